Source: an optimization exercise on an open RTL-to-GDS flow (aim: small area, a short achievable clock period and few clock cycles). Production flows keep margins and buffers that such runs may drop.
Function was checked by simulation only, so behaviour that the tests miss may differ from the original.
The runs stand in the order in which they began. Some may have run side by side, so a run need not build on the results above it, and the first need not be the original design.
Some runs may be left out. An edit can pass the tests and still lose a function that they never use.
Power figures rest on the tool's default switching activity, not on a simulated workload.

$ cat config.mk
export PLATFORM = sky130hd
export DESIGN_NAME = llc_core
export DESIGN_NICKNAME = llc_core
export VERILOG_FILES = /design/flow/design.v
export SDC_FILE = /design/flow/constraint.sdc
export NUM_CORES = 4
export LEC_CHECK = 0
export CAP_MARGIN = 20
export CORE_MARGIN = 2
export CORE_UTILIZATION = 40
export SLEW_MARGIN = 20
$ cat constraint.sdc
create_clock -name core_clock -period 6.5 [get_ports {clk}]
set_input_delay 1.3000 -clock core_clock [delete_from_list [all_inputs] [get_ports {clk}]]
set_output_delay 1.3000 -clock core_clock [all_outputs]
set_load 0.01 [all_outputs]
$ cat design.v
package llc_pkg;
    localparam int LLC_WAYS      = 4;
    localparam int LLC_SETS      = 16;
    localparam int LLC_SET_BITS  = 4;
    localparam int LLC_TAG_BITS  = 8;
    localparam int LLC_WAY_BITS  = 2;
    localparam int LLC_LINE_BITS = 32;
    typedef logic [LLC_TAG_BITS+LLC_SET_BITS-1:0] line_addr_t;
    typedef logic [LLC_SET_BITS-1:0]              llc_set_t;
    typedef logic [LLC_TAG_BITS-1:0]              llc_tag_t;
    typedef logic [LLC_WAY_BITS-1:0]              llc_way_t;
    typedef logic [LLC_LINE_BITS-1:0]             line_t;
    typedef logic [LLC_WAYS-1:0]                  way_mask_t;
    typedef struct packed {
        logic       write;
        line_addr_t addr;
        line_t      data;
    } cpu_req_t;
    typedef struct packed {
        line_t data;
    } cpu_rsp_t;
    typedef struct packed {
        logic       write;
        line_addr_t addr;
        line_t      data;
    } mem_req_t;
    typedef struct packed {
        line_t data;
    } mem_rsp_t;
    typedef struct packed {
        logic     hit;
        llc_way_t hit_way;
        llc_way_t victim_way;
        logic     victim_valid;
        logic     victim_dirty;
        llc_tag_t victim_tag;
    } tag_result_t;
    typedef enum logic [2:0] {
        IDLE,
        LOOKUP,
        PROCESS,
        WRITEBACK,
        FILL_REQ,
        FILL_WAIT,
        RESPOND
    } llc_state_e;
endpackage
`timescale 1ns/1ps
module llc_tag_store (
    input  logic                 clk,
    input  logic                 rst,
    input  logic                 lookup_i,
    input  llc_pkg::line_addr_t  addr_i,
    input  logic                 tag_wr_i,
    input  llc_pkg::llc_way_t    wr_way_i,
    input  logic                 wr_dirty_i,
    output llc_pkg::tag_result_t result_o
);
    llc_pkg::way_mask_t valid_q  [llc_pkg::LLC_SETS];
    llc_pkg::way_mask_t dirty_q  [llc_pkg::LLC_SETS];
    llc_pkg::llc_way_t  victim_q [llc_pkg::LLC_SETS];
    llc_pkg::llc_tag_t  tag_q    [llc_pkg::LLC_SETS][llc_pkg::LLC_WAYS];
    llc_pkg::llc_set_t    set;
    llc_pkg::llc_tag_t    tag;
    llc_pkg::llc_way_t    victim_way;
    logic                 hit;
    llc_pkg::llc_way_t    hit_way;
    llc_pkg::tag_result_t lookup_res;
    llc_pkg::tag_result_t result_q;
    assign set        = addr_i[llc_pkg::LLC_SET_BITS-1:0];
    assign tag        = addr_i[llc_pkg::LLC_SET_BITS +: llc_pkg::LLC_TAG_BITS];
    assign victim_way = victim_q[set];
    always_comb begin
        hit     = 1'b0;
        hit_way = '0;
        for (int w = 0; w < llc_pkg::LLC_WAYS; w++) begin
            if (valid_q[set][w] && (tag_q[set][w] == tag)) begin
                hit     = 1'b1;
                hit_way = llc_pkg::llc_way_t'(w);
            end
        end
    end
    always_comb begin
        lookup_res.hit          = hit;
        lookup_res.hit_way      = hit_way;
        lookup_res.victim_way   = victim_way;
        lookup_res.victim_valid = valid_q[set][victim_way];
        lookup_res.victim_dirty = dirty_q[set][victim_way];
        lookup_res.victim_tag   = tag_q[set][victim_way];
    end
    always_ff @(posedge clk or negedge rst) begin
        if (!rst) begin
            for (int s = 0; s < llc_pkg::LLC_SETS; s++) begin
                valid_q[s]  <= '0;
                dirty_q[s]  <= '0;
                victim_q[s] <= '0;
            end
            result_q <= '0;
        end else begin
            if (lookup_i) begin
                result_q <= lookup_res;
            end
            if (tag_wr_i) begin
                valid_q[set][wr_way_i] <= 1'b1;
                dirty_q[set][wr_way_i] <= wr_dirty_i;
                if (wr_way_i == victim_way) begin
                    victim_q[set] <= victim_way + llc_pkg::llc_way_t'(1);
                end
            end
        end
    end
    always_ff @(posedge clk) begin
        if (tag_wr_i) begin
            tag_q[set][wr_way_i] <= tag;
        end
    end
    assign result_o = result_q;
endmodule
`timescale 1ns/1ps
module llc_line_store (
    input  logic              clk,
    input  logic              lookup_i,
    input  llc_pkg::llc_set_t set_i,
    input  logic              line_wr_i,
    input  llc_pkg::llc_way_t wr_way_i,
    input  llc_pkg::line_t    wr_line_i,
    output llc_pkg::line_t [llc_pkg::LLC_WAYS-1:0] lines_o
);
    llc_pkg::line_t data_q [llc_pkg::LLC_SETS][llc_pkg::LLC_WAYS];
    llc_pkg::line_t [llc_pkg::LLC_WAYS-1:0] rd_q;
    always_ff @(posedge clk) begin
        if (line_wr_i) begin
            data_q[set_i][wr_way_i] <= wr_line_i;
        end
    end
    always_ff @(posedge clk) begin
        if (lookup_i) begin
            for (int w = 0; w < llc_pkg::LLC_WAYS; w++) begin
                rd_q[w] <= data_q[set_i][w];
            end
        end
    end
    always_comb begin
        for (int w = 0; w < llc_pkg::LLC_WAYS; w++) begin
            lines_o[w] = rd_q[w];
        end
    end
endmodule
`timescale 1ns/1ps
module llc_controller (
    input  logic                 clk,
    input  logic                 rst,
    input  logic                 req_valid_i,
    output logic                 req_ready_o,
    input  llc_pkg::cpu_req_t    req_i,
    output logic                 rsp_valid_o,
    input  logic                 rsp_ready_i,
    output llc_pkg::cpu_rsp_t    rsp_o,
    output logic                 mem_req_valid_o,
    input  logic                 mem_req_ready_i,
    output llc_pkg::mem_req_t    mem_req_o,
    input  logic                 mem_rsp_valid_i,
    output logic                 mem_rsp_ready_o,
    input  llc_pkg::mem_rsp_t    mem_rsp_i,
    output logic                 lookup_o,
    output llc_pkg::line_addr_t  addr_o,
    input  llc_pkg::tag_result_t tag_result_i,
    input  llc_pkg::line_t [llc_pkg::LLC_WAYS-1:0] lines_i,
    output logic                 tag_wr_o,
    output logic                 line_wr_o,
    output llc_pkg::llc_way_t    wr_way_o,
    output logic                 wr_dirty_o,
    output llc_pkg::line_t       wr_line_o
);
    llc_pkg::llc_state_e state_q;
    llc_pkg::llc_state_e state_d;
    llc_pkg::cpu_req_t req_q;
    llc_pkg::cpu_rsp_t rsp_q;
    logic              rsp_valid_q;
    logic              rsp_load;
    llc_pkg::line_t    rsp_line;
    llc_pkg::line_t    fill_line;
    llc_pkg::line_t    victim_line;
    logic              rsp_fire;
    assign req_ready_o     = (state_q == llc_pkg::IDLE);
    assign mem_rsp_ready_o = (state_q == llc_pkg::FILL_WAIT);
    assign mem_req_valid_o = (state_q == llc_pkg::WRITEBACK) || (state_q == llc_pkg::FILL_REQ);
    assign rsp_valid_o     = rsp_valid_q;
    assign rsp_o           = rsp_q;
    assign rsp_fire        = rsp_valid_q && rsp_ready_i;
    assign lookup_o = (state_q == llc_pkg::LOOKUP);
    assign addr_o   = req_q.addr;
    assign victim_line = lines_i[tag_result_i.victim_way];
    assign fill_line   = req_q.write ? req_q.data : mem_rsp_i.data;
    always_comb begin
        if (state_q == llc_pkg::WRITEBACK) begin
            mem_req_o.write = 1'b1;
            mem_req_o.addr  = {tag_result_i.victim_tag, req_q.addr[llc_pkg::LLC_SET_BITS-1:0]};
            mem_req_o.data  = victim_line;
        end else begin
            mem_req_o.write = 1'b0;
            mem_req_o.addr  = req_q.addr;
            mem_req_o.data  = '0;
        end
    end
    always_comb begin
        state_d    = state_q;
        tag_wr_o   = 1'b0;
        line_wr_o  = 1'b0;
        wr_way_o   = tag_result_i.hit_way;
        wr_dirty_o = 1'b0;
        wr_line_o  = req_q.data;
        rsp_load   = 1'b0;
        rsp_line   = lines_i[tag_result_i.hit_way];
        case (state_q)
            llc_pkg::IDLE: begin
                if (req_valid_i) begin
                    state_d = llc_pkg::LOOKUP;
                end
            end
            llc_pkg::LOOKUP: begin
                state_d = llc_pkg::PROCESS;
            end
            llc_pkg::PROCESS: begin
                if (tag_result_i.hit) begin
                    rsp_load = 1'b1;
                    if (req_q.write) begin
                        tag_wr_o   = 1'b1;
                        line_wr_o  = 1'b1;
                        wr_dirty_o = 1'b1;
                        rsp_line   = req_q.data;
                    end
                    state_d = llc_pkg::RESPOND;
                end else if (tag_result_i.victim_valid && tag_result_i.victim_dirty) begin
                    state_d = llc_pkg::WRITEBACK;
                end else begin
                    state_d = llc_pkg::FILL_REQ;
                end
            end
            llc_pkg::WRITEBACK: begin
                if (mem_req_ready_i) begin
                    state_d = llc_pkg::FILL_REQ;
                end
            end
            llc_pkg::FILL_REQ: begin
                if (mem_req_ready_i) begin
                    state_d = llc_pkg::FILL_WAIT;
                end
            end
            llc_pkg::FILL_WAIT: begin
                if (mem_rsp_valid_i) begin
                    tag_wr_o   = 1'b1;
                    line_wr_o  = 1'b1;
                    wr_way_o   = tag_result_i.victim_way;
                    wr_dirty_o = req_q.write;
                    wr_line_o  = fill_line;
                    rsp_load   = 1'b1;
                    rsp_line   = fill_line;
                    state_d    = llc_pkg::RESPOND;
                end
            end
            llc_pkg::RESPOND: begin
                if (rsp_fire) begin
                    state_d = llc_pkg::IDLE;
                end
            end
            default: begin
                state_d = llc_pkg::IDLE;
            end
        endcase
    end
    always_ff @(posedge clk or negedge rst) begin
        if (!rst) begin
            state_q     <= llc_pkg::IDLE;
            rsp_valid_q <= 1'b0;
        end else begin
            state_q <= state_d;
            if (rsp_fire) begin
                rsp_valid_q <= 1'b0;
            end else if (state_q == llc_pkg::RESPOND) begin
                rsp_valid_q <= 1'b1;
            end
        end
    end
    always_ff @(posedge clk) begin
        if (req_valid_i && req_ready_o) begin
            req_q <= req_i;
        end
        if (rsp_load) begin
            rsp_q.data <= rsp_line;
        end
    end
endmodule
`timescale 1ns/1ps
module llc_core (
    input  logic              clk,
    input  logic              rst,
    input  logic              cpu_req_valid_i,
    output logic              cpu_req_ready_o,
    input  llc_pkg::cpu_req_t cpu_req_i,
    output logic              cpu_rsp_valid_o,
    input  logic              cpu_rsp_ready_i,
    output llc_pkg::cpu_rsp_t cpu_rsp_o,
    output logic              mem_req_valid_o,
    input  logic              mem_req_ready_i,
    output llc_pkg::mem_req_t mem_req_o,
    input  logic              mem_rsp_valid_i,
    output logic              mem_rsp_ready_o,
    input  llc_pkg::mem_rsp_t mem_rsp_i
);
    logic                 lookup;
    llc_pkg::line_addr_t  addr;
    llc_pkg::tag_result_t tag_result;
    llc_pkg::line_t [llc_pkg::LLC_WAYS-1:0] lines;
    logic                 tag_wr;
    logic                 line_wr;
    llc_pkg::llc_way_t    wr_way;
    logic                 wr_dirty;
    llc_pkg::line_t       wr_line;
    llc_tag_store tag_store_u (
        .clk        (clk),
        .rst        (rst),
        .lookup_i   (lookup),
        .addr_i     (addr),
        .tag_wr_i   (tag_wr),
        .wr_way_i   (wr_way),
        .wr_dirty_i (wr_dirty),
        .result_o   (tag_result)
    );
    llc_line_store line_store_u (
        .clk       (clk),
        .lookup_i  (lookup),
        .set_i     (addr[llc_pkg::LLC_SET_BITS-1:0]),
        .line_wr_i (line_wr),
        .wr_way_i  (wr_way),
        .wr_line_i (wr_line),
        .lines_o   (lines)
    );
    llc_controller controller_u (
        .clk             (clk),
        .rst             (rst),
        .req_valid_i     (cpu_req_valid_i),
        .req_ready_o     (cpu_req_ready_o),
        .req_i           (cpu_req_i),
        .rsp_valid_o     (cpu_rsp_valid_o),
        .rsp_ready_i     (cpu_rsp_ready_i),
        .rsp_o           (cpu_rsp_o),
        .mem_req_valid_o (mem_req_valid_o),
        .mem_req_ready_i (mem_req_ready_i),
        .mem_req_o       (mem_req_o),
        .mem_rsp_valid_i (mem_rsp_valid_i),
        .mem_rsp_ready_o (mem_rsp_ready_o),
        .mem_rsp_i       (mem_rsp_i),
        .lookup_o        (lookup),
        .addr_o          (addr),
        .tag_result_i    (tag_result),
        .lines_i         (lines),
        .tag_wr_o        (tag_wr),
        .line_wr_o       (line_wr),
        .wr_way_o        (wr_way),
        .wr_dirty_o      (wr_dirty),
        .wr_line_o       (wr_line)
    );
endmodule
$ cat run.sh
#!/bin/bash
# synth_recipe.tcl (not shown) runs the flow's synth.tcl, then flattens the netlist and writes it again
# the make line also repeats each setting of config.mk as NAME=value (left out here)
make -C /OpenROAD-flow-scripts/flow DESIGN_CONFIG=/design/flow/config.mk WORK_HOME=/design/flow/orfs CLKGATE_MAP_FILE= SYNTH_SCRIPT=/design/flow/synth_recipe.tcl finish
==> flow_summary_export.csv, run 1 <==
group,metric,value,unit
clocking,cts.sinks,2948,
detailed_routing,wire_per_inst,34.31,um
yosys,synth-seq-cells,2948,
timing,fin_crit,4.890,ns
timing,slew_violations,0,
power_and_ir_drop,p_leak,42.82,nW
yosys,synth_comb_area_leader,"multiplexers",
yosys,synthMuxAreaShare,0.1894,
final_layout,final_cell_mix,"edfxtp_1 (2765), mux4_2 (899), clkbuf_16 (319)",
placed_design,port_buffers,163,
yosys,synth_fa_ha_area_frac,0.0004280,
clocking,cts.htree.levels,5,
setup_path,path_cells,"buf_4 -> mux4_2 -> nor2b_1 -> clkdlybuf4s50_1",
setup_path,crit_end,"mem_req_o[7]",
timing,final_hold_viol_count,0,
final_layout,fillers,23925,
power_and_ir_drop,finalPower,49.80,mW
detailed_routing,first_iter_violations,8997,
timing,slew_headroom,0.1499,
setup_path,rrSetupSlack,1.84,ns
timing,worst_slew_pin_slew,1.269,ns
setup_path,critPathLaunch,"tag_store_u.result_q[10]$_DFFE_PN0P_",
power_and_ir_drop,switchingPower,13.80,mW
timing,finalSetupTns,0,ns
global_routing,grt_max_degree,117,
final_layout,nets,5802,
global_routing,grt_pass1_vias,58580,
setup_path,critPathLaunchType,"flip-flop",
yosys,ys_async_sr_fraction,0.06072,
yosys,synth_seq_area_share,0.7491,
setup_path,max_stage_delay,0.84,ns
clocking,cts.clk_slew.worst_paths,0.06,ns
setup_path,worstRegToRegCells,9,
floorplanning,die_area,296700,um2
final_layout,synthToLayoutAreaGrowth,15.24,%
clocking,cts_tree,"done",
yosys,synthXorXnorAreaFrac,0.002761,
floorplanning,die_w,544.7,um
power_and_ir_drop,power_density,369.6,nW/um2
global_routing,antenna_found_initial,25,
yosys,synth-main-ff-cell,"edfxtp_1",
clocking,cts_hold_buf,0,
clocking,clk-insertion-delay-late,0.89,ns
timing,fin_worst_skew,0.08507,ns
yosys,syn_nets,5411,
hold_path,holdCritPathClass,"input port to async pin",
placed_design,gp_congestion,0.8921,
run,drv_cap,0,
clocking,cts_resized,0,
timing,fin_crit_sh,0.7523,
timing,whs,0.4186,ns
global_routing,grt_usage,0.2273,
final_layout,final_common_cell,"edfxtp_1",
timing,setup_violations,0,
detailed_routing,drc_errors,0,
setup_path,critPathKind,"flip-flop to output port",
setup_path,endpoint_kind,"output port",
global_routing,grt_pass1_wl,470600,um
power_and_ir_drop,swShare,0.2770,
yosys,synth-edff-count,2765,
detailed_routing,via_per_inst,6.004,
detailed_routing,routed_wirelength,338400,um
detailed_routing,ant_nets,0,
floorplanning,num_rows,198,
timing,grt_setup_unrepaired,"false",
global_routing,gr-total-overflow,0,
final_layout,final_core_util,0.4633,
yosys,yosys.area_share.simple,0.02315,
setup_path,cp_max_fo,20,
final_layout,fin_cells,9865,
floorplanning,die_y,544.7,um
clocking,numCtsBuffers,312,
clocking,cts_buffer_depth,4,
detailed_routing,vias,59234,
setup_path,cp.arrival,3.59,ns
power_and_ir_drop,pwr-share-clk,0.352,
clocking,root_buffer,"clkbuf_16",
setup_path,cp_data_required_time,5.20,ns
final_layout,drive_above_1_share,0.2923,
yosys,synth-compound-area-share,0.02129,
yosys,syn_inst,5324,
setup_path,r2r-end,"tag_store_u.victim_q[11][1]$_DFFE_PN0P_",
power_and_ir_drop,power_frac_comb,0.185,
placed_design,dpl.hpwl,209500,um
power_and_ir_drop,max-vdd-ir-drop,0.0002730,V
yosys,synth_warnings,6,
placed_design,dp.cells,9301,
setup_path,crit_slowest_cell,"dfrtp_4",
power_and_ir_drop,p_int,36.00,mW
power_and_ir_drop,seq_power_share,0.462,
yosys,syn_area,116900,um2
setup_path,r2r_start,"controller_u.req_q[35]$_DFFE_PP_",
floorplanning,start_util,0.4020,
floorplanning,ios,164,
clocking,post_cts_buffers,0,
detailed_routing,firstDrtPassIters,8,
timing,max_freq,204.5,MHz
yosys,synth.avg_cell_area,21.96,um2
floorplanning,core_area,290800,um2
run_status,status,"complete, no violations",
yosys,ys_types,76,
power by group through the flow:
stage          clock, mW  sequential (mW)  combinational, mW
2_1_floorplan          0             23.1               5.45
3_3_place_gp           0             23.4               9.18
3_5_place_dp           0             23.4               9.25
4_1_cts             17.8             23.0               9.30
5_1_grt             18.6             23.1               9.68
6_report            17.5             23.0               9.24
kinds of logic after synthesis:
| family | Yosys count |
|---|---|
| AOI/OAI and AO/OA | 351 |
| xor gates and xnor gates | 36 |
| adders and majority gates | 4 |
| buffers and inverters | 347 |
| DFF | 2948 |
| muxes | 1079 |
| and+or+nand+nor | 559 |
sequential cells by signal (all words and copies together), names as in the netlist, named ones only:
name	count
controller_u.req_q	45
controller_u.rsp_q	32
controller_u.rsp_valid_q	1
controller_u.state_q	3
line_store_u.data_q	2048
line_store_u.rd_q	128
tag_store_u.dirty_q	64
tag_store_u.result_q	15
tag_store_u.tag_q	512
tag_store_u.valid_q	64
tag_store_u.victim_q	32
how the worst min path moves through the flow:
stage	to	from	slack, ns
final	tag_store_u.result_q[5]$_DFFE_PN0P_	rst	0.42
after detailed placement	tag_store_u.valid_q[4][2]$_DFFE_PN0P_	tag_store_u.valid_q[4][2]$_DFFE_PN0P_	0.44
after global routing	tag_store_u.valid_q[4][2]$_DFFE_PN0P_	tag_store_u.valid_q[4][2]$_DFFE_PN0P_	0.46
after CTS	tag_store_u.result_q[5]$_DFFE_PN0P_	rst	0.43
after floorplan	tag_store_u.valid_q[11][3]$_DFFE_PN0P_	tag_store_u.valid_q[11][3]$_DFFE_PN0P_	0.41
after global placement	tag_store_u.valid_q[11][3]$_DFFE_PN0P_	tag_store_u.valid_q[11][3]$_DFFE_PN0P_	0.43
cells in the mapped netlist (5+ instances only):
cell type | number | area (um2)
edfxtp_1 | 2765 | 83030
mux4_2 | 899 | 20250
nand2_1 | 232 | 870.8
dfrtp_1 | 179 | 4479
nor2_1 | 120 | 450.4
clkbuf_1 | 118 | 442.9
buf_2 | 108 | 540.5
mux2i_1 | 102 | 1021
a22o_1 | 71 | 621.9
nand2b_1 | 68 | 425.4
buf_1 | 60 | 225.2
mux2_2 | 56 | 630.6
o22ai_1 | 53 | 331.6
a21oi_1 | 46 | 230.2
o21ai_0 | 44 | 220.2
nor2b_1 | 42 | 262.8
a31oi_1 | 39 | 244.0
buf_4 | 27 | 202.7
xnor2_1 | 24 | 210.2
nand3_1 | 23 | 115.1
mux2_1 | 21 | 236.5
nor3_1 | 20 | 100.1
a22oi_1 | 18 | 135.1
inv_1 | 18 | 67.56
a221oi_1 | 16 | 140.1
buf_6 | 11 | 123.9
xor2_1 | 11 | 96.34
nor3_4 | 10 | 162.7
o211ai_1 | 9 | 67.56
and3_1 | 8 | 50.05
nor4_1 | 6 | 37.54
o221ai_1 | 6 | 52.55
a211oi_1 | 5 | 37.54
o32ai_1 | 5 | 43.79
area by class of cell:
type	instances	area (um2)	share of cell area
diodes	5	12.51	0.00009285
clock buffers	394	8344	0.06192
clock inverters	165	1595	0.01184
inverters	23	101.3	0.0007521
multi-input cells	2029	28290	0.2100
flip-flops and latches	2948	87600	0.6501
well taps	3900	4880	0.03621
repair buffers	401	3926	0.02914
worst max-delay path: cells and delay by family, from the launching register on:
| kind | cells | cell delay, ns |
|---|---|---|
| flops | 1 | 0.84 |
| simple gates | 1 | 0.18 |
| mux | 1 | 0.62 |
| buf+inv | 2 | 1.01 |
per-layer routing:
metal | GRT usage | vias to the layer above | part of all wire
met1 | 0.3229 | 32259 | 0.40
li1 | - | 23310 | -
met3 | 0.04126 | 500 | 0.094
met4 | 0.06872 | 2 | 0.031
met2 | 0.3588 | 3163 | 0.48
met5 | 0 | - | 0.000038
through the flow:
stage / area, um2 / setup slack (ns)
finish: 134800 / 1.610
global route: 134700 / 1.496
global placement: 124800 / 1.660
CTS: 134700 / 1.529
floorplan: 116900 / 1.077
detailed placement: 124800 / 1.636
Testbench counts, summed over its fixed seeds: cycles 99,535.
==> run 2: changes to the inputs <==
==> design.v (replaced) <==
package llc_pkg;
    localparam int LLC_WAYS      = 4;
    localparam int LLC_SETS      = 16;
    localparam int LLC_SET_BITS  = 4;
    localparam int LLC_TAG_BITS  = 8;
    localparam int LLC_WAY_BITS  = 2;
    localparam int LLC_LINE_BITS = 32;
    typedef logic [LLC_TAG_BITS+LLC_SET_BITS-1:0] line_addr_t;
    typedef logic [LLC_SET_BITS-1:0]              llc_set_t;
    typedef logic [LLC_TAG_BITS-1:0]              llc_tag_t;
    typedef logic [LLC_WAY_BITS-1:0]              llc_way_t;
    typedef logic [LLC_LINE_BITS-1:0]             line_t;
    typedef logic [LLC_WAYS-1:0]                  way_mask_t;
    typedef struct packed {
        logic       write;
        line_addr_t addr;
        line_t      data;
    } cpu_req_t;
    typedef struct packed {
        line_t data;
    } cpu_rsp_t;
    typedef struct packed {
        logic       write;
        line_addr_t addr;
        line_t      data;
    } mem_req_t;
    typedef struct packed {
        line_t data;
    } mem_rsp_t;
    typedef struct packed {
        logic     hit;
        llc_way_t hit_way;
        llc_way_t victim_way;
        logic     victim_valid;
        logic     victim_dirty;
        llc_tag_t victim_tag;
    } tag_result_t;
    typedef enum logic [2:0] {
        IDLE,
        LOOKUP,
        PROCESS,
        WRITEBACK,
        FILL_REQ,
        FILL_WAIT,
        RESPOND
    } llc_state_e;
endpackage
`timescale 1ns/1ps
module llc_core (
    input  logic              clk,
    input  logic              rst,
    input  logic              cpu_req_valid_i,
    output logic              cpu_req_ready_o,
    input  llc_pkg::cpu_req_t cpu_req_i,
    output logic              cpu_rsp_valid_o,
    input  logic              cpu_rsp_ready_i,
    output llc_pkg::cpu_rsp_t cpu_rsp_o,
    output logic              mem_req_valid_o,
    input  logic              mem_req_ready_i,
    output llc_pkg::mem_req_t mem_req_o,
    input  logic              mem_rsp_valid_i,
    output logic              mem_rsp_ready_o,
    input  llc_pkg::mem_rsp_t mem_rsp_i
);
    localparam int W = llc_pkg::LLC_WAYS;
    localparam int S = llc_pkg::LLC_SETS;
    logic [W-1:0]           valid_q [S];
    logic [W-1:0]           dirty_q [S];
    llc_pkg::llc_way_t      ptr_q   [S];
    llc_pkg::llc_tag_t      tag_q   [S][W];
    llc_pkg::line_t         data_q  [S][W];
    logic                   busy_q;
    logic                   wr_q;
    llc_pkg::llc_set_t      set_q;
    llc_pkg::llc_tag_t      rtag_q;
    llc_pkg::llc_tag_t      vtag_q;
    llc_pkg::llc_way_t      way_q;
    logic                   st_q;       
    logic                   rsp_valid_q;
    llc_pkg::line_t         rsp_q;      
    logic                   mreq_q;
    logic                   wb_q;
    llc_pkg::line_t         mdata_q;
    logic                   fill_q;
    logic                   wr;
    llc_pkg::llc_set_t      set;
    llc_pkg::llc_tag_t      tag;
    llc_pkg::line_t         wdata;
    llc_pkg::llc_way_t      ptr;
    logic [W-1:0]           ptr_oh;
    logic [W-1:0]           hit_oh;
    logic                   hit;
    logic [W-1:0]           sel_oh;
    llc_pkg::line_t         way_data [W];
    llc_pkg::line_t         sel_data;
    logic                   vvalid;
    logic                   vdirty;
    llc_pkg::llc_tag_t      vtag;
    logic                   fill_now;
    logic                   rsp_fire;
    logic                   acc;
    logic                   lwe;        
    llc_pkg::line_t         lwdata;
    assign wr    = cpu_req_i.write;
    assign set   = cpu_req_i.addr[llc_pkg::LLC_SET_BITS-1:0];
    assign tag   = cpu_req_i.addr[llc_pkg::LLC_SET_BITS +: llc_pkg::LLC_TAG_BITS];
    assign wdata = cpu_req_i.data;
    assign fill_now        = fill_q && mem_rsp_valid_i;
    assign cpu_rsp_valid_o = rsp_valid_q || fill_now;
    assign cpu_rsp_o.data  = (fill_q && !wr_q) ? mem_rsp_i.data : rsp_q;
    assign rsp_fire        = cpu_rsp_valid_o && cpu_rsp_ready_i;
    assign cpu_req_ready_o = !busy_q || rsp_fire;
    assign acc             = cpu_req_valid_i && cpu_req_ready_o;
    assign mem_req_valid_o = mreq_q;
    assign mem_req_o.write = wb_q;
    assign mem_req_o.addr  = {(wb_q ? vtag_q : rtag_q), set_q};
    assign mem_req_o.data  = mdata_q;
    assign mem_rsp_ready_o = fill_q;
    assign lwe    = st_q || fill_now;
    assign lwdata = (fill_q && !wr_q) ? mem_rsp_i.data : rsp_q;
    assign ptr = ptr_q[set];
    always_comb begin
        for (int w = 0; w < W; w++) begin
            ptr_oh[w] = (ptr == llc_pkg::llc_way_t'(w));
            hit_oh[w] = valid_q[set][w] && (tag_q[set][w] == tag);
            if (lwe && set_q == set && way_q == llc_pkg::llc_way_t'(w))
                way_data[w] = lwdata;
            else
                way_data[w] = data_q[set][w];
        end
    end
    assign hit    = |hit_oh;
    assign sel_oh = hit ? hit_oh : ptr_oh;
    always_comb begin
        sel_data = '0;
        for (int w = 0; w < W; w++)
            sel_data = sel_data | (way_data[w] & {llc_pkg::LLC_LINE_BITS{sel_oh[w]}});
    end
    assign vvalid = valid_q[set][ptr];
    assign vdirty = dirty_q[set][ptr];
    assign vtag   = tag_q[set][ptr];
    always_ff @(posedge clk or negedge rst) begin
        if (!rst) begin
            for (int s = 0; s < S; s++) begin
                valid_q[s] <= '0;
                dirty_q[s] <= '0;
                ptr_q[s]   <= '0;
            end
            busy_q      <= 1'b0;
            st_q        <= 1'b0;
            rsp_valid_q <= 1'b0;
            mreq_q      <= 1'b0;
            wb_q        <= 1'b0;
            fill_q      <= 1'b0;
        end else begin
            st_q <= 1'b0;
            if (rsp_fire) begin
                busy_q      <= 1'b0;
                rsp_valid_q <= 1'b0;
            end
            if (fill_now) begin
                fill_q <= 1'b0;
                if (!cpu_rsp_ready_i) rsp_valid_q <= 1'b1;
            end
            if (mreq_q && mem_req_ready_i) begin
                if (wb_q) begin
                    wb_q <= 1'b0;
                end else begin
                    mreq_q <= 1'b0;
                    fill_q <= 1'b1;
                end
            end
            if (acc) begin
                busy_q <= 1'b1;
                if (hit) begin
                    rsp_valid_q <= 1'b1;
                    if (wr) begin
                        st_q <= 1'b1;
                        dirty_q[set] <= dirty_q[set] | hit_oh;
                        if (hit_oh[ptr]) ptr_q[set] <= ptr + 2'd1;
                    end
                end else begin
                    mreq_q         <= 1'b1;
                    wb_q           <= vvalid && vdirty;
                    valid_q[set]   <= valid_q[set] | ptr_oh;
                    dirty_q[set]   <= wr ? (dirty_q[set] | ptr_oh) : (dirty_q[set] & ~ptr_oh);
                    ptr_q[set]     <= ptr + 2'd1;
                end
            end
        end
    end
    always_ff @(posedge clk) begin
        if (acc) begin
            wr_q    <= wr;
            set_q   <= set;
            rtag_q  <= tag;
            vtag_q  <= vtag;
            way_q   <= hit ? (hit_oh[3] ? 2'd3 : hit_oh[2] ? 2'd2 : hit_oh[1] ? 2'd1 : 2'd0) : ptr;
            rsp_q   <= (wr || !hit) ? wdata : sel_data;
            if (!hit) begin
                mdata_q <= sel_data;
                tag_q[set][ptr] <= tag;
            end
        end else if (fill_now && !cpu_rsp_ready_i) begin
            rsp_q <= lwdata;
        end
        if (lwe) data_q[set_q][way_q] <= lwdata;
    end
endmodule
==> run 2 against run 1 <==
Clock-buffer cell count decreased by 16; clock skew increased by 0.018 ns; hold slack improved by 0.061 ns; register-to-register slack got worse by 0.16 ns; still clean on timing, DRC and antenna; synthesized cell count increased by 18%; final cell count increased by 10%; first-iteration DRC count increased by 9.5%; largest power group unchanged.
==> flow_summary_export.csv, run 2 <==
group,metric,value,unit
run_status,status,"complete, no violations",
hold_path,holdPathStages,2,
yosys,syn_inst,6278,
power_and_ir_drop,finalPower,43.93,mW
timing,max_freq,176.1,MHz
setup_path,r2r_start,"tag_q[46][4]$_DFFE_PP_",
floorplanning,ios,164,
clocking,cts_tree,"done",
detailed_routing,via_per_inst,6.192,
setup_path,r2r-end,"rsp_q[29]$_DFFE_PP_",
timing,slew_headroom,0.1941,
setup_path,critPathLaunchType,"input port",
yosys,synth_warnings,5,
clocking,cts.sinks,2813,
power_and_ir_drop,power_density,326.2,nW/um2
setup_path,worst_path_dominant_cell_family,"simple AND/OR/NAND/NOR gates",
placed_design,dpl.hpwl,244800,um
hold_path,hold-path-endpoint,"valid_q[6][2]$_DFFE_PN0P_",
clocking,cts_hold_buf,0,
setup_path,endpoint_kind,"flip-flop",
power_and_ir_drop,max-vdd-ir-drop,0.0002498,V
yosys,ys_types,96,
global_routing,grt_pass1_vias,66261,
placed_design,gp_congestion,0.9629,
final_layout,drive_above_1_share,0.2655,
floorplanning,start_util,0.4027,
clocking,cts.htree.levels,5,
detailed_routing,first_iter_violations,9852,
yosys,synth_area_leader_cell,"edfxtp_1",
yosys,synth-seq-cells,2813,
timing,slew_violations,0,
clocking,numCtsBuffers,301,
setup_path,cp_common_cell,"buf_4",
timing,whs,0.4797,ns
yosys,syn_area,116200,um2
final_layout,synthToLayoutAreaGrowth,15.86,%
setup_path,cp_data_required_time,7.10,ns
clocking,root_buffer,"clkbuf_16",
hold_path,hp-start,"valid_q[6][2]$_DFFE_PN0P_",
power_and_ir_drop,swShare,0.2607,
setup_path,crit_slowest_cell,"nor4b_1",
detailed_routing,firstDrtPassIters,8,
floorplanning,die_y,543.1,um
floorplanning,core_area,288600,um2
yosys,synth_top_area_share,0.6838,
power_and_ir_drop,seq_power_share,0.489,
yosys,syn_nets,6365,
yosys,synth_most_common_cell,"edfxtp_1",
clocking,cts_buffer_depth,4,
detailed_routing,ant_nets,0,
yosys,synth_area_leaders,"edfxtp_1 (68%), mux4_2 (14%), dfrtp_1 (3.6%)",
power_and_ir_drop,p_int,32.47,mW
setup_path,cp.arrival,6.28,ns
final_layout,final_cell_mix,"edfxtp_1 (2647), mux4_2 (725), buf_4 (392)",
yosys,synth_seq_area_share,0.7195,
detailed_routing,drc_errors,0,
timing,fin_worst_skew,0.1026,ns
timing,setup_violations,0,
placed_design,port_buffers,163,
power_and_ir_drop,power_frac_comb,0.131,
setup_path,cp_max_fo,42,
global_routing,grt_pass1_wl,531700,um
global_routing,grt_usage,0.2572,
setup_path,path_buf_inv,5,
floorplanning,num_rows,197,
timing,worst_slew_pin_slew,1.204,ns
yosys,synth-main-ff-cell,"edfxtp_1",
final_layout,regMostFlops,"data_q",
hold_path,holdCritPathClass,"flip-flop to flip-flop",
global_routing,antenna_found_initial,18,
timing,fin_crit,5.677,ns
setup_path,path_cells,"buf_8 -> buf_12 -> buf_4 -> mux4_2 -> mux2i_1 -> xnor2_1 -> nor4b_1 -> buf_4 -> o21a_1 -> nand4_1 -> and4_2 -> buf_4 -> a21boi_0 -> o2111ai_1 -> o31a_1",
setup_path,critPathKind,"input port to flip-flop",
power_and_ir_drop,pwr-share-clk,0.380,
floorplanning,die_area,294900,um2
global_routing,gr-total-overflow,0,
yosys,synth_common_cells,"edfxtp_1 (2647), mux4_2 (725), nor2_1 (407)",
setup_path,max_stage_delay,0.70,ns
final_layout,top_regs,"data_q (2048), tag_q (512)",
final_layout,final_common_cell,"edfxtp_1",
run,drv_cap,0,
yosys,ys_async_sr_fraction,0.05901,
final_layout,fillers,24258,
final_layout,nets,6852,
clocking,post_cts_buffers,0,
setup_path,worstRegToRegCells,12,
detailed_routing,wire_per_inst,35.26,um
global_routing,grt_max_degree,137,
timing,grt_setup_unrepaired,"false",
power_and_ir_drop,p_leak,43.84,nW
clocking,cts.clk_slew.worst_paths,0.06,ns
setup_path,rrSetupSlack,1.68,ns
timing,final_hold_viol_count,0,
power_and_ir_drop,switchingPower,11.45,mW
timing,finalSetupTns,0,ns
yosys,synth-edff-count,2647,
floorplanning,die_w,543.1,um
final_layout,largest_reg_flops,2048,
clocking,cts_resized,0,
detailed_routing,vias,67339,
clocking,clk-insertion-delay-late,0.91,ns
detailed_routing,routed_wirelength,383500,um
timing,fin_crit_sh,0.8734,
yosys,synth.avg_cell_area,18.52,um2
[run 2: changes by cell type after synthesis, sizes merged, moves of 42 or more]
| cell | delta |
|---|---|
| nor3 | +42 |
| a22o | -43 |
| mux2i | +57 |
| clkbuf | +112 |
| o21ai | +132 |
| a21oi | +194 |
| edfxtp | -118 |
| mux4 | -173 |
| a22oi | +185 |
| nor2 | +288 |
| nand2 | +118 |
| nand2b | -54 |
[run 2: metal layers]
metal	wire [um]	up-vias	track usage
li1	-	26763	-
met1	144500	35706	0.3379
met2	182900	4019	0.4122
met3	34810	841	0.04876
met4	21160	10	0.1246
met5	47	-	0
[run 2: area by class of cell]
class                           count  area, um2  area share
Antenna cell                        9      22.52   0.0001672
Tap cell                         3880       4855     0.03605
Timing Repair Buffer              603       5513     0.04093
Sequential cell                  2813      83640      0.6210
Clock inverter                    147       1406     0.01044
Multi-Input combinational cell   2999      31050      0.2306
Inverter                           47      187.7    0.001394
Clock buffer                      378       8000     0.05940
[run 2: per-stage QoR]
step | setup WS [ns] | std cells | area [um2] | util
final | 0.8228 | 10876 | 134700 | 0.4666
after global routing | 0.7522 | 10868 | 134700 | 0.4665
after CTS | 0.9333 | 10867 | 134600 | 0.4665
after detailed placement | 0.04834 | 10342 | 125200 | 0.4339
after global placement | 0.06217 | 10342 | 125200 | 0.4339
after floorplan | 0.6097 | 6278 | 116200 | -
[run 2: tightest hold or removal path, stage by stage (launching register included)]
cell and delay (ns):
dfrtp_1 0.34, nand2_1 0.04, o21ai_0 0.06
[run 2: worst max-delay path by stage]
| stage | from | to | slack, ns | cells after the start |
|---|---|---|---|---|
| after floorplan | cpu_req_i[35] | tag_q[17][0]$_DFFE_PP_ | 0.61 | 16 |
| final | cpu_req_i[32] | rsp_q[29]$_DFFE_PP_ | 0.82 | 15 |
| after global placement | cpu_req_i[32] | rsp_q[29]$_DFFE_PP_ | 0.06 | 14 |
| after global routing | cpu_req_i[32] | rsp_q[29]$_DFFE_PP_ | 0.75 | 14 |
| after detailed placement | cpu_req_i[32] | rsp_q[29]$_DFFE_PP_ | 0.05 | 14 |
| after CTS | cpu_req_i[32] | rsp_q[29]$_DFFE_PP_ | 0.93 | 14 |
[run 2: power by group through the flow]
stage	logic, mW	clock network, mW	registers, mW
after CTS	5.68	16.9	21.5
final	5.74	16.7	21.5
after global routing	6.02	17.6	21.5
after global placement	5.56	0	21.8
after detailed placement	5.67	0	21.9
after floorplan	3.03	0	21.7
[run 2: logic make-up after synthesis]
group	Yosys count	synth area share
and+or+nand+nor	1079	0.04273
adders and majority gates	4	0.0004306
DFF	2813	0.7195
buffers and inverters	466	0.01898
AOI/OAI and AO/OA	896	0.05162
muxes	986	0.1642
xor gates and xnor gates	34	0.002562
Testbench counts for the RTL of run 2, summed over its fixed seeds: cycles 31,143.
==> run 3: changes to the inputs <==
--- a/design.v
+++ b/design.v
@@ -63,9 +63,11 @@
     input  llc_pkg::mem_rsp_t mem_rsp_i
 );
-    localparam int W = llc_pkg::LLC_WAYS;
-    localparam int S = llc_pkg::LLC_SETS;
-    logic [W-1:0]           valid_q [S];
+    localparam int W  = llc_pkg::LLC_WAYS;
+    localparam int S  = llc_pkg::LLC_SETS;
+    localparam int LB = llc_pkg::LLC_LINE_BITS;
+    localparam int TB = llc_pkg::LLC_TAG_BITS;
+    logic                   full_q  [S];
+    llc_pkg::llc_way_t      ptr_q   [S];
     logic [W-1:0]           dirty_q [S];
-    llc_pkg::llc_way_t      ptr_q   [S];
     llc_pkg::llc_tag_t      tag_q   [S][W];
     llc_pkg::line_t         data_q  [S][W];
@@ -87,13 +89,19 @@
     llc_pkg::llc_tag_t      tag;
     llc_pkg::line_t         wdata;
+    logic [S-1:0]           sdec;
+    logic [W-1:0]           lw_way;     
+    logic [W-1:0]           fwd;
+    logic                   full;
     llc_pkg::llc_way_t      ptr;
     logic [W-1:0]           ptr_oh;
+    logic [W-1:0]           valid;
+    logic [W-1:0]           dirty;
+    llc_pkg::llc_tag_t      way_tag  [W];
+    llc_pkg::line_t         way_data [W];
     logic [W-1:0]           hit_oh;
     logic                   hit;
-    logic [W-1:0]           sel_oh;
-    llc_pkg::line_t         way_data [W];
-    llc_pkg::line_t         sel_data;
-    logic                   vvalid;
-    logic                   vdirty;
+    logic                   hit_ptr;
+    llc_pkg::line_t         hit_data;
+    llc_pkg::line_t         ptr_data;
     llc_pkg::llc_tag_t      vtag;
     logic                   fill_now;
@@ -104,5 +112,5 @@
     assign wr    = cpu_req_i.write;
     assign set   = cpu_req_i.addr[llc_pkg::LLC_SET_BITS-1:0];
-    assign tag   = cpu_req_i.addr[llc_pkg::LLC_SET_BITS +: llc_pkg::LLC_TAG_BITS];
+    assign tag   = cpu_req_i.addr[llc_pkg::LLC_SET_BITS +: TB];
     assign wdata = cpu_req_i.data;
     assign fill_now        = fill_q && mem_rsp_valid_i;
@@ -119,31 +127,50 @@
     assign lwe    = st_q || fill_now;
     assign lwdata = (fill_q && !wr_q) ? mem_rsp_i.data : rsp_q;
-    assign ptr = ptr_q[set];
     always_comb begin
+        for (int s = 0; s < S; s++) sdec[s] = (set == llc_pkg::llc_set_t'(s));
         for (int w = 0; w < W; w++) begin
-            ptr_oh[w] = (ptr == llc_pkg::llc_way_t'(w));
-            hit_oh[w] = valid_q[set][w] && (tag_q[set][w] == tag);
-            if (lwe && set_q == set && way_q == llc_pkg::llc_way_t'(w))
-                way_data[w] = lwdata;
-            else
-                way_data[w] = data_q[set][w];
-        end
-    end
-    assign hit    = |hit_oh;
-    assign sel_oh = hit ? hit_oh : ptr_oh;
+            lw_way[w] = lwe && (way_q == llc_pkg::llc_way_t'(w));
+            fwd[w]    = lw_way[w] && (set == set_q);
+        end
+    end
     always_comb begin
-        sel_data = '0;
-        for (int w = 0; w < W; w++)
-            sel_data = sel_data | (way_data[w] & {llc_pkg::LLC_LINE_BITS{sel_oh[w]}});
-    end
-    assign vvalid = valid_q[set][ptr];
-    assign vdirty = dirty_q[set][ptr];
-    assign vtag   = tag_q[set][ptr];
+        full = 1'b0;
+        ptr  = '0;
+        for (int s = 0; s < S; s++) begin
+            full = full | (sdec[s] & full_q[s]);
+            ptr  = ptr  | ({2{sdec[s]}} & ptr_q[s]);
+        end
+        for (int w = 0; w < W; w++) begin
+            ptr_oh[w]   = (ptr == llc_pkg::llc_way_t'(w));
+            valid[w]    = full || (llc_pkg::llc_way_t'(w) < ptr);
+            dirty[w]    = 1'b0;
+            way_tag[w]  = '0;
+            way_data[w] = {LB{fwd[w]}} & lwdata;
+            for (int s = 0; s < S; s++) begin
+                dirty[w]    = dirty[w]    | (sdec[s] & dirty_q[s][w]);
+                way_tag[w]  = way_tag[w]  | ({TB{sdec[s]}} & tag_q[s][w]);
+                way_data[w] = way_data[w] |
+                              ({LB{sdec[s] && !(lw_way[w] && set_q == llc_pkg::llc_set_t'(s))}} & data_q[s][w]);
+            end
+            hit_oh[w] = valid[w] && (way_tag[w] == tag);
+        end
+    end
+    always_comb begin
+        hit_data = {LB{wr}} & wdata;
+        ptr_data = '0;
+        vtag     = '0;
+        for (int w = 0; w < W; w++) begin
+            hit_data = hit_data | ({LB{hit_oh[w] && !wr}} & way_data[w]);
+            ptr_data = ptr_data | ({LB{ptr_oh[w]}} & way_data[w]);
+            vtag     = vtag     | ({TB{ptr_oh[w]}} & way_tag[w]);
+        end
+    end
+    assign hit     = |hit_oh;
+    assign hit_ptr = |(hit_oh & ptr_oh);
     always_ff @(posedge clk or negedge rst) begin
         if (!rst) begin
             for (int s = 0; s < S; s++) begin
-                valid_q[s] <= '0;
-                dirty_q[s] <= '0;
-                ptr_q[s]   <= '0;
+                full_q[s] <= 1'b0;
+                ptr_q[s]  <= '0;
             end
             busy_q      <= 1'b0;
@@ -175,15 +202,14 @@
                 if (hit) begin
                     rsp_valid_q <= 1'b1;
-                    if (wr) begin
-                        st_q <= 1'b1;
-                        dirty_q[set] <= dirty_q[set] | hit_oh;
-                        if (hit_oh[ptr]) ptr_q[set] <= ptr + 2'd1;
+                    st_q        <= wr;
+                end else begin
+                    mreq_q <= 1'b1;
+                    wb_q   <= full && dirty[ptr];
+                end
+                for (int s = 0; s < S; s++) begin
+                    if (sdec[s] && (!hit || (wr && hit_ptr))) begin
+                        ptr_q[s] <= ptr + 2'd1;
+                        if (ptr == 2'd3) full_q[s] <= 1'b1;
                     end
-                end else begin
-                    mreq_q         <= 1'b1;
-                    wb_q           <= vvalid && vdirty;
-                    valid_q[set]   <= valid_q[set] | ptr_oh;
-                    dirty_q[set]   <= wr ? (dirty_q[set] | ptr_oh) : (dirty_q[set] & ~ptr_oh);
-                    ptr_q[set]     <= ptr + 2'd1;
                 end
             end
@@ -196,14 +222,24 @@
             rtag_q  <= tag;
             vtag_q  <= vtag;
-            way_q   <= hit ? (hit_oh[3] ? 2'd3 : hit_oh[2] ? 2'd2 : hit_oh[1] ? 2'd1 : 2'd0) : ptr;
-            rsp_q   <= (wr || !hit) ? wdata : sel_data;
-            if (!hit) begin
-                mdata_q <= sel_data;
-                tag_q[set][ptr] <= tag;
+            way_q   <= hit ? {hit_oh[3] | hit_oh[2], hit_oh[3] | hit_oh[1]} : ptr;
+            rsp_q   <= hit_data;
+            mdata_q <= ptr_data;
+            for (int s = 0; s < S; s++) begin
+                for (int w = 0; w < W; w++) begin
+                    if (sdec[s] && !hit && ptr_oh[w]) begin
+                        tag_q[s][w]   <= tag;
+                        dirty_q[s][w] <= wr;
+                    end else if (sdec[s] && wr && hit_oh[w]) begin
+                        dirty_q[s][w] <= 1'b1;
+                    end
+                end
             end
         end else if (fill_now && !cpu_rsp_ready_i) begin
             rsp_q <= lwdata;
         end
-        if (lwe) data_q[set_q][way_q] <= lwdata;
+        for (int s = 0; s < S; s++)
+            for (int w = 0; w < W; w++)
+                if (lwe && set_q == llc_pkg::llc_set_t'(s) && way_q == llc_pkg::llc_way_t'(w))
+                    data_q[s][w] <= lwdata;
     end
 endmodule
==> run 3 against run 2 <==
Area after synthesis fell by 7.8%; wire length rose by 6.5%; final cell count fell by 2.9%; register-to-register slack got worse by 0.46 ns; synthesized cell count fell by 0.38%; non-clock buffer count rose by 60; setup slack got worse by 0.31 ns; critical path type unchanged.
==> flow_summary_export.csv, run 3 <==
group,metric,value,unit
run_status,status,"complete, no violations",
clocking,numCtsBuffers,297,
detailed_routing,via_per_inst,6.636,
global_routing,antenna_found_initial,22,
yosys,synth_area_leaders,"edfxtp_1 (76%), a22oi_1 (3.8%), a22o_1 (2.3%)",
timing,slew_headroom,0.2076,
floorplanning,start_util,0.4010,
timing,slew_violations,0,
clocking,cts.sinks,2765,
final_layout,fillers,22586,
timing,fin_crit_sh,0.9217,
timing,fin_crit,5.991,ns
floorplanning,die_y,521.6,um
yosys,ys_types,105,
timing,worst_slew_pin_slew,1.181,ns
final_layout,final_core_util,0.4699,
timing,finalSetupTns,0,ns
final_layout,top_regs,"data_q (2048), tag_q (512), dirty_q (64)",
timing,grt_setup_unrepaired,"false",
global_routing,gr-total-overflow,0,
yosys,syn_nets,6341,
power_and_ir_drop,max-vdd-ir-drop,0.0003223,V
clocking,cts_tree,"done",
placed_design,gp_congestion,0.9557,
global_routing,grt_max_degree,72,
setup_path,endpoint_kind,"flip-flop",
final_layout,fin_cells,10563,
hold_path,holdCritPathClass,"flip-flop to flip-flop",
timing,fin_worst_skew,0.1009,ns
placed_design,port_buffers,163,
yosys,synth_top_area_share,0.7598,
placed_design,dpl.hpwl,257900,um
final_layout,regMostFlops,"data_q",
clocking,cts_buffer_depth,4,
setup_path,cp.arrival,6.81,ns
detailed_routing,drc_errors,0,
detailed_routing,firstDrtPassIters,8,
hold_path,holdPathStages,1,
yosys,synth_seq_area_share,0.7724,
yosys,syn_area,107100,um2
final_layout,multi_input_area,23510,um2
floorplanning,die_area,272000,um2
final_layout,drive_above_1_share,0.1784,
yosys,synth-edff-count,2711,
yosys,syn_inst,6254,
setup_path,critPathLaunchType,"input port",
yosys,synth_common_cells,"edfxtp_1 (2711), a22oi_1 (537), a22o_1 (287)",
detailed_routing,ant_nets,0,
floorplanning,num_rows,190,
detailed_routing,vias,70098,
power_and_ir_drop,p_leak,40.53,nW
floorplanning,die_w,521.6,um
yosys,synth_warnings,8,
floorplanning,ios,164,
setup_path,critPathKind,"input port to flip-flop",
clocking,root_buffer,"clkbuf_16",
detailed_routing,wire_per_inst,38.65,um
detailed_routing,first_iter_violations,12508,
detailed_routing,routed_wirelength,408300,um
final_layout,final_common_cell,"edfxtp_1",
final_layout,synthToLayoutAreaGrowth,17.19,%
final_layout,final_cell_mix,"edfxtp_1 (2711), a22oi_1 (537), buf_4 (471)",
final_layout,largest_reg_flops,2048,
yosys,synth-seq-cells,2765,
timing,final_hold_viol_count,0,
clocking,cts_resized,0,
setup_path,worstRegToRegCells,11,
yosys,synth.avg_cell_area,17.13,um2
setup_path,cp_max_fo,63,
run,drv_cap,0,
power_and_ir_drop,power_density,319.2,nW/um2
yosys,synth_area_leader_cell,"edfxtp_1",
clocking,post_cts_buffers,0,
final_layout,nets,6876,
global_routing,grt_pass1_vias,65983,
yosys,ys_async_sr_fraction,0.01953,
global_routing,grt_pass1_wl,552700,um
final_layout,seqCellArea,82760,um2
floorplanning,core_area,267200,um2
clocking,cts.clk_slew.worst_paths,0.06,ns
setup_path,cp_data_required_time,7.32,ns
timing,setup_violations,0,
placed_design,dp.cells,10042,
clocking,clk-insertion-delay-late,0.97,ns
yosys,synth-main-ff-cell,"edfxtp_1",
timing,max_freq,166.9,MHz
clocking,cts_hold_buf,0,
yosys,synth_most_common_cell,"edfxtp_1",
global_routing,grt_usage,0.2927,
clocking,cts.htree.levels,5,
[run 3: cell types whose count changed after synthesis, sizes merged, moves of 71 or more]
cell,change
a221o,+75
and3,+78
a22oi,+335
a211o,+77
a21oi,-163
nor2,-189
mux2i,-71
dfrtp,-112
a221oi,+230
mux4,-720
nand4,+117
o21ai,-84
a22o,+259
[run 3: worst paths after layout]
path,startpoint,endpoint,slack (ns)
setup / recovery,cpu_req_i[34],rsp_q[15]$_DFFE_PP_,0.51
hold / removal,full_q[9]$_DFFE_PN0P_,full_q[9]$_DFFE_PN0P_,0.47
setup reg to reg,way_q[1]$_DFFE_PP_,rsp_q[5]$_DFFE_PP_,1.22
hold reg to reg,full_q[9]$_DFFE_PN0P_,full_q[9]$_DFFE_PN0P_,0.47
max in group asynchronous,rst,full_q[7]$_DFFE_PN0P_,5.28
min in group asynchronous,rst,wb_q$_DFF_PN0_,0.59
[run 3: power by group]
part / internal [mW] / switching (mW)
Combinational: 0.936 / 2.83
Clock: 9.18 / 6.88
Sequential: 20.1 / 0.120
[run 3: per-stage QoR]
stage | power [mW] | worst slack [ns] | hold WS [ns] | cell area (um2)
2_1_floorplan | 22.11 | 0.3047 | 0.4335 | 107200
3_3_place_gp | 24.17 | 0.1475 | 0.4453 | 116500
3_5_place_dp | 24.21 | 0.1472 | 0.4547 | 116600
4_1_cts | 39.94 | 1.090 | 0.4676 | 125500
5_1_grt | 40.78 | 0.6849 | 0.4834 | 125500
6_report | 40.08 | 0.5088 | 0.4663 | 125600
[run 3: worst max-delay path, cell delays in order]
cell and delay (ns):
buf_6 0.51, nor2b_2 0.71, a221oi_1 0.21, nor3_1 0.41, nor4_1 0.20, a211o_1 0.40
nor4_4 0.46, and2_0 0.74, nand2_1 0.59, o211ai_1 0.88, o22a_1 0.26
[run 3: layer usage]
metal  vias to the layer above  global-route usage  part of all wire
met3                      1175             0.07376              0.12
met1                     36034              0.3782              0.36
met4                        12              0.1914             0.080
met5                         -                   0           0.00055
li1                      27190                   -                 -
met2                      5687              0.4387              0.44
[run 3: area by class of cell]
type	count	area share
antenna	21	0.0004185
multi-input combinational	3027	0.1872
inverter	35	0.001086
clock inverter	138	0.009427
tap	3552	0.03539
sequential	2765	0.6591
clock buffer	362	0.06180
timing repair buffer	663	0.04556
[run 3: cell families after synthesis]
family	after synthesis	share of synthesized area
adder cells (fa/ha/maj)	4	0.0004671
multiplexers	181	0.01928
buffers and inverters	462	0.02048
AO/OA/AOI/OAI	1747	0.1315
flip-flops	2765	0.7724
XOR/XNOR	20	0.001635
AND/OR/NAND/NOR	1075	0.05422
Testbench counts for the RTL of run 3, summed over its fixed seeds: cycles 31,143.
==> run 4: changes to the inputs <==
--- a/design.v
+++ b/design.v
@@ -130,5 +130,5 @@
         for (int s = 0; s < S; s++) sdec[s] = (set == llc_pkg::llc_set_t'(s));
         for (int w = 0; w < W; w++) begin
-            lw_way[w] = lwe && (way_q == llc_pkg::llc_way_t'(w));
+            lw_way[w] = (st_q || fill_q) && (way_q == llc_pkg::llc_way_t'(w));
             fwd[w]    = lw_way[w] && (set == set_q);
         end
@@ -153,5 +153,8 @@
                               ({LB{sdec[s] && !(lw_way[w] && set_q == llc_pkg::llc_set_t'(s))}} & data_q[s][w]);
             end
-            hit_oh[w] = valid[w] && (way_tag[w] == tag);
+            hit_oh[w] = 1'b0;
+            for (int s = 0; s < S; s++)
+                hit_oh[w] = hit_oh[w] | (sdec[s] && tag_q[s][w] == tag);
+            hit_oh[w] = hit_oh[w] && valid[w];
         end
     end
==> run 4 against run 3 <==
Largest cell class unchanged; global-route usage fell by 1.9 points; sequential power barely moved; critical path depth fell by 6; combinational power fell by 8.8%; sequential cell count did not move; register-to-register slack improved by 0.24 ns; total power rose by 1.1%; sequential share of layout area fell by 1.7 points.
==> flow_summary_export.csv, run 4 <==
group,metric,value,unit
yosys,synth-edff-count,2711,
setup_path,worstRegToRegCells,10,
power_and_ir_drop,p_leak,40.97,nW
timing,fin_crit_sh,0.8313,
detailed_routing,routed_wirelength,392100,um
placed_design,dp.cells,10475,
yosys,synth_common_cells,"edfxtp_1 (2711), a22oi_1 (914), nand2_1 (330)",
setup_path,r2r-end,"rsp_q[13]$_DFFE_PP_",
floorplanning,die_w,527.9,um
setup_path,critPathLaunchType,"flip-flop",
setup_path,rrSetupSlack,1.46,ns
detailed_routing,ant_nets,0,
clocking,cts_resized,0,
setup_path,r2r_start,"way_q[1]$_DFFE_PP_",
clocking,cts.htree.levels,5,
floorplanning,die_y,527.9,um
clocking,cts_buffer_depth,4,
detailed_routing,wire_per_inst,35.63,um
detailed_routing,vias,70514,
global_routing,grt_usage,0.2738,
timing,setup_violations,0,
yosys,syn_area,109800,um2
timing,fin_worst_skew,0.09986,ns
yosys,ys_types,74,
power_and_ir_drop,max-vdd-ir-drop,0.0002218,V
hold_path,holdCritPathClass,"flip-flop to flip-flop",
floorplanning,ios,164,
detailed_routing,first_iter_violations,11119,
setup_path,worst_path_dominant_cell_family,"buffers and inverters",
setup_path,cp.arrival,4.10,ns
timing,grt_setup_unrepaired,"false",
setup_path,max_stage_delay,0.69,ns
final_layout,synthToLayoutAreaGrowth,17.33,%
placed_design,gp_congestion,0.9593,
clocking,root_buffer,"clkbuf_16",
yosys,synth_seq_area_share,0.7537,
timing,finalSetupTns,0,ns
yosys,synth_warnings,8,
floorplanning,start_util,0.4016,
global_routing,grt_pass1_wl,540900,um
detailed_routing,firstDrtPassIters,9,
global_routing,gr-total-overflow,0,
final_layout,postLayoutCellArea,128800,um2
clocking,cts_tree,"done",
timing,whs,0.4893,ns
hold_path,hp-start,"full_q[8]$_DFFE_PN0P_",
final_layout,fillers,23117,
setup_path,crit_slowest_cell,"nor2_4",
clocking,cts_hold_buf,0,
setup_path,critPathKind,"flip-flop to output port",
final_layout,regMostFlops,"data_q",
yosys,synth_area_leaders,"edfxtp_1 (74%), a22oi_1 (6.2%), xnor2_1 (2.1%)",
floorplanning,num_rows,192,
final_layout,fin_cells,11005,
timing,fin_ws,1.097,ns
yosys,ys_async_sr_fraction,0.01953,
yosys,synth.avg_cell_area,16.29,um2
timing,max_freq,185.1,MHz
final_layout,largest_reg_flops,2048,
hold_path,hold-path-endpoint,"full_q[8]$_DFFE_PN0P_",
placed_design,dpl_worst_slack,0.6086,ns
timing,worst_slew_pin_slew,1.134,ns
yosys,syn_nets,6826,
floorplanning,die_area,278700,um2
final_layout,final_common_cell,"edfxtp_1",
detailed_routing,via_per_inst,6.407,
power_and_ir_drop,power_density,314.7,nW/um2
yosys,synth_most_common_cell,"edfxtp_1",
setup_path,cp_data_required_time,5.20,ns
final_layout,drive_above_1_share,0.1534,
yosys,synth-main-ff-cell,"edfxtp_1",
yosys,synth_top_area_share,0.7414,
timing,fin_crit,5.403,ns
placed_design,dpl.hpwl,248600,um
placed_design,dpl_cell_area,119200,um2
setup_path,endpoint_kind,"output port",
setup_path,cp_max_fo,18,
timing,slew_violations,0,
final_layout,final_core_util,0.4712,
final_layout,nets,7270,
setup_path,path_buf_inv,3,
clocking,cts.clk_slew.worst_paths,0.06,ns
yosys,synth_area_leader_cell,"edfxtp_1",
placed_design,port_buffers,163,
timing,slew_headroom,0.2419,
final_layout,top_regs,"data_q (2048), tag_q (512), dirty_q (64)",
global_routing,antenna_found_initial,20,
power_and_ir_drop,finalPower,40.54,mW
final_layout,final_cell_mix,"edfxtp_1 (2711), a22oi_1 (914), buf_4 (412)",
timing,final_hold_viol_count,0,
clocking,cts.sinks,2765,
hold_path,holdPathStages,1,
setup_path,path_cells,"inv_1 -> nor2_4 -> buf_4 -> mux2_2 -> clkdlybuf4s50_1",
global_routing,grt_pass1_vias,66987,
clocking,post_cts_buffers,0,
run,drv_cap,0,
yosys,synth-seq-cells,2765,
global_routing,grt_max_degree,89,
clocking,numCtsBuffers,295,
clocking,clk-insertion-delay-late,0.91,ns
run_status,status,"complete, no violations",
yosys,syn_inst,6739,
detailed_routing,drc_errors,0,
floorplanning,core_area,273400,um2
## run 4: changes by cell type after synthesis, sizes merged, moves of 47 or more
cell and delta:
a221o -82, nand2 +47, o21ai -67, a22oi +376, and3 -80, xor2 +238
mux2i -84, nand4 +145, xnor2 +258, nor2 +79
## run 4: cell families (layout without fill, tap and decap cells)
logic type,Yosys count,after routing,synth area share
flip-flops,2765,2765,0.7537
AO/OA/AOI/OAI,1730,1730,0.1250
AND/OR/NAND/NOR,1178,1178,0.05310
XOR/XNOR,516,516,0.04116
buffers and inverters,465,1132,0.01825
multiplexers,81,81,0.008353
adder cells (fa/ha/maj),4,4,0.0004558
other,0,10,0
## run 4: area by class of cell
type | instances | area (um2) | area share
flip-flops and latches | 2765 | 82760 | 0.6424
repair buffers | 605 | 5343 | 0.04147
diodes | 10 | 25.02 | 0.0001942
inverters | 7 | 31.28 | 0.0002428
well taps | 3589 | 4491 | 0.03486
clock inverters | 169 | 1821 | 0.01413
multi-input cells | 3509 | 26600 | 0.2065
clock buffers | 351 | 7751 | 0.06017
## run 4: power breakdown
| part | total [mW] | internal (mW) | switching, mW |
|---|---|---|---|
| combinational | 3.44 | 0.864 | 2.58 |
| sequential | 20.2 | 20.1 | 0.114 |
| clock | 16.9 | 9.83 | 7.04 |
## run 4: how the worst max path moves through the flow
stage	startpoint	to	slack, ns	cells past startpoint
after detailed placement	cpu_req_i[33]	ptr_q[7][1]$_DFFE_PN0P_	0.61	13
after CTS	fill_q$_DFF_PN0_	cpu_rsp_o[30]	1.10	5
after global placement	cpu_req_i[43]	dirty_q[3][0]$_SDFFCE_PN1P_	0.11	13
final	fill_q$_DFF_PN0_	cpu_rsp_o[30]	1.10	5
after global routing	fill_q$_DFF_PN0_	cpu_rsp_o[30]	1.06	5
after floorplan	cpu_req_i[32]	tag_q[0][0]$_DFFE_PP_	1.15	21
## run 4: metal layers
metal	share of wire	vias up	track usage	wire length, um
li1	-	28517	-	-
met1	0.37	36311	0.3605	146200
met2	0.46	4815	0.4256	178400
met3	0.11	865	0.05197	41730
met4	0.066	6	0.1557	25690
met5	0.00012	-	0	46
Testbench counts for the RTL of run 4, summed over its fixed seeds: cycles 31,143.
==> run 5: changes to the inputs <==
--- a/design.v
+++ b/design.v
@@ -80,8 +80,8 @@
     logic                   st_q;       
     logic                   rsp_valid_q;
-    llc_pkg::line_t         rsp_q;      
+    llc_pkg::line_t         wd_q [W];   
+    logic [W-1:0]           rsel_q;     
     logic                   mreq_q;
     logic                   wb_q;
-    llc_pkg::line_t         mdata_q;
     logic                   fill_q;
     logic                   wr;
@@ -95,4 +95,5 @@
     llc_pkg::llc_way_t      ptr;
     logic [W-1:0]           ptr_oh;
+    logic [W-1:0]           ptr1_oh;
     logic [W-1:0]           valid;
     logic [W-1:0]           dirty;
@@ -102,6 +103,5 @@
     logic                   hit;
     logic                   hit_ptr;
-    llc_pkg::line_t         hit_data;
-    llc_pkg::line_t         ptr_data;
+    llc_pkg::line_t         sel_out;
     llc_pkg::llc_tag_t      vtag;
     logic                   fill_now;
@@ -116,5 +116,5 @@
     assign fill_now        = fill_q && mem_rsp_valid_i;
     assign cpu_rsp_valid_o = rsp_valid_q || fill_now;
-    assign cpu_rsp_o.data  = (fill_q && !wr_q) ? mem_rsp_i.data : rsp_q;
+    assign cpu_rsp_o.data  = lwdata;
     assign rsp_fire        = cpu_rsp_valid_o && cpu_rsp_ready_i;
     assign cpu_req_ready_o = !busy_q || rsp_fire;
@@ -123,8 +123,13 @@
     assign mem_req_o.write = wb_q;
     assign mem_req_o.addr  = {(wb_q ? vtag_q : rtag_q), set_q};
-    assign mem_req_o.data  = mdata_q;
+    assign mem_req_o.data  = sel_out;
     assign mem_rsp_ready_o = fill_q;
     assign lwe    = st_q || fill_now;
-    assign lwdata = (fill_q && !wr_q) ? mem_rsp_i.data : rsp_q;
+    always_comb begin
+        sel_out = '0;
+        for (int w = 0; w < W; w++)
+            sel_out = sel_out | ({LB{rsel_q[w]}} & wd_q[w]);
+    end
+    assign lwdata = (fill_q && !wr_q) ? mem_rsp_i.data : sel_out;
     always_comb begin
         for (int s = 0; s < S; s++) sdec[s] = (set == llc_pkg::llc_set_t'(s));
@@ -143,4 +148,5 @@
         for (int w = 0; w < W; w++) begin
             ptr_oh[w]   = (ptr == llc_pkg::llc_way_t'(w));
+            ptr1_oh[w]  = (ptr == llc_pkg::llc_way_t'(w - 1));
             valid[w]    = full || (llc_pkg::llc_way_t'(w) < ptr);
             dirty[w]    = 1'b0;
@@ -160,12 +166,7 @@
     end
     always_comb begin
-        hit_data = {LB{wr}} & wdata;
-        ptr_data = '0;
-        vtag     = '0;
-        for (int w = 0; w < W; w++) begin
-            hit_data = hit_data | ({LB{hit_oh[w] && !wr}} & way_data[w]);
-            ptr_data = ptr_data | ({LB{ptr_oh[w]}} & way_data[w]);
-            vtag     = vtag     | ({TB{ptr_oh[w]}} & way_tag[w]);
-        end
+        vtag = '0;
+        for (int w = 0; w < W; w++)
+            vtag = vtag | ({TB{ptr_oh[w]}} & way_tag[w]);
     end
     assign hit     = |hit_oh;
@@ -226,6 +227,7 @@
             vtag_q  <= vtag;
             way_q   <= hit ? {hit_oh[3] | hit_oh[2], hit_oh[3] | hit_oh[1]} : ptr;
-            rsp_q   <= hit_data;
-            mdata_q <= ptr_data;
+            for (int w = 0; w < W; w++)
+                wd_q[w] <= (wr && ptr1_oh[w]) ? wdata : way_data[w];
+            rsel_q  <= hit ? (wr ? ptr1_oh : hit_oh) : ptr_oh;
             for (int s = 0; s < S; s++) begin
                 for (int w = 0; w < W; w++) begin
@@ -238,6 +240,9 @@
                 end
             end
-        end else if (fill_now && !cpu_rsp_ready_i) begin
-            rsp_q <= lwdata;
+        end else if (fill_now && !cpu_rsp_ready_i && !wr_q) begin
+            wd_q[0] <= mem_rsp_i.data;
+            rsel_q  <= 4'b0001;
+        end else if (mreq_q && !wb_q && mem_req_ready_i && wr_q) begin
+            rsel_q  <= {rsel_q[W-2:0], rsel_q[W-1]};
         end
         for (int s = 0; s < S; s++)
--- a/config.mk
+++ b/config.mk
@@ -9,3 +9,4 @@
 export CORE_MARGIN = 2
 export CORE_UTILIZATION = 40
+export SETUP_SLACK_MARGIN = 2.5
 export SLEW_MARGIN = 20
==> run 5 against run 4 <==
Largest cell class unchanged; global-route usage rose by 2.5 points; still clean; total power rose by 3.9%; clock skew fell by 0.016 ns; wire length rose by 14%; first-iteration DRC count rose by 17%; synthesized cell count fell by 0.70%.
==> flow_summary_export.csv, run 5 <==
group,metric,value,unit
yosys,synth_area_leader_cell,"edfxtp_1",
yosys,syn_nets,6779,
global_routing,grt_pass1_vias,69988,
power_and_ir_drop,p_int,31.59,mW
global_routing,grt_usage,0.2991,
yosys,synth-edff-count,2779,
yosys,syn_area,111500,um2
setup_path,cp.arrival,4.76,ns
detailed_routing,wire_per_inst,39.46,um
timing,grt_setup_unrepaired,"true",
run_status,status,"complete, no violations",
clocking,cts.clk_slew.worst_paths,0.06,ns
placed_design,dpl.hpwl,269700,um
final_layout,top_regs,"data_q (2048), tag_q (512), wd_q (128)",
yosys,synth-main-ff-cell,"edfxtp_1",
final_layout,regMostFlops,"data_q",
yosys,synth_area_leaders,"edfxtp_1 (75%), a22oi_1 (4.7%), a221oi_1 (2.7%)",
power_and_ir_drop,switchingPower,10.54,mW
clocking,numCtsBuffers,295,
timing,slew_violations,0,
setup_path,endpoint_kind,"flip-flop",
setup_path,r2r-end,"data_q[54][26]$_DFFE_PP_",
yosys,synth_most_common_cell,"edfxtp_1",
hold_path,hold-path-endpoint,"full_q[9]$_DFFE_PN0P_",
global_routing,grt_pass1_wl,589900,um
power_and_ir_drop,max-vdd-ir-drop,0.0002859,V
detailed_routing,drc_errors,0,
yosys,synth_common_cells,"edfxtp_1 (2779), a22oi_1 (694), a221oi_1 (349)",
power_and_ir_drop,power_density,312.1,nW/um2
floorplanning,start_util,0.4028,
timing,setup_violations,0,
clocking,clk-insertion-delay-late,0.92,ns
final_layout,final_common_cell,"edfxtp_1",
yosys,synth.avg_cell_area,16.66,um2
setup_path,r2r_start,"set_q[1]$_DFFE_PP_",
detailed_routing,first_iter_violations,13003,
yosys,synth_seq_area_share,0.7608,
timing,fin_worst_skew,0.08434,ns
detailed_routing,vias,75061,
global_routing,grt_max_degree,87,
global_routing,antenna_found_initial,35,
timing,fin_crit_sh,0.6503,
timing,fin_crit,4.227,ns
power_and_ir_drop,power_frac_comb,0.109,
clocking,cts_buffer_depth,4,
detailed_routing,routed_wirelength,445100,um
floorplanning,num_rows,193,
floorplanning,die_area,282900,um2
setup_path,worstRegToRegCells,6,
placed_design,port_buffers,163,
timing,max_freq,236.6,MHz
floorplanning,die_w,531.9,um
detailed_routing,firstDrtPassIters,6,
detailed_routing,via_per_inst,6.655,
yosys,syn_inst,6692,
yosys,synth_warnings,9,
timing,worst_slew_pin_slew,1.327,ns
clocking,cts.htree.levels,5,
power_and_ir_drop,pwr-share-clk,0.393,
setup_path,cp_max_fo,17,
power_and_ir_drop,swShare,0.2501,
yosys,ys_types,73,
setup_path,rrSetupSlack,2.27,ns
run,drv_cap,0,
setup_path,cp_data_required_time,7.04,ns
final_layout,nets,7416,
power_and_ir_drop,seq_power_share,0.498,
final_layout,final_core_util,0.4878,
placed_design,gp_congestion,1.026,
final_layout,synthToLayoutAreaGrowth,21.10,%
floorplanning,ios,164,
timing,slew_headroom,0.1124,
yosys,synth_top_area_share,0.7486,
final_layout,largest_reg_flops,2048,
timing,fin_ws,2.273,ns
timing,finalSetupTns,0,ns
placed_design,dpl_worst_slack,-0.01112,ns
final_layout,final_cell_mix,"edfxtp_1 (2779), a22oi_1 (645), buf_4 (505)",
detailed_routing,ant_nets,0,
yosys,ys_async_sr_fraction,0.01906,
clocking,cts_hold_buf,0,
setup_path,critPathLaunchType,"flip-flop",
hold_path,holdPathStages,1,
floorplanning,core_area,276700,um2
yosys,synth-seq-cells,2833,
hold_path,hp-start,"full_q[9]$_DFFE_PN0P_",
floorplanning,die_y,531.9,um
final_layout,fillers,23047,
clocking,cts_tree,"done",
power_and_ir_drop,p_leak,42.34,nW
final_layout,drive_above_1_share,0.2085,
setup_path,critPathKind,"flip-flop to flip-flop",
clocking,root_buffer,"clkbuf_16",
global_routing,gr-total-overflow,0,
hold_path,holdCritPathClass,"flip-flop to flip-flop",
timing,whs,0.4622,ns
final_layout,fin_cells,11279,
placed_design,dp.cells,10503,
timing,final_hold_viol_count,0,
clocking,cts.sinks,2833,
-- run 5: cell types whose count changed in the layout (fill, tap and decap cells not counted), moves of 93 or more --
cell and delta:
a22oi_1 -269, a222oi_1 +101, buf_4 +93, nand3_1 +132
nand2_1 -173, nor2_1 -150, o22a_1 +95
-- run 5: through the flow --
step / instance area (um2) / power (mW)
3_3_place_gp: 121600 / 25.14
2_1_floorplan: 112500 / 23.07
5_1_grt: 135000 / 42.90
3_5_place_dp: 121600 / 25.21
4_1_cts: 133600 / 41.81
6_report: 135000 / 42.13
-- run 5: power by group through the flow --
stage / clock network (mW) / registers [mW] / logic (mW)
detailed placement: 0 / 21.3 / 3.88
finish: 16.6 / 21.0 / 4.59
global route: 17.3 / 20.9 / 4.64
CTS: 16.6 / 20.9 / 4.28
global placement: 0 / 21.3 / 3.82
floorplan: 0 / 21.3 / 1.77
-- run 5: cell type report --
| class | instances | area [um2] | area share |
|---|---|---|---|
| tap | 3705 | 4636 | 0.03434 |
| timing repair buffer | 800 | 8245 | 0.06108 |
| inverter | 8 | 46.29 | 0.0003429 |
| multi-input combinational | 3391 | 27960 | 0.2071 |
| antenna | 16 | 40.04 | 0.0002966 |
| clock buffer | 381 | 7905 | 0.05856 |
| sequential | 2833 | 84810 | 0.6282 |
| clock inverter | 145 | 1358 | 0.01006 |
-- run 5: timing repair --
| item | in CTS | in global routing |
|---|---|---|
| endpoints found under the hold margin | 0 | 0 |
| gates resized for setup | 301 | 86 |
| setup buffers | 138 | 65 |
| gates cloned | 10 | 21 |
| endpoints found under the setup margin | 914 | 799 |
| pin swaps | 48 | 36 |
-- run 5: worst max-delay path by stage --
stage | from | end | slack [ns] | cells past startpoint
detailed placement | cpu_req_i[33] | ptr_q[9][0]$_DFFE_PN0P_ | -0.01 | 17
finish | set_q[1]$_DFFE_PP_ | data_q[54][26]$_DFFE_PP_ | 2.27 | 6
CTS | rsel_q[0]$_DFFE_PP_ | cpu_rsp_o[17] | 2.25 | 6
global route | rsel_q[2]$_DFFE_PP_ | cpu_rsp_o[2] | 2.26 | 6
floorplan | cpu_req_i[32] | tag_q[17][0]$_DFFE_PP_ | 1.66 | 20
global placement | cpu_req_i[33] | ptr_q[9][0]$_DFFE_PN0P_ | 0.01 | 15
-- run 5: cells by family (layout without fill, tap and decap cells) --
group           Yosys count  in the layout  share of synthesized area
compound gates         1760           1760                     0.1259
xor+xnor                516            516                    0.04054
fa+ha+maj                 4              4                  0.0004490
buf+inv                 479           1334                    0.01927
flops                  2833           2833                     0.7608
mux                      47             47                   0.005096
other cells               0             16                          0
simple gates           1053           1064                    0.04803
-- run 5: worst max-delay path, cell delays in order (launching register included) --
cell	delay [ns]
edfxtp_1	0.35
buf_4	0.22
nand2b_1	0.24
nor2_1	0.86
nand2_1	0.83
nor2_4	0.85
buf_4	0.48
-- run 5: layer usage --
layer  up-vias  track usage  part of all wire  wire [um]
met5         -     0.001012           0.00070        311
met4        38       0.1981             0.079      35320
met3      1303      0.08472              0.13      57010
met2      6297       0.4569              0.45     199300
met1     38327       0.3712              0.34     153100
li1      29096            -                 -          -
Testbench counts for the RTL of run 5, summed over its fixed seeds: cycles 31,143.
==> run 6: changes to the inputs <==
--- a/design.v
+++ b/design.v
@@ -80,9 +80,13 @@
     logic                   st_q;       
     logic                   rsp_valid_q;
-    llc_pkg::line_t         wd_q [W];   
-    logic [W-1:0]           rsel_q;     
+    llc_pkg::line_t         rsp_q;      
     logic                   mreq_q;
     logic                   wb_q;
+    llc_pkg::line_t         mdata_q;
     logic                   fill_q;
+    logic                   fsel_q;     
+    logic                   pre_ok_q;   
+    logic                   pre_miss_q;
+    logic                   pre_wb_q;
     logic                   wr;
     llc_pkg::llc_set_t      set;
@@ -95,5 +99,4 @@
     llc_pkg::llc_way_t      ptr;
     logic [W-1:0]           ptr_oh;
-    logic [W-1:0]           ptr1_oh;
     logic [W-1:0]           valid;
     logic [W-1:0]           dirty;
@@ -103,9 +106,12 @@
     logic                   hit;
     logic                   hit_ptr;
-    llc_pkg::line_t         sel_out;
+    llc_pkg::line_t         hit_data;
+    llc_pkg::line_t         ptr_data;
     llc_pkg::llc_tag_t      vtag;
     logic                   fill_now;
     logic                   rsp_fire;
     logic                   acc;
+    logic                   pre_issue;
+    logic                   vload;
     logic                   lwe;        
     llc_pkg::line_t         lwdata;
@@ -116,20 +122,18 @@
     assign fill_now        = fill_q && mem_rsp_valid_i;
     assign cpu_rsp_valid_o = rsp_valid_q || fill_now;
-    assign cpu_rsp_o.data  = lwdata;
+    assign cpu_rsp_o.data  = fsel_q ? mem_rsp_i.data : rsp_q;
     assign rsp_fire        = cpu_rsp_valid_o && cpu_rsp_ready_i;
     assign cpu_req_ready_o = !busy_q || rsp_fire;
     assign acc             = cpu_req_valid_i && cpu_req_ready_o;
-    assign mem_req_valid_o = mreq_q;
-    assign mem_req_o.write = wb_q;
-    assign mem_req_o.addr  = {(wb_q ? vtag_q : rtag_q), set_q};
-    assign mem_req_o.data  = sel_out;
+    assign pre_issue       = pre_ok_q && pre_miss_q;
+    assign mem_req_valid_o = mreq_q || (acc && pre_issue);
+    assign mem_req_o.write = mreq_q ? wb_q : pre_wb_q;
+    assign mem_req_o.addr  = {((!mreq_q && !pre_wb_q) ? tag : ((mreq_q && !wb_q) ? rtag_q : vtag_q)),
+                              (mreq_q ? set_q : set)};
+    assign vload           = !(mreq_q && wb_q);
+    assign mem_req_o.data  = mdata_q;
     assign mem_rsp_ready_o = fill_q;
     assign lwe    = st_q || fill_now;
-    always_comb begin
-        sel_out = '0;
-        for (int w = 0; w < W; w++)
-            sel_out = sel_out | ({LB{rsel_q[w]}} & wd_q[w]);
-    end
-    assign lwdata = (fill_q && !wr_q) ? mem_rsp_i.data : sel_out;
+    assign lwdata = wr_q ? rsp_q : mem_rsp_i.data;
     always_comb begin
         for (int s = 0; s < S; s++) sdec[s] = (set == llc_pkg::llc_set_t'(s));
@@ -148,5 +152,4 @@
         for (int w = 0; w < W; w++) begin
             ptr_oh[w]   = (ptr == llc_pkg::llc_way_t'(w));
-            ptr1_oh[w]  = (ptr == llc_pkg::llc_way_t'(w - 1));
             valid[w]    = full || (llc_pkg::llc_way_t'(w) < ptr);
             dirty[w]    = 1'b0;
@@ -166,7 +169,12 @@
     end
     always_comb begin
-        vtag = '0;
-        for (int w = 0; w < W; w++)
-            vtag = vtag | ({TB{ptr_oh[w]}} & way_tag[w]);
+        hit_data = {LB{wr}} & wdata;
+        ptr_data = '0;
+        vtag     = '0;
+        for (int w = 0; w < W; w++) begin
+            hit_data = hit_data | ({LB{hit_oh[w] && !wr}} & way_data[w]);
+            ptr_data = ptr_data | ({LB{ptr_oh[w]}} & way_data[w]);
+            vtag     = vtag     | ({TB{ptr_oh[w]}} & way_tag[w]);
+        end
     end
     assign hit     = |hit_oh;
@@ -184,5 +192,8 @@
             wb_q        <= 1'b0;
             fill_q      <= 1'b0;
+            fsel_q      <= 1'b0;
+            pre_ok_q    <= 1'b0;
         end else begin
+            pre_ok_q <= busy_q && !acc && cpu_req_valid_i && vload;
             st_q <= 1'b0;
             if (rsp_fire) begin
@@ -192,4 +203,5 @@
             if (fill_now) begin
                 fill_q <= 1'b0;
+                fsel_q <= 1'b0;
                 if (!cpu_rsp_ready_i) rsp_valid_q <= 1'b1;
             end
@@ -200,4 +212,5 @@
                     mreq_q <= 1'b0;
                     fill_q <= 1'b1;
+                    fsel_q <= !wr_q;
                 end
             end
@@ -208,6 +221,13 @@
                     st_q        <= wr;
                 end else begin
-                    mreq_q <= 1'b1;
-                    wb_q   <= full && dirty[ptr];
+                    if (pre_issue && mem_req_ready_i) begin
+                        mreq_q <= pre_wb_q;
+                        wb_q   <= 1'b0;
+                        fill_q <= !pre_wb_q;
+                        fsel_q <= !pre_wb_q && !wr;
+                    end else begin
+                        mreq_q <= 1'b1;
+                        wb_q   <= full && dirty[ptr];
+                    end
                 end
                 for (int s = 0; s < S; s++) begin
@@ -221,13 +241,16 @@
     end
     always_ff @(posedge clk) begin
+        pre_miss_q <= !hit;
+        pre_wb_q   <= full && dirty[ptr];
+        if (acc || vload) begin
+            vtag_q  <= vtag;
+            mdata_q <= ptr_data;
+        end
         if (acc) begin
             wr_q    <= wr;
             set_q   <= set;
             rtag_q  <= tag;
-            vtag_q  <= vtag;
             way_q   <= hit ? {hit_oh[3] | hit_oh[2], hit_oh[3] | hit_oh[1]} : ptr;
-            for (int w = 0; w < W; w++)
-                wd_q[w] <= (wr && ptr1_oh[w]) ? wdata : way_data[w];
-            rsel_q  <= hit ? (wr ? ptr1_oh : hit_oh) : ptr_oh;
+            rsp_q   <= hit_data;
             for (int s = 0; s < S; s++) begin
                 for (int w = 0; w < W; w++) begin
@@ -240,9 +263,6 @@
                 end
             end
-        end else if (fill_now && !cpu_rsp_ready_i && !wr_q) begin
-            wd_q[0] <= mem_rsp_i.data;
-            rsel_q  <= 4'b0001;
-        end else if (mreq_q && !wb_q && mem_req_ready_i && wr_q) begin
-            rsel_q  <= {rsel_q[W-2:0], rsel_q[W-1]};
+        end else if (fill_now && !cpu_rsp_ready_i) begin
+            rsp_q <= lwdata;
         end
         for (int s = 0; s < S; s++)
--- a/config.mk
+++ b/config.mk
@@ -9,4 +9,4 @@
 export CORE_MARGIN = 2
 export CORE_UTILIZATION = 40
-export SETUP_SLACK_MARGIN = 2.5
+export SETUP_SLACK_MARGIN = 2.8
 export SLEW_MARGIN = 20
==> run 6 against run 5 <==
Critical endpoint is now tag_q[37][0]$_DFFE_PP_; non-clock buffer count is 112 higher; setup slack better by 0.38 ns; highest routed layer unchanged; clock skew is 0.014 ns higher.
==> flow_summary_export.csv, run 6 <==
group,metric,value,unit
floorplanning,die_w,529.9,um
timing,final_hold_viol_count,0,
yosys,synth_common_cells,"edfxtp_1 (2711), a22oi_1 (1049), nand2_1 (363)",
timing,setup_violations,0,
setup_path,critPathLaunch,"cpu_req_i[38]",
yosys,synth_top_area_share,0.7358,
global_routing,grt_usage,0.2960,
clocking,root_buffer,"clkbuf_16",
hold_path,hp-start,"full_q[5]$_DFFE_PN0P_",
setup_path,critPathKind,"input port to flip-flop",
yosys,synth.avg_cell_area,16.01,um2
clocking,clk-insertion-delay-late,0.89,ns
clocking,cts.htree.levels,5,
placed_design,dpl_worst_slack,0.5796,ns
setup_path,cp_data_required_time,6.97,ns
final_layout,synthToLayoutAreaGrowth,22.67,%
clocking,numCtsBuffers,295,
final_layout,drive_above_1_share,0.2158,
yosys,synth-seq-cells,2769,
timing,slew_headroom,0.1987,
final_layout,regMostFlops,"data_q",
detailed_routing,wire_per_inst,37.04,um
detailed_routing,vias,75105,
timing,fin_crit,3.849,ns
global_routing,antenna_found_initial,7,
setup_path,endpoint_kind,"flip-flop",
final_layout,nets,7728,
detailed_routing,routed_wirelength,429000,um
setup_path,critPathLaunchType,"input port",
timing,slew_violations,0,
power_and_ir_drop,max-vdd-ir-drop,0.0002024,V
detailed_routing,drc_errors,0,
yosys,synth-edff-count,2711,
yosys,ys_async_sr_fraction,0.02022,
timing,fin_crit_sh,0.5921,
detailed_routing,first_iter_violations,12714,
clocking,cts.sinks,2769,
placed_design,port_buffers,163,
clocking,cts_tree,"done",
yosys,synth_warnings,8,
placed_design,gp_congestion,0.9472,
clocking,cts.clk_slew.worst_paths,0.06,ns
global_routing,grt_pass1_wl,581700,um
timing,worst_slew_pin_slew,1.202,ns
timing,whs,0.4952,ns
yosys,synth_seq_area_share,0.7488,
timing,max_freq,259.8,MHz
yosys,synth_most_common_cell,"edfxtp_1",
power_and_ir_drop,finalPower,42.92,mW
yosys,synth_area_leaders,"edfxtp_1 (74%), a22oi_1 (7.1%), xnor2_1 (2.0%)",
run,drv_cap,0,
global_routing,gr-total-overflow,0,
final_layout,final_cell_mix,"edfxtp_1 (2711), a22oi_1 (1045), buf_4 (548)",
yosys,ys_types,72,
clocking,cts_buffer_depth,4,
power_and_ir_drop,p_leak,43.47,nW
yosys,synth-main-ff-cell,"edfxtp_1",
setup_path,r2r_start,"fill_q$_DFF_PN0_",
hold_path,holdCritPathClass,"flip-flop to flip-flop",
timing,finalSetupTns,0,ns
setup_path,cp.arrival,4.32,ns
global_routing,grt_pass1_vias,70885,
yosys,syn_area,110600,um2
yosys,syn_nets,6998,
final_layout,top_regs,"data_q (2048), tag_q (512), dirty_q (64)",
yosys,syn_inst,6911,
floorplanning,ios,164,
floorplanning,core_area,275800,um2
floorplanning,die_y,529.9,um
floorplanning,start_util,0.4012,
detailed_routing,via_per_inst,6.484,
run_status,status,"complete, no violations",
timing,fin_worst_skew,0.09855,ns
floorplanning,die_area,280800,um2
yosys,synth_area_leader_cell,"edfxtp_1",
global_routing,grt_max_degree,87,
detailed_routing,ant_nets,0,
timing,grt_setup_unrepaired,"true",
timing,fin_ws,2.651,ns
final_layout,final_common_cell,"edfxtp_1",
setup_path,cp_max_fo,8,
power_and_ir_drop,power_density,316.2,nW/um2
floorplanning,num_rows,193,
final_layout,largest_reg_flops,2048,
placed_design,dpl.hpwl,256500,um
detailed_routing,firstDrtPassIters,8,
==> run 6: stage by stage <==
step	instances	utilization	area, um2
2_1_floorplan	6911	-	111600
3_3_place_gp	10720	0.4381	120800
3_5_place_dp	10722	0.4383	120900
4_1_cts	11469	0.4859	134000
5_1_grt	11573	0.4921	135700
6_report	11583	0.4922	135700
==> run 6: cell type report <==
cell class	count	area, um2
Clock buffer	371	7879
Inverter	12	66.31
Timing Repair Buffer	912	9947
Antenna cell	11	27.53
Tap cell	3705	4636
Multi-Input combinational cell	3651	29030
Fill cell	22886	140000
Clock inverter	152	1275
Sequential cell	2769	82860
==> run 6: worst max-delay path: stages <==
cell and delay [ns]:
buf_16 0.13, buf_16 0.13, buf_12 0.14, buf_12 0.15
xor2_2 0.14, nor4_1 0.06, nand3_1 0.15, nand4_1 0.21
nor4_4 0.39, buf_6 0.22, nor2_4 0.06, nor4_4 0.28
buf_4 0.20, buf_12 0.15, buf_12 0.15, nand2_8 0.11
nor2_4 0.31
==> run 6: power breakdown <==
group / leakage (nW) / internal, mW / switching (mW) / total, mW
Clock: 4.46 / 9.28 / 7.01 / 16.3
Combinational: 13.7 / 1.78 / 3.90 / 5.68
Sequential: 25.3 / 20.6 / 0.396 / 20.9
Total: 43.5 / 31.6 / 11.3 / 42.9
==> run 6: cell families after synthesis <==
kind of cell	after synthesis	synth area share
XOR/XNOR	516	0.04085
adder cells (fa/ha/maj)	4	0.0004524
multiplexers	116	0.01180
buffers and inverters	497	0.01882
AO/OA/AOI/OAI	1709	0.1199
AND/OR/NAND/NOR	1300	0.05942
flip-flops	2769	0.7488
==> run 6: layer usage <==
metal  global-route usage  wire length [um]  up-vias
met3              0.06209             48820     1289
met2               0.4544            193600     5832
met5                    0                27        -
met4               0.2140             36690        4
li1                     -                 -    29740
met1               0.3724            149900    38240
==> run 6: final timing paths <==
check	end	slack, ns	depth (start not counted)
max in group asynchronous	wb_q$_DFF_PN0_	5.25	2
hold reg to reg	full_q[5]$_DFFE_PN0P_	0.50	1
setup reg to reg	mdata_q[20]$_DFFE_PP_	2.72	9
hold / removal	full_q[5]$_DFFE_PN0P_	0.50	1
setup / recovery	tag_q[37][0]$_DFFE_PP_	2.65	17
min in group asynchronous	rsp_valid_q$_DFF_PN0_	0.64	2
==> run 6: repair_timing <==
item	in CTS	in global routing
pin swaps	47	46
resized for setup	312	139
setup endpoints to repair	1333	735
gates cloned	33	14
setup buffers	191	89
hold buffers	0	0
Testbench counts for the RTL of run 6, summed over its fixed seeds: cycles 30,624.
==> run 7: changes to the inputs <==
--- a/design.v
+++ b/design.v
@@ -77,6 +77,7 @@
     llc_pkg::llc_tag_t      rtag_q;
     llc_pkg::llc_tag_t      vtag_q;
-    llc_pkg::llc_way_t      way_q;
+    llc_pkg::llc_way_t      way_q;      
     logic                   st_q;       
+    logic                   tw_q;       
     logic                   rsp_valid_q;
     llc_pkg::line_t         rsp_q;      
@@ -96,8 +97,8 @@
     logic [W-1:0]           lw_way;     
     logic [W-1:0]           fwd;
+    llc_pkg::llc_way_t      ptr_f [S];  
     logic                   full;
     llc_pkg::llc_way_t      ptr;
     logic [W-1:0]           ptr_oh;
-    logic [W-1:0]           valid;
     logic [W-1:0]           dirty;
     llc_pkg::llc_tag_t      way_tag  [W];
@@ -105,5 +106,4 @@
     logic [W-1:0]           hit_oh;
     logic                   hit;
-    logic                   hit_ptr;
     llc_pkg::line_t         hit_data;
     llc_pkg::line_t         ptr_data;
@@ -124,5 +124,5 @@
     assign cpu_rsp_o.data  = fsel_q ? mem_rsp_i.data : rsp_q;
     assign rsp_fire        = cpu_rsp_valid_o && cpu_rsp_ready_i;
-    assign cpu_req_ready_o = !busy_q || rsp_fire;
+    assign cpu_req_ready_o = (!busy_q || rsp_fire) && !tw_q;
     assign acc             = cpu_req_valid_i && cpu_req_ready_o;
     assign pre_issue       = pre_ok_q && pre_miss_q;
@@ -131,11 +131,16 @@
     assign mem_req_o.addr  = {((!mreq_q && !pre_wb_q) ? tag : ((mreq_q && !wb_q) ? rtag_q : vtag_q)),
                               (mreq_q ? set_q : set)};
-    assign vload           = !(mreq_q && wb_q);
     assign mem_req_o.data  = mdata_q;
     assign mem_rsp_ready_o = fill_q;
-    assign lwe    = st_q || fill_now;
+    assign vload           = !(mreq_q && wb_q);
+    assign lwe    = st_q || fill_q;
     assign lwdata = wr_q ? rsp_q : mem_rsp_i.data;
     always_comb begin
-        for (int s = 0; s < S; s++) sdec[s] = (set == llc_pkg::llc_set_t'(s));
+        for (int s = 0; s < S; s++) begin
+            sdec[s]  = (set == llc_pkg::llc_set_t'(s));
+            ptr_f[s] = ptr_q[s];
+            if (st_q && set_q == llc_pkg::llc_set_t'(s) && way_q == ptr_q[s])
+                ptr_f[s] = ptr_q[s] + 2'd1;
+        end
         for (int w = 0; w < W; w++) begin
             lw_way[w] = (st_q || fill_q) && (way_q == llc_pkg::llc_way_t'(w));
@@ -148,12 +153,12 @@
         for (int s = 0; s < S; s++) begin
             full = full | (sdec[s] & full_q[s]);
-            ptr  = ptr  | ({2{sdec[s]}} & ptr_q[s]);
+            ptr  = ptr  | ({2{sdec[s]}} & ptr_f[s]);
         end
         for (int w = 0; w < W; w++) begin
             ptr_oh[w]   = (ptr == llc_pkg::llc_way_t'(w));
-            valid[w]    = full || (llc_pkg::llc_way_t'(w) < ptr);
             dirty[w]    = 1'b0;
             way_tag[w]  = '0;
             way_data[w] = {LB{fwd[w]}} & lwdata;
+            hit_oh[w]   = 1'b0;
             for (int s = 0; s < S; s++) begin
                 dirty[w]    = dirty[w]    | (sdec[s] & dirty_q[s][w]);
@@ -161,9 +166,8 @@
                 way_data[w] = way_data[w] |
                               ({LB{sdec[s] && !(lw_way[w] && set_q == llc_pkg::llc_set_t'(s))}} & data_q[s][w]);
-            end
-            hit_oh[w] = 1'b0;
-            for (int s = 0; s < S; s++)
-                hit_oh[w] = hit_oh[w] | (sdec[s] && tag_q[s][w] == tag);
-            hit_oh[w] = hit_oh[w] && valid[w];
+                hit_oh[w]   = hit_oh[w] | (sdec[s] &&
+                              (full_q[s] || llc_pkg::llc_way_t'(w) < ptr_q[s]) &&
+                              tag_q[s][w] == tag);
+            end
         end
     end
@@ -178,6 +182,5 @@
         end
     end
-    assign hit     = |hit_oh;
-    assign hit_ptr = |(hit_oh & ptr_oh);
+    assign hit = |hit_oh;
     always_ff @(posedge clk or negedge rst) begin
         if (!rst) begin
@@ -188,4 +191,5 @@
             busy_q      <= 1'b0;
             st_q        <= 1'b0;
+            tw_q        <= 1'b0;
             rsp_valid_q <= 1'b0;
             mreq_q      <= 1'b0;
@@ -195,6 +199,13 @@
             pre_ok_q    <= 1'b0;
         end else begin
-            pre_ok_q <= busy_q && !acc && cpu_req_valid_i && vload;
-            st_q <= 1'b0;
+            pre_ok_q <= busy_q && !acc && cpu_req_valid_i && vload && !tw_q;
+            st_q     <= acc && hit && wr;
+            tw_q     <= acc && !hit;
+            for (int s = 0; s < S; s++) begin
+                if ((tw_q || st_q) && set_q == llc_pkg::llc_set_t'(s) && way_q == ptr_q[s]) begin
+                    ptr_q[s] <= ptr_q[s] + 2'd1;
+                    if (ptr_q[s] == 2'd3) full_q[s] <= 1'b1;
+                end
+            end
             if (rsp_fire) begin
                 busy_q      <= 1'b0;
@@ -219,5 +230,4 @@
                 if (hit) begin
                     rsp_valid_q <= 1'b1;
-                    st_q        <= wr;
                 end else begin
                     if (pre_issue && mem_req_ready_i) begin
@@ -231,10 +241,4 @@
                     end
                 end
-                for (int s = 0; s < S; s++) begin
-                    if (sdec[s] && (!hit || (wr && hit_ptr))) begin
-                        ptr_q[s] <= ptr + 2'd1;
-                        if (ptr == 2'd3) full_q[s] <= 1'b1;
-                    end
-                end
             end
         end
@@ -253,21 +257,20 @@
             way_q   <= hit ? {hit_oh[3] | hit_oh[2], hit_oh[3] | hit_oh[1]} : ptr;
             rsp_q   <= hit_data;
-            for (int s = 0; s < S; s++) begin
-                for (int w = 0; w < W; w++) begin
-                    if (sdec[s] && !hit && ptr_oh[w]) begin
-                        tag_q[s][w]   <= tag;
-                        dirty_q[s][w] <= wr;
-                    end else if (sdec[s] && wr && hit_oh[w]) begin
+        end else if (fill_now && !cpu_rsp_ready_i) begin
+            rsp_q <= lwdata;
+        end
+        for (int s = 0; s < S; s++) begin
+            for (int w = 0; w < W; w++) begin
+                if (set_q == llc_pkg::llc_set_t'(s) && way_q == llc_pkg::llc_way_t'(w)) begin
+                    if (tw_q) begin
+                        tag_q[s][w]   <= rtag_q;
+                        dirty_q[s][w] <= wr_q;
+                    end else if (st_q) begin
                         dirty_q[s][w] <= 1'b1;
                     end
-                end
-            end
-        end else if (fill_now && !cpu_rsp_ready_i) begin
-            rsp_q <= lwdata;
-        end
-        for (int s = 0; s < S; s++)
-            for (int w = 0; w < W; w++)
-                if (lwe && set_q == llc_pkg::llc_set_t'(s) && way_q == llc_pkg::llc_way_t'(w))
-                    data_q[s][w] <= lwdata;
+                    if (lwe) data_q[s][w] <= lwdata;
+                end
+            end
+        end
     end
 endmodule
--- a/config.mk
+++ b/config.mk
@@ -9,4 +9,7 @@
 export CORE_MARGIN = 2
 export CORE_UTILIZATION = 40
+export CTS_BUF_LIST = sky130_fd_sc_hd__clkbuf_8 sky130_fd_sc_hd__clkbuf_16
+export CTS_CLUSTER_DIAMETER = 80
+export CTS_CLUSTER_SIZE = 25
 export SETUP_SLACK_MARGIN = 2.8
 export SLEW_MARGIN = 20
==> run 7 against run 6 <==
Still clean; via count about the same; hold slack improved by 0.046 ns; maximum frequency increased by 0.39%; clock power decreased by 38%.
==> flow_summary_export.csv, run 7 <==
group,metric,value,unit
hold_path,holdCritPathClass,"flip-flop to flip-flop",
placed_design,gp_congestion,1.008,
setup_path,cp_common_cell,"buf_6",
power_and_ir_drop,p_leak,40.28,nW
final_layout,top_regs,"data_q (2048), tag_q (512), dirty_q (64)",
power_and_ir_drop,swShare,0.2794,
setup_path,worst_path_dominant_cell_family,"simple AND/OR/NAND/NOR gates",
floorplanning,start_util,0.4022,
setup_path,cp_max_fo,16,
setup_path,path_buf_inv,5,
global_routing,antenna_found_initial,22,
yosys,ys_async_sr_fraction,0.02058,
run,drv_cap,0,
detailed_routing,drc_errors,0,
final_layout,final_common_cell,"edfxtp_1",
detailed_routing,via_per_inst,6.633,
power_and_ir_drop,power_density,282.5,nW/um2
global_routing,gr-total-overflow,0,
clocking,cts.clk_slew.worst_paths,0.10,ns
yosys,synth_most_common_cell,"edfxtp_1",
setup_path,endpoint_kind,"flip-flop",
setup_path,worstRegToRegCells,12,
yosys,synth-seq-cells,2770,
timing,fin_crit_sh,0.5898,
final_layout,largest_reg_flops,2048,
final_layout,final_core_util,0.4648,
placed_design,dpl.hpwl,287800,um
detailed_routing,vias,75137,
yosys,syn_nets,7118,
global_routing,grt_pass1_vias,70384,
floorplanning,die_w,534.3,um
timing,fin_crit,3.834,ns
clocking,numCtsBuffers,140,
clocking,root_buffer,"clkbuf_16",
setup_path,rrSetupSlack,2.67,ns
clocking,cts_tree,"done",
hold_path,hold-path-endpoint,"busy_q$_DFFE_PN0P_",
timing,finalSetupTns,0,ns
power_and_ir_drop,seq_power_share,0.574,
placed_design,dpl_worst_slack,0.8880,ns
setup_path,critPathKind,"flip-flop to flip-flop",
setup_path,critPathLaunchType,"flip-flop",
yosys,synth-main-ff-cell,"edfxtp_1",
timing,fin_worst_skew,0.08885,ns
global_routing,grt_pass1_wl,606100,um
setup_path,r2r_start,"set_q[1]$_DFFE_PP_",
final_layout,nets,7665,
yosys,synth_warnings,9,
final_layout,regMostFlops,"data_q",
floorplanning,die_y,534.3,um
yosys,ys_types,88,
detailed_routing,first_iter_violations,13432,
yosys,synth.avg_cell_area,16.10,um2
yosys,synth_common_cells,"edfxtp_1 (2711), a22oi_1 (1112), xnor2_1 (320)",
final_layout,drive_above_1_share,0.1773,
floorplanning,num_rows,194,
yosys,syn_area,112500,um2
detailed_routing,firstDrtPassIters,6,
yosys,synth-edff-count,2711,
power_and_ir_drop,max-vdd-ir-drop,0.0002180,V
yosys,synth_top_area_share,0.7238,
timing,setup_violations,0,
hold_path,holdPathStages,2,
setup_path,path_cells,"buf_6 -> buf_6 -> buf_6 -> or2_4 -> nor4b_4 -> xnor2_2 -> o22ai_2 -> or4_4 -> or4b_4 -> buf_16 -> mux2i_1 -> buf_4",
clocking,cts_buffer_depth,3,
yosys,synth_seq_area_share,0.7369,
placed_design,port_buffers,163,
clocking,cts.sinks,2770,
global_routing,grt_max_degree,66,
hold_path,hp-start,"busy_q$_DFFE_PN0P_",
power_and_ir_drop,finalPower,36.71,mW
global_routing,grt_usage,0.3071,
yosys,synth_area_leader_cell,"edfxtp_1",
timing,slew_headroom,0.1165,
power_and_ir_drop,power_frac_comb,0.152,
setup_path,max_stage_delay,0.73,ns
setup_path,cp_data_required_time,7.15,ns
timing,slew_violations,0,
yosys,syn_inst,6987,
power_and_ir_drop,p_int,26.45,mW
power_and_ir_drop,pwr-share-clk,0.275,
setup_path,crit_slowest_cell,"or4b_4",
clocking,clk-insertion-delay-late,0.88,ns
floorplanning,die_area,285400,um2
clocking,cts.htree.levels,4,
yosys,synth_area_leaders,"edfxtp_1 (72%), a22oi_1 (7.4%), xnor2_1 (2.5%)",
timing,max_freq,260.8,MHz
timing,final_hold_viol_count,0,
timing,grt_setup_unrepaired,"true",
detailed_routing,ant_nets,0,
floorplanning,core_area,279600,um2
setup_path,r2r-end,"mdata_q[30]$_DFFE_PP_",
setup_path,cp.arrival,4.48,ns
power_and_ir_drop,switchingPower,10.26,mW
timing,worst_slew_pin_slew,1.324,ns
detailed_routing,wire_per_inst,39.93,um
detailed_routing,routed_wirelength,452300,um
timing,whs,0.5414,ns
timing,fin_ws,2.666,ns
final_layout,final_cell_mix,"edfxtp_1 (2711), a22oi_1 (1107), buf_4 (588)",
floorplanning,ios,164,
final_layout,synthToLayoutAreaGrowth,15.55,%
run_status,status,"complete, no violations",
run 7: changes by cell type after synthesis, sizes merged, moves of 62 or more:
| cell | previous run | this run |
|---|---|---|
| clkbuf | 342 | 241 |
| xnor2 | 258 | 320 |
| a22o | 179 | 102 |
| nand2 | 363 | 171 |
| nor3 | 101 | 37 |
| buf | 143 | 230 |
| a22oi | 1049 | 1112 |
| mux2i | 10 | 109 |
| a221oi | 181 | 98 |
run 7: final cells by class:
cell class | count | area, um2
antenna | 12 | 30.03
clock buffer | 141 | 3528
clock inverter | 58 | 638.1
fill | 24036 | 149700
inverter | 62 | 245.2
multi-input combinational | 3693 | 29690
sequential | 2770 | 82900
tap | 3724 | 4659
timing repair buffer | 867 | 8278
run 7: timing repair:
action	in CTS	in global routing
endpoints found under the setup margin	578	171
hold buffers	0	0
pin swaps	38	59
setup buffers	170	78
resized for setup	273	183
gates cloned	18	3
run 7: cell families (layout without fill, tap and decap cells):
group,after synthesis,count (layout),share of synthesized area
flip-flops,2770,2770,0.7369
AO/OA/AOI/OAI,1770,1773,0.1204
AND/OR/NAND/NOR,1113,1119,0.05507
XOR/XNOR,584,584,0.04575
buffers and inverters,533,1128,0.02084
multiplexers,169,169,0.01574
adder cells (fa/ha/maj),48,48,0.005340
other,0,12,0
run 7: through the flow:
step,area (um2),instances
detailed placement,121500,10845
CTS,128500,11232
global route,129900,11320
finish,130000,11327
global placement,121400,10841
floorplan,112500,6987
run 7: routing by layer:
metal / global-route usage / up-vias / routed length [um]
met5: 0 / - / 72
met4: 0.2051 / 12 / 36270
met3: 0.06893 / 1121 / 55730
met2: 0.4561 / 5868 / 197500
met1: 0.4044 / 38588 / 162700
li1: - / 29548 / -
run 7: worst max-delay path by stage:
stage	slack [ns]	cells after the start	endpoint	start
floorplan	2.74	9	data_q[0][0]$_DFFE_PP_	way_q[0]$_DFFE_PP_
global placement	0.63	10	rsp_q[10]$_DFFE_PP_	cpu_req_i[35]
detailed placement	0.89	12	rsp_q[18]$_DFFE_PP_	cpu_req_i[32]
CTS	2.52	9	mem_req_valid_o	mem_rsp_valid_i
global route	2.65	12	mdata_q[30]$_DFFE_PP_	set_q[1]$_DFFE_PP_
finish	2.67	12	mdata_q[30]$_DFFE_PP_	set_q[1]$_DFFE_PP_
run 7: worst min-delay path, cell delays in order (launching register included):
cell	delay, ns
dfrtp_1	0.37
nand2_2	0.09
nand2_1	0.06
run 7: power by group through the flow:
| stage | Combinational, mW | Clock, mW | Sequential, mW |
|---|---|---|---|
| final | 5.57 | 10.1 | 21.1 |
| after global routing | 5.67 | 10.6 | 21.0 |
| after CTS | 5.27 | 10.1 | 21.0 |
| after detailed placement | 4.78 | 0 | 21.5 |
| after global placement | 4.72 | 0 | 21.5 |
| after floorplan | 2.12 | 0 | 21.2 |
Testbench counts for the RTL of run 7, summed over its fixed seeds: cycles 30,624.
==> run 8: changes to the inputs <==
--- a/design.v
+++ b/design.v
@@ -104,4 +104,5 @@
     llc_pkg::llc_tag_t      way_tag  [W];
     llc_pkg::line_t         way_data [W];
+    logic [S-1:0]           lmatch [W];  
     logic [W-1:0]           hit_oh;
     logic                   hit;
@@ -160,5 +161,4 @@
             way_tag[w]  = '0;
             way_data[w] = {LB{fwd[w]}} & lwdata;
-            hit_oh[w]   = 1'b0;
             for (int s = 0; s < S; s++) begin
                 dirty[w]    = dirty[w]    | (sdec[s] & dirty_q[s][w]);
@@ -166,8 +166,8 @@
                 way_data[w] = way_data[w] |
                               ({LB{sdec[s] && !(lw_way[w] && set_q == llc_pkg::llc_set_t'(s))}} & data_q[s][w]);
-                hit_oh[w]   = hit_oh[w] | (sdec[s] &&
-                              (full_q[s] || llc_pkg::llc_way_t'(w) < ptr_q[s]) &&
-                              tag_q[s][w] == tag);
-            end
+                lmatch[w][s] = (full_q[s] || llc_pkg::llc_way_t'(w) < ptr_q[s]) &&
+                               tag_q[s][w] == tag;
+            end
+            hit_oh[w] = lmatch[w][set];
         end
     end
--- a/config.mk
+++ b/config.mk
@@ -8,5 +8,5 @@
 export CAP_MARGIN = 20
 export CORE_MARGIN = 2
-export CORE_UTILIZATION = 40
+export CORE_UTILIZATION = 55
 export CTS_BUF_LIST = sky130_fd_sc_hd__clkbuf_8 sky130_fd_sc_hd__clkbuf_16
 export CTS_CLUSTER_DIAMETER = 80
==> run 8 against run 7 <==
Clock skew shrank 0.042 ns; wire length shrank 2.6%; global-route usage grew 11 points; non-clock buffer count shrank 58; cell area shrank 1.3%; utilization grew 17 points; maximum frequency shrank 2.4%; critical endpoint is now fsel_q$_DFF_PN0_; highest routed layer unchanged.
==> flow_summary_export.csv, run 8 <==
group,metric,value,unit
placed_design,dpl.hpwl,272600,um
final_layout,postLayoutCellArea,128300,um2
timing,slew_headroom,0.1658,
floorplanning,die_area,206900,um2
clocking,cts_tree,"done",
hold_path,holdCritPathClass,"input port to async pin",
global_routing,grt_pass1_vias,69111,
timing,setup_violations,0,
detailed_routing,via_per_inst,7.309,
timing,finalSetupTns,0,ns
timing,slew_violations,0,
yosys,synth_seq_area_share,0.7411,
setup_path,cp_max_fo,7,
setup_path,critPathLaunchType,"input port",
clocking,cts.sinks,2770,
clocking,cts.clk_slew.worst_paths,0.10,ns
final_layout,multi_input_area,29380,um2
yosys,syn_inst,6990,
yosys,synth-main-ff-cell,"edfxtp_1",
clocking,cts.htree.levels,4,
detailed_routing,routed_wirelength,440700,um
floorplanning,die_w,454.9,um
final_layout,final_cell_mix,"edfxtp_1 (2711), a22oi_1 (1015), buf_4 (525)",
detailed_routing,ant_nets,0,
clocking,cts_hold_buf,0,
setup_path,rrSetupSlack,2.70,ns
timing,fin_ws,2.570,ns
detailed_routing,vias,74914,
global_routing,antenna_found_initial,27,
global_routing,grt_usage,0.4191,
clocking,clk-insertion-delay-late,0.86,ns
setup_path,r2r-end,"rsp_q[3]$_DFFE_PP_",
floorplanning,die_y,454.9,um
yosys,synth_top_area_share,0.7280,
global_routing,grt_pass1_wl,591000,um
run_status,status,"complete, no violations",
placed_design,gp_congestion,1.014,
final_layout,final_common_cell,"edfxtp_1",
power_and_ir_drop,power_density,279.3,nW/um2
floorplanning,core_area,202100,um2
yosys,ys_async_sr_fraction,0.02058,
yosys,syn_area,111800,um2
final_layout,top_regs,"data_q (2048), tag_q (512), dirty_q (64)",
final_layout,fillers,14519,
global_routing,grt_max_degree,66,
final_layout,regMostFlops,"data_q",
yosys,synth_common_cells,"edfxtp_1 (2711), a22oi_1 (1023), nand4_1 (340)",
timing,grt_setup_unrepaired,"true",
timing,max_freq,254.5,MHz
clocking,numCtsBuffers,143,
setup_path,worstRegToRegCells,12,
floorplanning,start_util,0.5533,
yosys,synth_most_common_cell,"edfxtp_1",
yosys,ys_types,86,
timing,fin_crit,3.930,ns
clocking,root_buffer,"clkbuf_16",
setup_path,endpoint_kind,"flip-flop",
detailed_routing,firstDrtPassIters,9,
setup_path,critPathKind,"input port to flip-flop",
yosys,synth-seq-cells,2770,
setup_path,cp_data_required_time,7.24,ns
timing,fin_worst_skew,0.04686,ns
final_layout,nets,7630,
setup_path,cp.arrival,4.67,ns
power_and_ir_drop,p_leak,40.64,nW
yosys,syn_nets,7121,
timing,fin_crit_sh,0.6046,
final_layout,seqCellArea,82890,um2
clocking,cts_buffer_depth,3,
yosys,synth_area_leaders,"edfxtp_1 (73%), a22oi_1 (6.9%), xnor2_1 (2.3%)",
final_layout,largest_reg_flops,2048,
final_layout,drive_above_1_share,0.1735,
placed_design,dpl_cell_area,119500,um2
placed_design,port_buffers,163,
yosys,synth-edff-count,2711,
yosys,synth.avg_cell_area,16.00,um2
floorplanning,num_rows,165,
detailed_routing,wire_per_inst,43.00,um
run,drv_cap,0,
timing,final_hold_viol_count,0,
setup_path,critPathLaunch,"cpu_req_i[41]",
yosys,synth_warnings,10,
placed_design,dpl_worst_slack,0.6682,ns
global_routing,gr-total-overflow,0,
timing,worst_slew_pin_slew,1.217,ns
detailed_routing,first_iter_violations,13131,
final_layout,synthToLayoutAreaGrowth,14.77,%
power_and_ir_drop,max-vdd-ir-drop,0.0003602,V
setup_path,r2r_start,"way_q[0]$_DFFE_PP_",
yosys,synth_area_leader_cell,"edfxtp_1",
detailed_routing,drc_errors,0,
floorplanning,ios,164,
[run 8: through the flow]
stage | utilization | cells | hold WS (ns) | power, mW
3_5_place_dp | 0.5911 | 9745 | 0.5586 | 25.14
6_report | 0.6350 | 10249 | 0.3168 | 35.85
2_1_floorplan | - | 6990 | 0.4668 | 22.74
3_3_place_gp | 0.5910 | 9745 | 0.5518 | 25.10
4_1_cts | 0.6271 | 10150 | 0.2707 | 35.46
5_1_grt | 0.6349 | 10241 | 0.2928 | 36.47
[run 8: metal layers]
layer / part of all wire / track usage / routed length, um / vias to the layer above
met2: 0.43 / 0.6033 / 191300 / 5938
met3: 0.13 / 0.1038 / 57530 / 1084
met1: 0.36 / 0.5813 / 160400 / 38536
met4: 0.071 / 0.2494 / 31380 / 6
li1: - / - / - / 29350
met5: 0.000089 / 0 / 39 / -
[run 8: cell type report]
cell class,instances,area share
flip-flops and latches,2770,0.6459
multi-input cells,3684,0.2290
repair buffers,809,0.06127
clock buffers,148,0.02886
well taps,2672,0.02605
clock inverters,61,0.005635
inverters,90,0.003003
diodes,14,0.0002730
repair inverters,1,0.00006825
[run 8: what timing repair did]
item                                    CTS  global route
cloned                                   13             6
endpoints found under the setup margin  439           154
pin swaps                                47            53
setup buffers                           183            79
resized for setup                       306           168
[run 8: cell families (layout without fill, tap and decap cells)]
kind of cell / Yosys count / after routing / synth area share
compound gates: 1803 / 1805 / 0.1205
xor+xnor: 554 / 554 / 0.04339
fa+ha+maj: 48 / 48 / 0.005371
buf+inv: 541 / 1109 / 0.02021
flops: 2770 / 2770 / 0.7411
mux: 192 / 192 / 0.01824
other cells: 0 / 14 / 0
simple gates: 1082 / 1085 / 0.05121
[run 8: worst max path at each step]
| stage | to | slack [ns] | cells past startpoint |
|---|---|---|---|
| after floorplan | rsp_q[10]$_DFFE_PP_ | 2.76 | 12 |
| after global placement | rsp_q[30]$_DFFE_PP_ | 0.28 | 13 |
| after detailed placement | mdata_q[3]$_DFFE_PP_ | 0.67 | 12 |
| after CTS | mem_req_o[35] | 2.67 | 5 |
| after global routing | fsel_q$_DFF_PN0_ | 2.64 | 15 |
| final | fsel_q$_DFF_PN0_ | 2.57 | 14 |
[run 8: power by group]
part | total (mW) | internal, mW | switching (mW)
combinational | 4.81 | 1.38 | 3.43
sequential | 20.6 | 20.3 | 0.227
clock | 10.5 | 4.53 | 5.94
[run 8: critical path, cell delays in order]
cell and delay (ns):
buf_16 0.14, buf_8 0.14, xor2_2 0.18, nor4_4 0.47, nand4_1 0.32, o41ai_4 0.44, nor3_2 0.10, nor4_2 0.29
buf_4 0.28, buf_4 0.15, buf_6 0.11, and4b_4 0.24, nand3_4 0.11, mux2_2 0.35
Testbench counts for the RTL of run 8, summed over its fixed seeds: cycles 30,624.

==> re-timing with driven ports <==
The flow's constraints put no driver on any port. The routed layouts listed below were extracted and timed again, unchanged, in two steps.
Step 1 assumes that a clkbuf_16 drives the clock port and a buf_2 every other input.
Step 2, shift: input delay + t, output delay - t, t = (earliest + latest rising clock arrival at the registers) / 2. This alone moves slack from input paths to output paths.
Slacks: ideal ports / drivers / drivers and shift; pairs: ideal ports / drivers.
| run | t, ns | setup WS [ns] | hold WS [ns] | slew at the worst register clock pin (ns) | worst slew at a driven data input, ns |
|---|---|---|---|---|---|
| run 1 | 0.942 | 1.610 / 1.513 / 1.616 | 0.419 / 0.394 / 0.450 | 0.07 / 0.07 | 0.08 |
| run 2 | 0.958 | 0.823 / 0.826 / -0.132 | 0.480 / 0.480 / 0.480 | 0.07 / 0.07 | 0.14 |
| run 3 | 1.019 | 0.509 / 0.569 / -0.450 | 0.466 / 0.466 / 0.466 | 0.07 / 0.07 | 0.16 |
| run 4 | 0.954 | 1.097 / 1.001 / 0.314 | 0.489 / 0.489 / 0.489 | 0.07 / 0.07 | 0.17 |
| run 5 | 0.978 | 2.273 / 2.200 / 1.308 | 0.462 / 0.462 / 0.462 | 0.07 / 0.07 | 0.39 |
| run 6 | 0.941 | 2.651 / 2.523 / 1.582 | 0.495 / 0.495 / 0.495 | 0.07 / 0.07 | 0.28 |
| run 7 | 0.937 | 2.666 / 2.535 / 1.624 | 0.541 / 0.541 / 0.541 | 0.11 / 0.11 | 0.34 |
| run 8 | 0.924 | 2.570 / 2.513 / 1.589 | 0.317 / 0.257 / 0.559 | 0.11 / 0.11 | 0.29 |
With both steps, setup timing fails in run 2 and run 3, where it was met with ideal ports. For run 6, which loses most, drivers alone change the setup slack by -0.128 ns; drivers and shift together by -1.069 ns.
